What follows belongs to an exercise in optimizing a design on an open flow for small area and a short achievable clock period; a production flow would make more cautious choices.
RTL that was checked went through simulation tests only; none was proved equivalent to the original.
Runs are listed by start time; runs that overlapped did not see each other's results, and the first one shown may already differ from the original design.
Some runs may be left out. An edit can pass the tests and still lose a function that they never use.
Only the layout flow was run in runs 2 and 5; the RTL was not checked for function there.
Power is estimated from default activity; no workload was simulated.

<file path="flow/run.sh">
#!/bin/bash
# synth_recipe.tcl (not shown) runs the flow's synth.tcl, then flattens the netlist and writes it again
# the make line also repeats each setting of config.mk as NAME=value (left out here)
make -C /OpenROAD-flow-scripts/flow DESIGN_CONFIG=/design/flow/config.mk WORK_HOME=/design/flow/orfs CLKGATE_MAP_FILE= SYNTH_SCRIPT=/design/flow/synth_recipe.tcl finish
</file>
<file path="flow/config.mk">
export PLATFORM = sky130hd
export DESIGN_NAME = axi_rd_mem_stub
export DESIGN_NICKNAME = axi_rd_mem_stub
export VERILOG_FILES = /design/flow/design.v
export SDC_FILE = /design/flow/constraint.sdc
export NUM_CORES = 4
export LEC_CHECK = 0
export CAP_MARGIN = 20
export CORE_MARGIN = 2
export CORE_UTILIZATION = 40
export SLEW_MARGIN = 20
</file>
<file path="flow/constraint.sdc">
create_clock -name core_clock -period 5.5 [get_ports {clk}]
set_input_delay 1.1000 -clock core_clock [delete_from_list [all_inputs] [get_ports {clk}]]
set_output_delay 1.1000 -clock core_clock [all_outputs]
set_load 0.01 [all_outputs]
</file>
<file path="flow/design.v">
package prefetcher_stub_pkg;
    typedef enum logic [1:0] {
        IDLE = 2'd0,
        WAIT = 2'd1,
        BEAT = 2'd2
    } engine_state_t;
    localparam logic [1:0] RESP_OKAY   = 2'b00;
    localparam logic [1:0] RESP_SLVERR = 2'b10;
    localparam int AR_ADDR_MAX = 64;
    localparam int AR_LEN_MAX  = 16;
    localparam int AR_ID_MAX   = 32;
    typedef struct packed {
        logic [AR_ADDR_MAX-1:0] addr;
        logic [AR_LEN_MAX-1:0]  len;
        logic [AR_ID_MAX-1:0]   id;
    } ar_entry_t;
endpackage
module stub_ar_fifo #(
    parameter int WIDTH     = 8,
    parameter int LOG_DEPTH = 2
) (
    input  logic                 clk,
    input  logic                 rst,
    input  logic                 push,
    input  logic [WIDTH-1:0]     push_data,
    input  logic                 pop,
    output logic [WIDTH-1:0]     head,
    output logic                 full,
    output logic                 empty,
    output logic [LOG_DEPTH:0]   count
);
    localparam int DEPTH = 1 << LOG_DEPTH;
    logic [WIDTH-1:0]     store_r [DEPTH];
    logic [LOG_DEPTH-1:0] wr_ptr_r;
    logic [LOG_DEPTH-1:0] rd_ptr_r;
    logic [LOG_DEPTH:0]   cnt_r;
    logic                 do_push_s;
    logic                 do_pop_s;
    assign full      = (cnt_r == (LOG_DEPTH+1)'(DEPTH));
    assign empty     = (cnt_r == {(LOG_DEPTH+1){1'b0}});
    assign count     = cnt_r;
    assign head      = store_r[rd_ptr_r];
    assign do_push_s = push && !full;
    assign do_pop_s  = pop && !empty;
    always_ff @(posedge clk) begin
        if (do_push_s) begin
            store_r[wr_ptr_r] <= push_data;
        end
    end
    always_ff @(posedge clk) begin
        if (rst) begin
            wr_ptr_r <= {LOG_DEPTH{1'b0}};
            rd_ptr_r <= {LOG_DEPTH{1'b0}};
            cnt_r    <= {(LOG_DEPTH+1){1'b0}};
        end else begin
            if (do_push_s) begin
                wr_ptr_r <= wr_ptr_r + LOG_DEPTH'(1);
            end
            if (do_pop_s) begin
                rd_ptr_r <= rd_ptr_r + LOG_DEPTH'(1);
            end
            case ({do_push_s, do_pop_s})
                2'b10:   cnt_r <= cnt_r + (LOG_DEPTH+1)'(1);
                2'b01:   cnt_r <= cnt_r - (LOG_DEPTH+1)'(1);
                default: cnt_r <= cnt_r;
            endcase
        end
    end
endmodule
module axi_rd_mem_stub #(
    parameter int ADDR_BITS            = 16,
    parameter int LOG_BLOCK_DATA_BYTES = 0,
    parameter int MEM_WORD_BITS        = 8,
    parameter int BURST_LEN_WIDTH      = 8,
    parameter int TID_WIDTH            = 8,
    parameter int LOG_OUTSTANDING      = 2,
    parameter int LAT_WIDTH            = 6,
    localparam int DATA_WIDTH          = 8 << LOG_BLOCK_DATA_BYTES
) (
    input  logic                       clk,
    input  logic                       rst,
    input  logic                       s_ar_valid,
    output logic                       s_ar_ready,
    input  logic [ADDR_BITS-1:0]       s_ar_addr,
    input  logic [BURST_LEN_WIDTH-1:0] s_ar_len,
    input  logic [TID_WIDTH-1:0]       s_ar_id,
    output logic                       s_r_valid,
    input  logic                       s_r_ready,
    output logic [DATA_WIDTH-1:0]      s_r_data,
    output logic [TID_WIDTH-1:0]       s_r_id,
    output logic                       s_r_last,
    output logic [1:0]                 s_r_resp,
    input  logic [LAT_WIDTH-1:0]       cfg_latency,
    input  logic                       ld_en,
    input  logic [MEM_WORD_BITS-1:0]   ld_addr,
    input  logic [DATA_WIDTH-1:0]      ld_data,
    output logic [LOG_OUTSTANDING:0]   outstanding,
    output logic                       busy
);
    localparam int IDX_W  = ADDR_BITS - LOG_BLOCK_DATA_BYTES;
    localparam int WIDE_W = IDX_W + MEM_WORD_BITS;
    localparam int AR_ADDR_W = prefetcher_stub_pkg::AR_ADDR_MAX;
    localparam int AR_LEN_W  = prefetcher_stub_pkg::AR_LEN_MAX;
    localparam int AR_ID_W   = prefetcher_stub_pkg::AR_ID_MAX;
    localparam int ENTRY_W   = AR_ADDR_W + AR_LEN_W + AR_ID_W;
    logic [DATA_WIDTH-1:0]      mem_r [1 << MEM_WORD_BITS];
    prefetcher_stub_pkg::ar_entry_t                  push_entry_s;
    prefetcher_stub_pkg::ar_entry_t                  head_entry_s;
    logic                       fifo_full_s;
    logic                       fifo_empty_s;
    logic [LOG_OUTSTANDING:0]   fifo_count_s;
    logic                       pop_s;
    logic [IDX_W-1:0]           head_idx_s;
    logic [BURST_LEN_WIDTH-1:0] head_len_s;
    logic [TID_WIDTH-1:0]       head_id_s;
    prefetcher_stub_pkg::engine_state_t              state_r;
    logic [IDX_W-1:0]           cur_idx_r;
    logic [BURST_LEN_WIDTH-1:0] beat_r;
    logic [BURST_LEN_WIDTH-1:0] len_r;
    logic [TID_WIDTH-1:0]       id_r;
    logic [LAT_WIDTH-1:0]       lat_r;
    logic                       r_valid_r;
    logic [DATA_WIDTH-1:0]      r_data_r;
    logic [TID_WIDTH-1:0]       r_id_r;
    logic                       r_last_r;
    logic [1:0]                 r_resp_r;
    logic [IDX_W-1:0]           cap_idx_s;
    logic [BURST_LEN_WIDTH-1:0] cap_beat_s;
    logic [BURST_LEN_WIDTH-1:0] cap_len_s;
    logic [TID_WIDTH-1:0]       cap_id_s;
    logic [WIDE_W-1:0]          cap_wide_s;
    logic                       cap_in_range_s;
    logic [DATA_WIDTH-1:0]      cap_data_s;
    logic [1:0]                 cap_resp_s;
    logic                       cap_last_s;
    logic                       capture_s;
    always_comb begin
        push_entry_s.addr = AR_ADDR_W'(s_ar_addr);
        push_entry_s.len  = AR_LEN_W'(s_ar_len);
        push_entry_s.id   = AR_ID_W'(s_ar_id);
    end
    assign head_idx_s = IDX_W'(ADDR_BITS'(head_entry_s.addr) >> LOG_BLOCK_DATA_BYTES);
    assign head_len_s = BURST_LEN_WIDTH'(head_entry_s.len);
    assign head_id_s  = TID_WIDTH'(head_entry_s.id);
    assign pop_s      = (state_r == prefetcher_stub_pkg::IDLE) && !fifo_empty_s;
    stub_ar_fifo #(
        .WIDTH     (ENTRY_W),
        .LOG_DEPTH (LOG_OUTSTANDING)
    ) u_ar_fifo (
        .clk       (clk),
        .rst       (rst),
        .push      (s_ar_valid),
        .push_data (push_entry_s),
        .pop       (pop_s),
        .head      (head_entry_s),
        .full      (fifo_full_s),
        .empty     (fifo_empty_s),
        .count     (fifo_count_s)
    );
    always_ff @(posedge clk) begin
        if (ld_en) begin
            mem_r[ld_addr] <= ld_data;
        end
    end
    always_comb begin
        cap_idx_s  = cur_idx_r;
        cap_beat_s = beat_r;
        cap_len_s  = len_r;
        cap_id_s   = id_r;
        if (state_r == prefetcher_stub_pkg::IDLE) begin
            cap_idx_s  = head_idx_s;
            cap_beat_s = {BURST_LEN_WIDTH{1'b0}};
            cap_len_s  = head_len_s;
            cap_id_s   = head_id_s;
        end else begin
            cap_idx_s  = cur_idx_r;
        end
        cap_wide_s     = WIDE_W'(cap_idx_s);
        cap_in_range_s = ((cap_wide_s >> MEM_WORD_BITS) == {WIDE_W{1'b0}});
        if (cap_in_range_s) begin
            cap_data_s = mem_r[cap_wide_s[MEM_WORD_BITS-1:0]];
            cap_resp_s = prefetcher_stub_pkg::RESP_OKAY;
        end else begin
            cap_data_s = {DATA_WIDTH{1'b0}};
            cap_resp_s = prefetcher_stub_pkg::RESP_SLVERR;
        end
        cap_last_s = (cap_beat_s == cap_len_s);
        case (state_r)
            prefetcher_stub_pkg::IDLE:    capture_s = !fifo_empty_s && (cfg_latency == {LAT_WIDTH{1'b0}});
            prefetcher_stub_pkg::WAIT:    capture_s = (lat_r == LAT_WIDTH'(1));
            prefetcher_stub_pkg::BEAT:    capture_s = s_r_ready && !r_last_r;
            default: capture_s = 1'b0;
        endcase
    end
    always_ff @(posedge clk) begin
        if (rst) begin
            state_r   <= prefetcher_stub_pkg::IDLE;
            cur_idx_r <= {IDX_W{1'b0}};
            beat_r    <= {BURST_LEN_WIDTH{1'b0}};
            len_r     <= {BURST_LEN_WIDTH{1'b0}};
            id_r      <= {TID_WIDTH{1'b0}};
            lat_r     <= {LAT_WIDTH{1'b0}};
            r_valid_r <= 1'b0;
            r_data_r  <= {DATA_WIDTH{1'b0}};
            r_id_r    <= {TID_WIDTH{1'b0}};
            r_last_r  <= 1'b0;
            r_resp_r  <= prefetcher_stub_pkg::RESP_OKAY;
        end else begin
            case (state_r)
                prefetcher_stub_pkg::IDLE: begin
                    if (!fifo_empty_s) begin
                        len_r     <= head_len_s;
                        id_r      <= head_id_s;
                        lat_r     <= cfg_latency;
                        cur_idx_r <= head_idx_s;
                        beat_r    <= {BURST_LEN_WIDTH{1'b0}};
                        state_r   <= capture_s ? prefetcher_stub_pkg::BEAT : prefetcher_stub_pkg::WAIT;
                    end
                end
                prefetcher_stub_pkg::WAIT: begin
                    if (capture_s) begin
                        state_r <= prefetcher_stub_pkg::BEAT;
                    end else begin
                        lat_r <= lat_r - LAT_WIDTH'(1);
                    end
                end
                prefetcher_stub_pkg::BEAT: begin
                    if (s_r_ready && r_last_r) begin
                        r_valid_r <= 1'b0;
                        r_last_r  <= 1'b0;
                        state_r   <= prefetcher_stub_pkg::IDLE;
                    end
                end
                default: state_r <= prefetcher_stub_pkg::IDLE;
            endcase
            if (capture_s) begin
                r_valid_r <= 1'b1;
                r_data_r  <= cap_data_s;
                r_resp_r  <= cap_resp_s;
                r_last_r  <= cap_last_s;
                r_id_r    <= cap_id_s;
                cur_idx_r <= cap_idx_s + IDX_W'(1);
                beat_r    <= cap_beat_s + BURST_LEN_WIDTH'(1);
            end
        end
    end
    assign s_ar_ready  = !fifo_full_s;
    assign s_r_valid   = r_valid_r;
    assign s_r_data    = r_data_r;
    assign s_r_id      = r_id_r;
    assign s_r_last    = r_last_r;
    assign s_r_resp    = r_resp_r;
    assign busy        = (state_r != prefetcher_stub_pkg::IDLE);
    assign outstanding = fifo_count_s + (LOG_OUTSTANDING+1)'(busy);
endmodule
</file>
==> results.toml, run 1 <==
[run_status]
status = "finished clean"

[clocking]
cts_buffer_depth = 3
hold_buffers = 0
cts_root_buf = "clkbuf_16"
clk_latency_ps = 880
cts_made_buffers = 220
clkTransAtPathRegs_ps = 60
cts_setup_buffers = 0
htreeDepth = 4
cts_sinks = 2252
cts_tree = "done"
cts-resized-gates = 0

[sta]
max_freq_ghz = 0.191
worst_slack_ps = 260
setup_tns_ps = 0
tightestPinTransition_ps = 1200
fin_worst_skew_ps = 47.8
final_max_slew_viol_count = 0
hold_viol_final = 0
rsz0062_at_grt = "no"
timing.final.crit_share_pct = 95.3
period_needed_ps = 5240
slew_headroom_pct = 19.7
finalSetupViolCount = 0

[critical_path]
r2r-start = "state_r[0]$_SDFFE_PP0P_"
cp-start-kind = "flop"
worstSetupPathType = "reg -> reg"
cp_max_fo = 48
reg2reg_slack_ps = 260
worstReg2RegEnd = "r_data_r[7]$_SDFFE_PP0P_"
path_cells = "or3b_1 > o221a_4 > buf_12 > buf_4 > nand2_1 > and3_1 > a311oi_1 > a311oi_1 > o311ai_1 > o311ai_1 > a211oi_1 > a22o_1"
cpPeakStageDelay_ps = 930
crit_start = "state_r[0]$_SDFFE_PP0P_"
r2r_cells = 12
cpMaxStageDelayCell = "a211oi_1"
endpoint_kind = "flop"
required_ps = 6310
arrival_ps = 6050

[pwr]
vdd_drop_max_v = 0.000437
p_leak_nw = 34.3
power_density_nw_per_um2 = 552

[hold_path]
min_to = "id_r[0]$_SDFFE_PP0P_"
hold_start = "id_r[0]$_SDFFE_PP0P_"
hp-class = "reg -> reg"
min_path_cells = 2

[routing]
wl_per_cell_um = 27.4
vias = 60300
drc = 0
highest_layer = "met4"
routed_wl_um = 283000
drt_iter0_drc = 8030
antenna_left = 0
viasPerCell = 5.84
drtPass1Iterations = 6
drt-met1-wl_um = 112000
dr_wl_met2_um = 129000
wl_met3_um = 29500

[floorplanning]
coreArea_um2 = 225000
rows = 174
die_w_um = 480
die_area_um2 = 230000
die_h_um = 480
ios = 84
start_util_pct = 40.3

[final_layout]
layout.cells.non_filler = 10300
layout.nets = 7221
layout-drive-gt1-share_pct = 9.14
fillers = 19800
syn2layout_area_growth_pct = 13.5
diodes = 0

[yosys]
synth_fa_ha_area_share_pct = 0.174
yosys_warnings = 2
yosys.area.top_type_share_pct = 72.1
synth_mux_area_share_pct = 1.86
yosys.area_share.simple_pct = 15.7
synthXorXnorAreaFrac_pct = 0.213
synthTopCellsByArea = "edfxtp_1, nand2_1, nand3_1"
synth.largest_area_cell = "edfxtp_1"
avgSynthCellArea_um2 = 12.9
yosysMostFrequentCell = "edfxtp_1"
synthDistinctLibCells = 76
synth_nets = 7090
synth-seq-cells = 2252
synthTopCellsByCount = "edfxtp_1, nand2_1, nand3_1, nor2_1, clkbuf_1"
syn-cell-area_um2 = 90600
synth_compound_area_share_pct = 5.73
synth_comb_area_leader = "simple AND/OR/NAND/NOR gates"
synth_edf_count = 2176
synth_seq_area_share_pct = 73.8
syn_inst = 7019
async_reset_ff_share_pct = 0
ys_dominant_reg_cell = "edfxtp_1"

[flow_run]
cap_violations = 0

[global_route]
grt-ovfl-total = 0
antenna_found_initial = 4
grt_start_max_net_pins = 140
grt_pass1_wl_um = 406000
track_usage_pct = 24.0
grt_pass1_vias = 56600

[place]
port_buffers = 82
placedCellCount = 9920
pre_cts_ws_ps = 362
gp_congestion = 0.898
dpl.hpwl_um = 173000
==> report_power, final <==
group | total, mW | internal, mW | switching, mW
Sequential | 19.3 | 19.1 | 0.190
Clock | 14.4 | 7.91 | 6.53
Combinational | 23.0 | 6.29 | 16.7
Total | 56.7 | 33.3 | 23.4
==> area by class of cell <==
cell class,instances,area [um2],share of cell area (%)
well taps,2992,3740,3.64
inverters,16,93.8,0.0913
flip-flops and latches,2252,66900,65.0
multi-input cells,4277,21700,21.1
repair buffers,383,3640,3.54
clock buffers,298,5870,5.71
clock inverters,104,905,0.880
==> metrics by stage <==
| stage | power (mW) | area, um2 | util, % | hold WS [ps] |
|---|---|---|---|---|
| CTS | 56.5 | 103000 | 45.7 | 456 |
| finish | 56.7 | 103000 | 45.7 | 457 |
| global route | 58.6 | 103000 | 45.7 | 480 |
| floorplan | 32.4 | 90600 | - | 437 |
| global placement | 42.1 | 96000 | 42.7 | 442 |
| detailed placement | 42.2 | 96000 | 42.7 | 447 |
==> layout by cell type (no fill, tap or decap), types with 9 or more instances in the layout <==
cell type           n
clkbuf_16         221
nor2_1            328
clkbuf_8           13
clkbuf_1           72
a2111oi_0           9
buf_4             258
clkdlybuf4s50_1    73
clkinv_1           48
dfxtp_1            75
nand2_1          2022
o211ai_1            9
a211oi_1           13
clkinv_2           29
a311oi_1          143
a32oi_1            25
a21oi_1           186
ha_1               11
a22oi_1            16
o22ai_1            30
bufinv_16           9
o221ai_1           15
nand4_1            25
and3_1            158
xnor2_1            17
edfxtp_1         2176
a31oi_1           161
o2111ai_1          18
buf_12             43
nand3_1           702
nor3_1             39
nor4_1             26
mux2i_1            86
inv_1              12
o21ai_0            56
nor2b_1            10
mux4_2             33
==> registers in the layout, indices dropped and copies added, names as in the netlist, named ones only <==
name / flops
mem_r: 2048
u_ar_fifo.store_r: 128
cur_idx_r: 16
beat_r: 8
id_r: 8
len_r: 8
r_data_r: 8
r_id_r: 8
lat_r: 6
u_ar_fifo.cnt_r: 3
state_r: 2
u_ar_fifo.rd_ptr_r: 2
u_ar_fifo.wr_ptr_r: 2
r_last_r: 1
r_resp_r: 1
r_valid_r: 1
==> critical path: cells and delay by family (launching register included) <==
family	cells	cell delay, ps
AO/OA/AOI/OAI	7	2930
buffers and inverters	2	820
AND/OR/NAND/NOR	3	690
flip-flops	1	630
==> routing by layer <==
metal  up-vias  GRT usage, %
met5         -             0
met4         0          10.0
met3       559          5.27
met2      3350          36.7
met1     30300          33.3
li1      26100             -
==> cell families after synthesis <==
group | count (synthesis)
other | 1
and+or+nand+nor | 3360
muxes | 127
xor gates and xnor gates | 22
DFF | 2252
adders and majority gates | 12
AOI/OAI and AO/OA | 755
buffers and inverters | 490
==> worst max-delay path by stage <==
| stage | to | cells after the start | slack [ps] |
|---|---|---|---|
| finish | r_data_r[7]$_SDFFE_PP0P_ | 12 | 260 |
| global route | r_data_r[7]$_SDFFE_PP0P_ | 12 | 200 |
| CTS | r_data_r[7]$_SDFFE_PP0P_ | 12 | 340 |
| detailed placement | r_data_r[7]$_SDFFE_PP0P_ | 12 | 360 |
| global placement | r_data_r[7]$_SDFFE_PP0P_ | 12 | 360 |
| floorplan | cur_idx_r[14]$_SDFFE_PP0P_ | 16 | 2190 |
==> run 2: changes to the inputs <==
==> flow/design.v (replaced) <==
package prefetcher_stub_pkg;
    localparam logic [1:0] RESP_OKAY   = 2'b00;
    localparam logic [1:0] RESP_SLVERR = 2'b10;
endpackage
module stub_ar_fifo #(
    parameter int WIDTH     = 8,
    parameter int LOG_DEPTH = 2
) (
    input  logic                 clk,
    input  logic                 rst,
    input  logic                 push,
    input  logic [WIDTH-1:0]     push_data,
    input  logic                 pop,
    output logic [WIDTH-1:0]     head,
    output logic                 full,
    output logic                 empty,
    output logic [LOG_DEPTH:0]   count
);
    localparam int DEPTH = 1 << LOG_DEPTH;
    logic [WIDTH-1:0]     store_r [DEPTH];
    logic [LOG_DEPTH-1:0] wr_ptr_r;
    logic [LOG_DEPTH-1:0] rd_ptr_r;
    logic [LOG_DEPTH:0]   cnt_r;
    logic [LOG_DEPTH:0]   cnt_nx;
    logic                 nempty_r;
    logic                 do_push_s;
    logic                 do_pop_s;
    assign full      = cnt_r[LOG_DEPTH];
    assign empty     = !nempty_r;
    assign count     = cnt_r;
    assign head      = store_r[rd_ptr_r];
    assign do_push_s = push && !full;
    assign do_pop_s  = pop && nempty_r;
    always_ff @(posedge clk) begin
        if (do_push_s) begin
            store_r[wr_ptr_r] <= push_data;
        end
    end
    always_comb begin
        cnt_nx = cnt_r;
        case ({do_push_s, do_pop_s})
            2'b10:   cnt_nx = cnt_r + (LOG_DEPTH+1)'(1);
            2'b01:   cnt_nx = cnt_r - (LOG_DEPTH+1)'(1);
            default: cnt_nx = cnt_r;
        endcase
    end
    always_ff @(posedge clk) begin
        if (rst) begin
            wr_ptr_r <= {LOG_DEPTH{1'b0}};
            rd_ptr_r <= {LOG_DEPTH{1'b0}};
            cnt_r    <= {(LOG_DEPTH+1){1'b0}};
            nempty_r <= 1'b0;
        end else begin
            if (do_push_s) begin
                wr_ptr_r <= wr_ptr_r + LOG_DEPTH'(1);
            end
            if (do_pop_s) begin
                rd_ptr_r <= rd_ptr_r + LOG_DEPTH'(1);
            end
            cnt_r    <= cnt_nx;
            nempty_r <= (cnt_nx != {(LOG_DEPTH+1){1'b0}});
        end
    end
endmodule
module axi_rd_mem_stub #(
    parameter int ADDR_BITS            = 16,
    parameter int LOG_BLOCK_DATA_BYTES = 0,
    parameter int MEM_WORD_BITS        = 8,
    parameter int BURST_LEN_WIDTH      = 8,
    parameter int TID_WIDTH            = 8,
    parameter int LOG_OUTSTANDING      = 2,
    parameter int LAT_WIDTH            = 6,
    localparam int DATA_WIDTH          = 8 << LOG_BLOCK_DATA_BYTES
) (
    input  logic                       clk,
    input  logic                       rst,
    input  logic                       s_ar_valid,
    output logic                       s_ar_ready,
    input  logic [ADDR_BITS-1:0]       s_ar_addr,
    input  logic [BURST_LEN_WIDTH-1:0] s_ar_len,
    input  logic [TID_WIDTH-1:0]       s_ar_id,
    output logic                       s_r_valid,
    input  logic                       s_r_ready,
    output logic [DATA_WIDTH-1:0]      s_r_data,
    output logic [TID_WIDTH-1:0]       s_r_id,
    output logic                       s_r_last,
    output logic [1:0]                 s_r_resp,
    input  logic [LAT_WIDTH-1:0]       cfg_latency,
    input  logic                       ld_en,
    input  logic [MEM_WORD_BITS-1:0]   ld_addr,
    input  logic [DATA_WIDTH-1:0]      ld_data,
    output logic [LOG_OUTSTANDING:0]   outstanding,
    output logic                       busy
);
    localparam int IDX_W   = ADDR_BITS - LOG_BLOCK_DATA_BYTES;
    localparam int ENTRY_W = IDX_W + BURST_LEN_WIDTH + TID_WIDTH;
    localparam int OUT_W   = LOG_OUTSTANDING + 1;
    logic [DATA_WIDTH-1:0]      mem_r [1 << MEM_WORD_BITS];
    logic [ENTRY_W-1:0]         push_entry_s;
    logic [ENTRY_W-1:0]         head_entry_s;
    logic                       fifo_full_s;
    logic                       fifo_empty_s;
    logic [OUT_W-1:0]           fifo_count_s;
    logic                       push_s;
    logic                       pop_s;
    logic [IDX_W-1:0]           head_idx_s;
    logic [BURST_LEN_WIDTH-1:0] head_len_s;
    logic [TID_WIDTH-1:0]       head_id_s;
    logic                       busy_r;
    logic                       valid_r;
    logic [IDX_W-1:0]           cur_idx_r;
    logic [BURST_LEN_WIDTH-1:0] rem_r;       
    logic [LAT_WIDTH-1:0]       lat_r;
    logic                       lat_one_r;   
    logic [OUT_W-1:0]           out_r;
    logic [DATA_WIDTH-1:0]      r_data_r;
    logic [TID_WIDTH-1:0]       r_id_r;
    logic                       r_last_r;
    logic                       r_err_r;
    logic                       cap_idle_s;
    logic                       cap_wait_s;
    logic                       cap_beat_s;
    logic                       capture_s;
    logic                       done_s;
    logic                       lat_zero_s;
    logic                       in_range_s;
    logic [DATA_WIDTH-1:0]      rd_word_s;
    logic [BURST_LEN_WIDTH-1:0] cap_rem_s;
    assign push_entry_s = {IDX_W'(s_ar_addr >> LOG_BLOCK_DATA_BYTES), s_ar_len, s_ar_id};
    assign {head_idx_s, head_len_s, head_id_s} = head_entry_s;
    assign push_s = s_ar_valid && !fifo_full_s;
    assign pop_s  = !busy_r && !fifo_empty_s;
    stub_ar_fifo #(
        .WIDTH     (ENTRY_W),
        .LOG_DEPTH (LOG_OUTSTANDING)
    ) u_ar_fifo (
        .clk       (clk),
        .rst       (rst),
        .push      (s_ar_valid),
        .push_data (push_entry_s),
        .pop       (pop_s),
        .head      (head_entry_s),
        .full      (fifo_full_s),
        .empty     (fifo_empty_s),
        .count     (fifo_count_s)
    );
    always_ff @(posedge clk) begin
        if (ld_en) begin
            mem_r[ld_addr] <= ld_data;
        end
    end
    assign lat_zero_s = (cfg_latency == {LAT_WIDTH{1'b0}});
    assign cap_idle_s = pop_s && lat_zero_s;
    assign cap_wait_s = busy_r && !valid_r && lat_one_r;
    assign cap_beat_s = valid_r && s_r_ready && !r_last_r;
    assign capture_s  = cap_idle_s || cap_wait_s || cap_beat_s;
    assign done_s     = valid_r && s_r_ready && r_last_r;
    assign in_range_s = ((cur_idx_r >> MEM_WORD_BITS) == {IDX_W{1'b0}});
    assign rd_word_s  = mem_r[cur_idx_r[MEM_WORD_BITS-1:0]];
    assign cap_rem_s  = busy_r ? rem_r : head_len_s;
    always_ff @(posedge clk) begin
        if (rst) begin
            busy_r    <= 1'b0;
            valid_r   <= 1'b0;
            out_r     <= {OUT_W{1'b0}};
            rem_r     <= {BURST_LEN_WIDTH{1'b0}};
            lat_r     <= {LAT_WIDTH{1'b0}};
            lat_one_r <= 1'b0;
            cur_idx_r <= {IDX_W{1'b0}};
            r_data_r  <= {DATA_WIDTH{1'b0}};
            r_id_r    <= {TID_WIDTH{1'b0}};
            r_last_r  <= 1'b0;
            r_err_r   <= 1'b0;
        end else begin
            out_r <= out_r + OUT_W'(push_s) - OUT_W'(done_s);
            if (pop_s) begin
                busy_r  <= 1'b1;
                valid_r <= lat_zero_s;
            end else if (cap_wait_s) begin
                valid_r <= 1'b1;
            end else if (done_s) begin
                busy_r  <= 1'b0;
                valid_r <= 1'b0;
            end
            if (pop_s) begin
                lat_r     <= cfg_latency;
                lat_one_r <= (cfg_latency == LAT_WIDTH'(1));
            end else begin
                lat_r     <= lat_r - LAT_WIDTH'(1);
                lat_one_r <= (lat_r == LAT_WIDTH'(2));
            end
            if (pop_s) begin
                r_id_r <= head_id_s;
                rem_r  <= head_len_s;
            end
            if (capture_s) begin
                cur_idx_r <= cur_idx_r + IDX_W'(1);
                rem_r     <= cap_rem_s - BURST_LEN_WIDTH'(1);
            end else if ((!busy_r && fifo_empty_s) || done_s) begin
                cur_idx_r <= fifo_empty_s ? IDX_W'(s_ar_addr >> LOG_BLOCK_DATA_BYTES) : head_idx_s;
            end
            if (capture_s) begin
                r_data_r <= in_range_s ? rd_word_s : {DATA_WIDTH{1'b0}};
                r_err_r  <= !in_range_s;
                r_last_r <= (cap_rem_s == {BURST_LEN_WIDTH{1'b0}});
            end
        end
    end
    assign s_ar_ready  = !fifo_full_s;
    assign s_r_valid   = valid_r;
    assign s_r_data    = r_data_r;
    assign s_r_id      = r_id_r;
    assign s_r_last    = r_last_r;
    assign s_r_resp    = r_err_r ? prefetcher_stub_pkg::RESP_SLVERR : prefetcher_stub_pkg::RESP_OKAY;
    assign busy        = busy_r;
    assign outstanding = out_r;
endmodule
--- a/flow/config.mk
+++ b/flow/config.mk
@@ -7,5 +7,5 @@
 export LEC_CHECK = 0
 export CAP_MARGIN = 20
 export CORE_MARGIN = 2
-export CORE_UTILIZATION = 40
+export CORE_UTILIZATION = 60
 export SLEW_MARGIN = 20
==> run 2 against run 1 <==
- area after synthesis down 2.7%
- critical path type unchanged
- register-to-register slack better by 1300 ps
- synthesized cell count down 37%
- via count down 25%
- still clean on timing, DRC and antenna
- final area down 4.4%
==> results.toml, run 2 <==
[critical_path]
endpoint_kind = "flop"
r2r_cells = 10
reg2reg_slack_ps = 1530
worstSetupPathType = "reg -> reg"
cp-start-kind = "flop"
required_ps = 6210
worstReg2RegEnd = "r_data_r[7]$_SDFFE_PP0N_"
cp_max_fo = 29
arrival_ps = 4690

[hold_path]
hp-class = "reg -> reg"
min_to = "r_id_r[7]$_SDFFE_PP0P_"
hold_start = "r_id_r[7]$_SDFFE_PP0P_"
min_path_cells = 2

[routing]
drc = 0
drt_iter0_drc = 6598
wl_per_cell_um = 34.9
drtPass1Iterations = 6
antenna_left = 0
viasPerCell = 6.72
routed_wl_um = 235000
vias = 45100

[final_layout]
largest_register_ffs = 2048
max_flop_register = "mem_r"
layout-drive-gt1-share_pct = 21.2
largestRegisters = "mem_r (2048), u_ar_fifo.store_r (128), cur_idx_r (16)"
layout.nets = 4687
regArea_um2 = 66800
layout.cells.non_filler = 6715
fin_util_pct = 67.4
final_common_cell = "edfxtp_1"
mostFrequentLayoutCells = "edfxtp_1, mux4_2, nor2_1"
syn2layout_area_growth_pct = 11.5
multi_input_area_um2 = 19700
fillers = 9555
stdcell_area_um2 = 98200

[pwr]
power_mw = 44.8
power_density_nw_per_um2 = 456
vdd_drop_max_v = 0.000383
p_leak_nw = 30.2

[yosys]
async_reset_ff_share_pct = 0
yosysMostFrequentCell = "edfxtp_1"
syn-cell-area_um2 = 88100
synth_compound_area_share_pct = 3.24
synth_comb_area_leader = "multiplexers"
ys_dominant_reg_cell = "edfxtp_1"
synthTopCellsByCount = "edfxtp_1, mux4_2, nor2_1, mux2i_1, nand2_1"
synthXorXnorAreaFrac_pct = 0.159
synth_nets = 4493
syn_inst = 4420
yosys.area_share.simple_pct = 3.69
synth.largest_area_cell = "edfxtp_1"
synthDistinctLibCells = 87
avgSynthCellArea_um2 = 19.9
synth_mux_area_share_pct = 15.0
synth-seq-cells = 2248
synth_fa_ha_area_share_pct = 0.216
synth_seq_area_share_pct = 75.8
yosys_warnings = 2
yosys.area.top_type_share_pct = 74.1
synth_edf_count = 2176
synthTopCellsByArea = "edfxtp_1, mux4_2, mux2i_1"

[place]
gp_congestion = 0.910
dpl_cell_area_um2 = 91200
port_buffers = 82
pre_cts_ws_ps = 1020
dpl.hpwl_um = 147000
placedCellCount = 6311

[floorplanning]
die_area_um2 = 150000
die_h_um = 387
ios = 84
rows = 140
die_w_um = 387
coreArea_um2 = 146000
start_util_pct = 60.5

[global_route]
track_usage_pct = 31.6
grt-ovfl-total = 0
antenna_found_initial = 16
grt_pass1_wl_um = 333000
grt_pass1_vias = 44200
grt_start_max_net_pins = 124

[clocking]
htreeDepth = 4
cts_made_buffers = 218
cts_sinks = 2248
cts_buffer_depth = 3
hold_buffers = 0
cts_setup_buffers = 0
cts_root_buf = "clkbuf_16"
clk_latency_ps = 860
clkTransAtPathRegs_ps = 70
cts-resized-gates = 0
cts_tree = "done"

[flow_run]
cap_violations = 0

[sta]
hold_ws_ps = 454
tightestPinTransition_ps = 1260
period_needed_ps = 3970
timing.final.crit_share_pct = 72.2
rsz0062_at_grt = "no"
hold_viol_final = 0
fin_worst_skew_ps = 38.9
setup_tns_ps = 0
final_max_slew_viol_count = 0
slew_headroom_pct = 16.3
worst_slack_ps = 1530
finalSetupViolCount = 0
max_freq_ghz = 0.252

[run_status]
status = "finished clean"
==> run 2: cell types whose count changed after synthesis, moves of 89 or more <==
cell      change
a21oi_1     -110
a311oi_1    -137
a31oi_1     -142
and3_1      -141
buf_2        -89
clkbuf_1    -104
mux2i_1     +103
mux4_2      +455
nand2_1    -1864
nand3_1     -664
==> run 2: worst max path at each step <==
stage	to	slack, ps
3_5_place_dp	mem_r[91][0]$_DFFE_PP_	1020
4_1_cts	r_data_r[1]$_SDFFE_PP0N_	1570
6_report	r_data_r[7]$_SDFFE_PP0N_	1530
3_3_place_gp	mem_r[91][1]$_DFFE_PP_	1060
2_1_floorplan	r_data_r[5]$_SDFFE_PP0N_	2660
5_1_grt	r_data_r[1]$_SDFFE_PP0N_	1510
==> run 2: power by group <==
group          switching (mW)  internal [mW]
clock                    6.25           8.44
combinational            6.32           4.22
sequential              0.464           19.1
total                    13.0           31.8
==> run 2: critical path, stage by stage (launching register included) <==
cell	delay, ps
dfxtp_4	850
buf_12	280
buf_12	280
buf_4	270
mux2_1	340
o22ai_1	180
nor2_1	60
o21ai_0	180
o2111ai_1	180
a2111oi_1	1020
o41ai_2	140
==> run 2: kinds of logic (layout without fill, tap and decap cells) <==
family | count (synthesis) | in the layout
fa+ha+maj | 14 | 14
simple gates | 734 | 734
flops | 2248 | 2248
mux | 707 | 707
other cells | 1 | 5
xor+xnor | 16 | 16
buf+inv | 280 | 654
compound gates | 420 | 420
==> run 2: routing by layer <==
metal / track usage, % / wire length, um / share of wire (%)
met5: 0 / 68 / 0.029
met4: 9.94 / 7820 / 3.3
met3: 7.41 / 25200 / 11
met2: 47.2 / 108000 / 46
met1: 47.1 / 93000 / 40
==> run 2: final cells by class <==
cell class	instances	area share, %
Timing Repair Buffer	233	2.27
Antenna cell	4	0.0102
Clock buffer	291	6.09
Multi-Input combinational cell	1892	20.1
Clock inverter	109	1.03
Inverter	21	0.0815
Tap cell	1917	2.44
Sequential cell	2248	68.0
==> run 3: changes to the inputs <==
--- a/flow/design.v
+++ b/flow/design.v
@@ -95,7 +95,12 @@
     localparam int IDX_W   = ADDR_BITS - LOG_BLOCK_DATA_BYTES;
     localparam int ENTRY_W = IDX_W + BURST_LEN_WIDTH + TID_WIDTH;
     localparam int OUT_W   = LOG_OUTSTANDING + 1;
-    logic [DATA_WIDTH-1:0]      mem_r [1 << MEM_WORD_BITS];
+    localparam int WORDS    = 1 << MEM_WORD_BITS;
+    localparam int ROW_BITS = MEM_WORD_BITS / 2;
+    localparam int COL_BITS = MEM_WORD_BITS - ROW_BITS;
+    localparam int ROWS     = 1 << ROW_BITS;
+    localparam int COLS     = 1 << COL_BITS;
+    logic [WORDS*DATA_WIDTH-1:0] mem_r;
     logic [ENTRY_W-1:0]         push_entry_s;
     logic [ENTRY_W-1:0]         head_entry_s;
     logic                       fifo_full_s;
@@ -125,6 +130,8 @@
     logic                       lat_zero_s;
     logic                       in_range_s;
     logic [DATA_WIDTH-1:0]      rd_word_s;
+    logic [DATA_WIDTH-1:0]      rd_data_s;
+    logic                       ld_hit_s;
     logic [BURST_LEN_WIDTH-1:0] cap_rem_s;
     assign push_entry_s = {IDX_W'(s_ar_addr >> LOG_BLOCK_DATA_BYTES), s_ar_len, s_ar_id};
     assign {head_idx_s, head_len_s, head_id_s} = head_entry_s;
@@ -144,9 +151,19 @@
         .empty     (fifo_empty_s),
         .count     (fifo_count_s)
     );
-    always_ff @(posedge clk) begin
-        if (ld_en) begin
-            mem_r[ld_addr] <= ld_data;
+    logic [ROWS-1:0]       ld_row_r;
+    logic [COLS-1:0]       ld_col_r;
+    logic [DATA_WIDTH-1:0] ld_data_r;
+    always_ff @(posedge clk) begin
+        ld_row_r  <= ld_en ? (ROWS'(1) << ld_addr[MEM_WORD_BITS-1:COL_BITS]) : {ROWS{1'b0}};
+        ld_col_r  <= COLS'(1) << ld_addr[COL_BITS-1:0];
+        ld_data_r <= ld_data;
+    end
+    for (genvar w = 0; w < WORDS; w++) begin : g_word
+        always_ff @(posedge clk) begin
+            if (ld_row_r[w / COLS] && ld_col_r[w % COLS]) begin
+                mem_r[w*DATA_WIDTH +: DATA_WIDTH] <= ld_data_r;
+            end
         end
     end
     assign lat_zero_s = (cfg_latency == {LAT_WIDTH{1'b0}});
@@ -156,7 +173,9 @@
     assign capture_s  = cap_idle_s || cap_wait_s || cap_beat_s;
     assign done_s     = valid_r && s_r_ready && r_last_r;
     assign in_range_s = ((cur_idx_r >> MEM_WORD_BITS) == {IDX_W{1'b0}});
-    assign rd_word_s  = mem_r[cur_idx_r[MEM_WORD_BITS-1:0]];
+    assign rd_word_s  = mem_r[cur_idx_r[MEM_WORD_BITS-1:0]*DATA_WIDTH +: DATA_WIDTH];
+    assign ld_hit_s   = ld_row_r[cur_idx_r[MEM_WORD_BITS-1:COL_BITS]] && ld_col_r[cur_idx_r[COL_BITS-1:0]];
+    assign rd_data_s  = !in_range_s ? {DATA_WIDTH{1'b0}} : ld_hit_s ? ld_data_r : rd_word_s;
     assign cap_rem_s  = busy_r ? rem_r : head_len_s;
     always_ff @(posedge clk) begin
         if (rst) begin
@@ -200,7 +219,7 @@
                 cur_idx_r <= fifo_empty_s ? IDX_W'(s_ar_addr >> LOG_BLOCK_DATA_BYTES) : head_idx_s;
             end
             if (capture_s) begin
-                r_data_r <= in_range_s ? rd_word_s : {DATA_WIDTH{1'b0}};
+                r_data_r <= rd_data_s;
                 r_err_r  <= !in_range_s;
                 r_last_r <= (cap_rem_s == {BURST_LEN_WIDTH{1'b0}});
             end
==> flow/flow/run.sh (new file) <==
#!/bin/bash
# Standard ORFS layout (standard.sh), with two changes to how it is made:
# the port buffers are plain buffers (buffer_ports otherwise picks a delay
# cell), and timing repair may resize cells across footprints.
set -euo pipefail
bash standard.sh MATCH_CELL_FOOTPRINT=0 "BUFFER_PORTS_ARGS=-buffer_cell sky130_fd_sc_hd__buf_2" finish > make_finish.log 2>&1
==> flow/standard.sh (new file) <==
#!/bin/bash
# synth_recipe.tcl (not shown) runs the flow's synth.tcl, then flattens the netlist and writes it again
# the make line also repeats each setting of config.mk as NAME=value (left out here)
make -C /OpenROAD-flow-scripts/flow DESIGN_CONFIG=/design/flow/config.mk WORK_HOME=/design/flow/orfs CLKGATE_MAP_FILE= SYNTH_SCRIPT=/design/flow/synth_recipe.tcl "${@:-finish}"
--- a/flow/config.mk
+++ b/flow/config.mk
@@ -7,5 +7,9 @@
 export LEC_CHECK = 0
 export CAP_MARGIN = 20
 export CORE_MARGIN = 2
-export CORE_UTILIZATION = 60
+export CORE_UTILIZATION = 65
+export CTS_CLUSTER_DIAMETER = 100
+export CTS_CLUSTER_SIZE = 30
+export PLACE_DENSITY = 0.72
+export SETUP_SLACK_MARGIN = 2.9
 export SLEW_MARGIN = 20
removed: flow/run.sh
==> run 3 against run 2 <==
- clock skew rose by 17 ps
- sequential share of layout area up 1.3 points
- worst setup slack improved by 1100 ps
- still clean on timing, DRC and antenna
==> results.toml, run 3 <==
[place]
pre_cts_ws_ps = 1540
dpl_cell_area_um2 = 91800
gp_congestion = 0.876
dpl.hpwl_um = 123000
port_buffers = 82

[floorplanning]
ios = 84
die_h_um = 374
coreArea_um2 = 136000
start_util_pct = 65.7
rows = 135
die_w_um = 374
die_area_um2 = 140000

[sta]
final_max_slew_viol_count = 0
fin_worst_skew_ps = 55.4
max_freq_ghz = 0.344
setup_tns_ps = 0
period_needed_ps = 2910
timing.final.crit_share_pct = 52.8
finalSetupViolCount = 0
tightestPinTransition_ps = 1140
worst_slack_ps = 2590
hold_ws_ps = 457
slew_headroom_pct = 23.8
rsz0062_at_grt = "yes"
hold_viol_final = 0

[clocking]
cts_tree = "done"
cts_sinks = 2280
cts_root_buf = "clkbuf_16"
cts_made_buffers = 86
clk_latency_ps = 760
cts_buffer_depth = 3
htreeDepth = 3
clkTransAtPathRegs_ps = 120
hold_buffers = 0

[global_route]
grt_pass1_vias = 44300
grt-ovfl-total = 0
track_usage_pct = 30.8
grt_pass1_wl_um = 310000
antenna_found_initial = 16
grt_start_max_net_pins = 211

[critical_path]
path_cells = "buf_12 > buf_6 > nor2b_4 > buf_12 > a22oi_1 > nand3_1 > nand3_1 > a2111oi_1 > buf_4 > o22a_1 > o21ai_2"
crit_family = "compound AO/OA/AOI/OAI gates"
crit_start = "cur_idx_r[0]$_SDFFE_PP0P_"
r2r_cells = 11
cp-start-kind = "flop"
endpoint_kind = "flop"
worstReg2RegEnd = "r_data_r[4]$_SDFFE_PP0N_"
arrival_ps = 3540
reg2reg_slack_ps = 2590
crit_cells = 11
r2r-start = "cur_idx_r[0]$_SDFFE_PP0P_"
cpMaxStageDelayCell = "a2111oi_1"
worstSetupPathType = "reg -> reg"
cp_max_fo = 24
crit_end = "r_data_r[4]$_SDFFE_PP0N_"
required_ps = 6130
cpPeakStageDelay_ps = 440
critPathBufInv = 4

[pwr]
p_switching_mw = 11.8
power_density_nw_per_um2 = 404
p_leak_nw = 30.0
internal_power_mw = 27.6
vdd_drop_max_v = 0.000336
pwr-share-comb_pct = 29.5
switching_share_pct = 29.9
p_seq_share_pct = 50.0
clockPowerShare_pct = 20.6

[final_layout]
layout-drive-gt1-share_pct = 22.0
largestRegisters = "mem_r (2048), u_ar_fifo.store_r (128)"
stdcell_area_um2 = 97500
fin_util_pct = 71.8
fillers = 8131
layout.nets = 4829
max_flop_register = "mem_r"
largest_register_ffs = 2048
syn2layout_area_growth_pct = 9.33
final_common_cell = "edfxtp_1"
mostFrequentLayoutCells = "edfxtp_1, mux4_2, mux2i_1"

[routing]
drt_iter0_drc = 5944
drtPass1Iterations = 5
antenna_left = 0
vias = 45500
viasPerCell = 6.88
wl_per_cell_um = 32.3
drc = 0
routed_wl_um = 214000

[yosys]
synthTopCellsByArea = "edfxtp_1, mux4_2, mux2i_1"
synth-seq-cells = 2280
syn-cell-area_um2 = 89200
syn_inst = 4589
synth.largest_area_cell = "edfxtp_1"
ys_dominant_reg_cell = "edfxtp_1"
synthDistinctLibCells = 70
avgSynthCellArea_um2 = 19.4
synthTopCellsByCount = "edfxtp_1, mux4_2, mux2i_1, and2_1, a22oi_1"
yosysMostFrequentCell = "edfxtp_1"
async_reset_ff_share_pct = 0
synth_nets = 4662
yosys_warnings = 2
yosys.area.top_type_share_pct = 73.3
synth_seq_area_share_pct = 75.6
synth_edf_count = 2176

[hold_path]
hp-class = "in -> reg"

[flow_run]
cap_violations = 0

[run_status]
status = "finished clean"
## run 3: area by class of cell
cell class / instances / area [um2] / share of cell area [%]
Sequential cell: 2280 / 67500 / 69.3
Tap cell: 1781 / 2230 / 2.29
Clock buffer: 149 / 2440 / 2.50
Inverter: 17 / 67.6 / 0.0693
Multi-Input combinational cell: 2023 / 21300 / 21.8
Timing Repair Buffer: 348 / 3810 / 3.91
Antenna cell: 17 / 42.5 / 0.0436
Clock inverter: 6 / 81.3 / 0.0834
## run 3: routing by layer
metal,vias up,share of wire (%),GRT usage (%)
met5,-,0.0061,0
met4,2,3.5,9.47
met3,347,9.4,5.35
met2,2370,49,49.4
met1,23900,38,44.1
li1,18900,-,-
## run 3: what timing repair did
item | 4_1_cts | 5_1_grt
pin swaps | 42 | 21
resized for setup | 232 | 38
setup buffers | 105 | 19
cloned | 24 | 4
setup endpoints to repair | 36 | 20
## run 3: worst min path at each step
stage	from	endpoint	slack (ps)	depth (start not counted)
after global placement	r_id_r[3]$_SDFFE_PP0P_	r_id_r[3]$_SDFFE_PP0P_	440	2
after global routing	ld_data[2]	ld_data_r[2]$_DFF_P_	420	1
after CTS	ld_data[4]	ld_data_r[4]$_DFF_P_	410	1
after floorplan	lat_r[0]$_SDFF_PP0_	lat_r[0]$_SDFF_PP0_	440	1
final	ld_data[4]	ld_data_r[4]$_DFF_P_	460	1
after detailed placement	r_id_r[2]$_SDFFE_PP0P_	r_id_r[2]$_SDFFE_PP0P_	440	2
## run 3: logic make-up after synthesis
kind of cell             share of synthesized area, %
AO/OA/AOI/OAI                                    3.60
XOR/XNOR                                        0.196
adder cells (fa/ha/maj)                         0.213
buffers and inverters                            1.52
flip-flops                                       75.6
multiplexers                                     14.2
other                                         0.00421
AND/OR/NAND/NOR                                  4.65
## run 3: stage by stage
stage,power (mW),cells
2_1_floorplan,26.4,4589
3_3_place_gp,29.2,6297
3_5_place_dp,29.3,6297
4_1_cts,39.0,6581
5_1_grt,40.5,6605
6_report,39.3,6621
## run 3: power by group through the flow
stage	Combinational (mW)	Sequential (mW)	Clock, mW
after global placement	8.98	20.2	0
final	11.6	19.7	8.10
after floorplan	6.42	20.0	0
after detailed placement	9.05	20.2	0
after CTS	11.2	19.6	8.15
after global routing	12.1	19.7	8.68
==> run 4: changes to the inputs <==
==> flow/run.sh (new file) <==
#!/bin/bash
# synth_recipe.tcl (not shown) runs the flow's synth.tcl, then flattens the netlist and writes it again
# the make line also repeats each setting of config.mk as NAME=value (left out here)
make -C /OpenROAD-flow-scripts/flow DESIGN_CONFIG=/design/flow/config.mk WORK_HOME=/design/flow/orfs CLKGATE_MAP_FILE= SYNTH_SCRIPT=/design/flow/synth_recipe.tcl finish
--- a/flow/config.mk
+++ b/flow/config.mk
@@ -11,5 +11,5 @@
 export CTS_CLUSTER_DIAMETER = 100
 export CTS_CLUSTER_SIZE = 30
 export PLACE_DENSITY = 0.72
-export SETUP_SLACK_MARGIN = 2.9
+export SETUP_SLACK_MARGIN = 2.6
 export SLEW_MARGIN = 20
removed: flow/flow/run.sh
removed: flow/standard.sh
==> run 4 against run 3 <==
- hold slack improved by 2.3 ps
- core utilization decreased by 0.051 points
- wire length decreased by 0.46%
- critical path type unchanged
- register-to-register slack lost 30 ps
- worst setup slack got worse by 26 ps
- first-iteration DRC count rose by 1.1%
- non-clock buffer count decreased by 40
- power down 0.69%
- final cell count is 0.45% lower
- sequential share of layout area rose by 0.063 points
- sequential power hardly changed
==> results.toml, run 4 <==
[yosys]
yosys.area.top_type_share_pct = 73.3
synth_edf_count = 2176
synth.largest_area_cell = "edfxtp_1"
ys_dominant_reg_cell = "edfxtp_1"
syn_inst = 4589
yosys_warnings = 2
synth_mux_area_share_pct = 14.2
syn-cell-area_um2 = 89200
synth-seq-cells = 2280
synth_fa_ha_area_share_pct = 0.213
synth_compound_area_share_pct = 3.60
synth_nets = 4662
synth_seq_area_share_pct = 75.6
yosys.area_share.simple_pct = 4.65
yosysMostFrequentCell = "edfxtp_1"
avgSynthCellArea_um2 = 19.4
synthXorXnorAreaFrac_pct = 0.196
synthTopCellsByCount = "edfxtp_1, mux4_2, mux2i_1, and2_1, a22oi_1"
async_reset_ff_share_pct = 0
synthTopCellsByArea = "edfxtp_1, mux4_2, mux2i_1"
synthDistinctLibCells = 70
synth_comb_area_leader = "multiplexers"

[sta]
final_max_slew_viol_count = 0
tightestPinTransition_ps = 1210
rsz0062_at_grt = "yes"
hold_viol_final = 0
timing.final.crit_share_pct = 53.3
worst_slack_ps = 2570
setup_tns_ps = 0
period_needed_ps = 2930
finalSetupViolCount = 0
max_freq_ghz = 0.341
fin_worst_skew_ps = 57.7
slew_headroom_pct = 19.2

[critical_path]
critPathBufInv = 3
reg2reg_slack_ps = 2570
cp-start-kind = "flop"
r2r-start = "cur_idx_r[0]$_SDFFE_PP0P_"
cpMaxStageDelayCell = "o41ai_4"
r2r_cells = 9
required_ps = 6140
arrival_ps = 3570
cp_max_fo = 13
worstSetupPathType = "reg -> reg"
endpoint_kind = "flop"
worstReg2RegEnd = "r_data_r[2]$_SDFFE_PP0N_"
crit_family = "compound AO/OA/AOI/OAI gates"
cpPeakStageDelay_ps = 630
path_cells = "buf_4 > buf_12 > clkbuf_16 > mux4_2 > a2bb2oi_2 > nand4_1 > o41ai_4 > a211o_1 > o21ai_2"

[routing]
routed_wl_um = 213000
drc = 0
viasPerCell = 6.82
wl_per_cell_um = 32.3
drtPass1Iterations = 5
antenna_left = 0
drt_iter0_drc = 6008
vias = 45000

[floorplanning]
die_w_um = 374
ios = 84
die_h_um = 374
start_util_pct = 65.7
die_area_um2 = 140000
coreArea_um2 = 136000
rows = 135

[run_status]
status = "finished clean"

[global_route]
grt_pass1_vias = 43700
use_met1_pct = 42.4
grt_start_max_net_pins = 178
grt_pass1_wl_um = 302000
top_usage_layer = "met2"
grt-ovfl-total = 0
antenna_found_initial = 26
track_usage_pct = 30.1
use_met2_pct = 46.9
gr-usage-met3_pct = 8.16

[pwr]
power_density_nw_per_um2 = 401
p_switching_mw = 11.7
vdd_drop_max_v = 0.000337
pwr-share-comb_pct = 29.1
p_leak_nw = 29.7
switching_share_pct = 30.0
p_seq_share_pct = 50.2
internal_power_mw = 27.3
clockPowerShare_pct = 20.7

[hold_path]
min_path_cells = 2
hp-class = "reg -> reg"
min_to = "r_id_r[2]$_SDFFE_PP0P_"
hold_start = "r_id_r[2]$_SDFFE_PP0P_"

[clocking]
cts_root_buf = "clkbuf_16"
cts_made_buffers = 86
cts_sinks = 2280
clk_latency_ps = 750
cts_buffer_depth = 3
htreeDepth = 3
clkTransAtPathRegs_ps = 110
cts_tree = "done"

[final_layout]
final_common_cell = "edfxtp_1"
syn2layout_area_growth_pct = 9.25
mostFrequentLayoutCells = "edfxtp_1, mux4_2, mux2i_1"
max_flop_register = "mem_r"
largest_register_ffs = 2048
layout.nets = 4790
layout-drive-gt1-share_pct = 19.6
largestRegisters = "mem_r (2048), u_ar_fifo.store_r (128)"

[place]
port_buffers = 82
pre_cts_ws_ps = 1410
dpl.hpwl_um = 124000
gp_congestion = 0.858

[flow_run]
cap_violations = 0
## run 4: area by class of cell
cell class | count | area [um2]
flip-flops and latches | 2280 | 67500
fillers | 8182 | 38400
multi-input cells | 2024 | 21300
repair buffers | 308 | 3690
clock buffers | 150 | 2460
well taps | 1781 | 2230
clock inverters | 5 | 77.6
inverters | 17 | 67.6
diodes | 26 | 65.1
## run 4: logic make-up after synthesis
group | after synthesis
muxes | 749
adders and majority gates | 14
and+or+nand+nor | 781
AOI/OAI and AO/OA | 456
buffers and inverters | 288
DFF | 2280
other | 1
xor gates and xnor gates | 20
## run 4: metrics by stage
| step | std cells | area [um2] | util, % | power (mW) | hold WS (ps) |
|---|---|---|---|---|---|
| after floorplan | 4589 | 89200 | - | 26.4 | 437 |
| after global placement | 6293 | 92200 | 67.9 | 29.3 | 443 |
| after detailed placement | 6293 | 92200 | 67.9 | 29.4 | 447 |
| after CTS | 6521 | 96400 | 71.0 | 38.4 | 462 |
| after global routing | 6567 | 97300 | 71.7 | 40.2 | 485 |
| final | 6591 | 97400 | 71.7 | 39.1 | 459 |
## run 4: per-layer routing
metal,part of all wire (%),wire (um),up-vias
li1,-,-,18800
met1,38,80400,23400
met2,48,103000,2404
met3,11,23400,334
met4,3.0,6290,14
met5,0.052,111,-
## run 4: worst max-delay path by stage
stage               slack (ps)                       from                        to  depth (start not counted)
floorplan                 2350             cfg_latency[1]  r_data_r[2]$_SDFFE_PP0N_                          8
global placement          1450  cur_idx_r[0]$_SDFFE_PP0P_  r_data_r[0]$_SDFFE_PP0N_                          6
detailed placement        1410  cur_idx_r[0]$_SDFFE_PP0P_  r_data_r[0]$_SDFFE_PP0N_                          8
CTS                       2540  cur_idx_r[0]$_SDFFE_PP0P_  r_data_r[0]$_SDFFE_PP0N_                         10
global route              2520  cur_idx_r[2]$_SDFFE_PP0P_  r_data_r[2]$_SDFFE_PP0N_                         11
finish                    2570  cur_idx_r[0]$_SDFFE_PP0P_  r_data_r[2]$_SDFFE_PP0N_                          9
## run 4: power by group through the flow
stage	Sequential, mW	Combinational, mW	Clock, mW
floorplan	20.0	6.42	0
global placement	20.2	9.08	0
detailed placement	20.3	9.17	0
CTS	19.6	10.6	8.17
global route	19.6	11.8	8.71
finish	19.6	11.4	8.10
## run 4: tightest hold or removal path, cell delays in order, from the launching register on
cell,delay (ps)
dfxtp_1,320
nand2_1,50
a21oi_1,50
## run 4: what timing repair did
item                                    4_1_cts  5_1_grt
endpoints found under the setup margin       30       18
cloned                                       11        7
setup buffers                                62       36
gates resized for setup                     149      109
pin swaps                                    17       27
hold buffers                                  0        0
==> run 5: changes to the inputs <==
--- a/flow/design.v
+++ b/flow/design.v
@@ -13,6 +13,7 @@
     input  logic                 pop,
     output logic [WIDTH-1:0]     head,
     output logic                 full,
+    output logic                 ready,
     output logic                 empty,
     output logic [LOG_DEPTH:0]   count
 );
@@ -23,10 +24,12 @@
     logic [LOG_DEPTH:0]   cnt_r;
     logic [LOG_DEPTH:0]   cnt_nx;
     logic                 nempty_r;
+    logic                 ready_r;
     logic                 do_push_s;
     logic                 do_pop_s;
     assign full      = cnt_r[LOG_DEPTH];
     assign empty     = !nempty_r;
+    assign ready     = ready_r;
     assign count     = cnt_r;
     assign head      = store_r[rd_ptr_r];
     assign do_push_s = push && !full;
@@ -50,6 +53,7 @@
             rd_ptr_r <= {LOG_DEPTH{1'b0}};
             cnt_r    <= {(LOG_DEPTH+1){1'b0}};
             nempty_r <= 1'b0;
+            ready_r  <= 1'b1;
         end else begin
             if (do_push_s) begin
                 wr_ptr_r <= wr_ptr_r + LOG_DEPTH'(1);
@@ -59,6 +63,7 @@
             end
             cnt_r    <= cnt_nx;
             nempty_r <= (cnt_nx != {(LOG_DEPTH+1){1'b0}});
+            ready_r  <= !cnt_nx[LOG_DEPTH];
         end
     end
 endmodule
@@ -92,9 +97,9 @@
     output logic [LOG_OUTSTANDING:0]   outstanding,
     output logic                       busy
 );
-    localparam int IDX_W   = ADDR_BITS - LOG_BLOCK_DATA_BYTES;
-    localparam int ENTRY_W = IDX_W + BURST_LEN_WIDTH + TID_WIDTH;
-    localparam int OUT_W   = LOG_OUTSTANDING + 1;
+    localparam int IDX_W    = ADDR_BITS - LOG_BLOCK_DATA_BYTES;
+    localparam int ENTRY_W  = IDX_W + BURST_LEN_WIDTH + TID_WIDTH;
+    localparam int OUT_W    = LOG_OUTSTANDING + 1;
     localparam int WORDS    = 1 << MEM_WORD_BITS;
     localparam int ROW_BITS = MEM_WORD_BITS / 2;
     localparam int COL_BITS = MEM_WORD_BITS - ROW_BITS;
@@ -104,6 +109,7 @@
     logic [ENTRY_W-1:0]         push_entry_s;
     logic [ENTRY_W-1:0]         head_entry_s;
     logic                       fifo_full_s;
+    logic                       fifo_ready_s;
     logic                       fifo_empty_s;
     logic [OUT_W-1:0]           fifo_count_s;
     logic                       push_s;
@@ -112,31 +118,39 @@
     logic [BURST_LEN_WIDTH-1:0] head_len_s;
     logic [TID_WIDTH-1:0]       head_id_s;
     logic                       busy_r;
+    logic                       idle_r;
     logic                       valid_r;
+    logic                       nvalid_r;
     logic [IDX_W-1:0]           cur_idx_r;
+    logic                       in_range_r;  
+    logic                       ld_hit_r;    
     logic [BURST_LEN_WIDTH-1:0] rem_r;       
     logic [LAT_WIDTH-1:0]       lat_r;
     logic                       lat_one_r;   
     logic [OUT_W-1:0]           out_r;
     logic [DATA_WIDTH-1:0]      r_data_r;
     logic [TID_WIDTH-1:0]       r_id_r;
-    logic                       r_last_r;
+    logic                       r_last_r;    
+    logic                       nlast_r;     
     logic                       r_err_r;
     logic                       cap_idle_s;
     logic                       cap_wait_s;
     logic                       cap_beat_s;
     logic                       capture_s;
     logic                       done_s;
+    logic                       load_s;
+    logic                       pay_en_s;
     logic                       lat_zero_s;
-    logic                       in_range_s;
+    logic [IDX_W-1:0]           inc_idx_s;
+    logic [IDX_W-1:0]           new_idx_s;
+    logic [IDX_W-1:0]           nxt_idx_s;
     logic [DATA_WIDTH-1:0]      rd_word_s;
     logic [DATA_WIDTH-1:0]      rd_data_s;
-    logic                       ld_hit_s;
     logic [BURST_LEN_WIDTH-1:0] cap_rem_s;
     assign push_entry_s = {IDX_W'(s_ar_addr >> LOG_BLOCK_DATA_BYTES), s_ar_len, s_ar_id};
     assign {head_idx_s, head_len_s, head_id_s} = head_entry_s;
     assign push_s = s_ar_valid && !fifo_full_s;
-    assign pop_s  = !busy_r && !fifo_empty_s;
+    assign pop_s  = idle_r && !fifo_empty_s;
     stub_ar_fifo #(
         .WIDTH     (ENTRY_W),
         .LOG_DEPTH (LOG_OUTSTANDING)
@@ -148,6 +162,7 @@
         .pop       (pop_s),
         .head      (head_entry_s),
         .full      (fifo_full_s),
+        .ready     (fifo_ready_s),
         .empty     (fifo_empty_s),
         .count     (fifo_count_s)
     );
@@ -166,40 +181,55 @@
             end
         end
     end
+    assign rd_word_s = mem_r[cur_idx_r[MEM_WORD_BITS-1:0]*DATA_WIDTH +: DATA_WIDTH];
+    assign rd_data_s = !in_range_r ? {DATA_WIDTH{1'b0}} : ld_hit_r ? ld_data_r : rd_word_s;
     assign lat_zero_s = (cfg_latency == {LAT_WIDTH{1'b0}});
     assign cap_idle_s = pop_s && lat_zero_s;
-    assign cap_wait_s = busy_r && !valid_r && lat_one_r;
-    assign cap_beat_s = valid_r && s_r_ready && !r_last_r;
+    assign cap_wait_s = !idle_r && nvalid_r && lat_one_r;
+    assign cap_beat_s = !nvalid_r && s_r_ready && nlast_r;
     assign capture_s  = cap_idle_s || cap_wait_s || cap_beat_s;
-    assign done_s     = valid_r && s_r_ready && r_last_r;
-    assign in_range_s = ((cur_idx_r >> MEM_WORD_BITS) == {IDX_W{1'b0}});
-    assign rd_word_s  = mem_r[cur_idx_r[MEM_WORD_BITS-1:0]*DATA_WIDTH +: DATA_WIDTH];
-    assign ld_hit_s   = ld_row_r[cur_idx_r[MEM_WORD_BITS-1:COL_BITS]] && ld_col_r[cur_idx_r[COL_BITS-1:0]];
-    assign rd_data_s  = !in_range_s ? {DATA_WIDTH{1'b0}} : ld_hit_s ? ld_data_r : rd_word_s;
-    assign cap_rem_s  = busy_r ? rem_r : head_len_s;
+    assign done_s     = !nvalid_r && s_r_ready && !nlast_r;
+    assign load_s     = (idle_r && fifo_empty_s) || done_s;
+    assign pay_en_s   = nvalid_r || s_r_ready;
+    assign cap_rem_s  = idle_r ? head_len_s : rem_r;
+    assign inc_idx_s = cur_idx_r + IDX_W'(1);
+    assign new_idx_s = fifo_empty_s ? IDX_W'(s_ar_addr >> LOG_BLOCK_DATA_BYTES) : head_idx_s;
+    assign nxt_idx_s = capture_s ? inc_idx_s : load_s ? new_idx_s : cur_idx_r;
+    always_ff @(posedge clk) begin
+        cur_idx_r  <= nxt_idx_s;
+        in_range_r <= ((nxt_idx_s >> MEM_WORD_BITS) == {IDX_W{1'b0}});
+        ld_hit_r   <= ld_en && (ld_addr == nxt_idx_s[MEM_WORD_BITS-1:0]);
+    end
     always_ff @(posedge clk) begin
         if (rst) begin
-            busy_r    <= 1'b0;
-            valid_r   <= 1'b0;
-            out_r     <= {OUT_W{1'b0}};
-            rem_r     <= {BURST_LEN_WIDTH{1'b0}};
-            lat_r     <= {LAT_WIDTH{1'b0}};
-            lat_one_r <= 1'b0;
-            cur_idx_r <= {IDX_W{1'b0}};
-            r_data_r  <= {DATA_WIDTH{1'b0}};
-            r_id_r    <= {TID_WIDTH{1'b0}};
-            r_last_r  <= 1'b0;
-            r_err_r   <= 1'b0;
+            busy_r     <= 1'b0;
+            idle_r     <= 1'b1;
+            valid_r    <= 1'b0;
+            nvalid_r   <= 1'b1;
+            out_r      <= {OUT_W{1'b0}};
+            rem_r      <= {BURST_LEN_WIDTH{1'b0}};
+            lat_r      <= {LAT_WIDTH{1'b0}};
+            lat_one_r  <= 1'b0;
+            r_data_r   <= {DATA_WIDTH{1'b0}};
+            r_id_r     <= {TID_WIDTH{1'b0}};
+            r_last_r   <= 1'b0;
+            nlast_r    <= 1'b1;
+            r_err_r    <= 1'b0;
         end else begin
             out_r <= out_r + OUT_W'(push_s) - OUT_W'(done_s);
             if (pop_s) begin
-                busy_r  <= 1'b1;
-                valid_r <= lat_zero_s;
+                busy_r   <= 1'b1;
+                idle_r   <= 1'b0;
+                valid_r  <= lat_zero_s;
+                nvalid_r <= !lat_zero_s;
             end else if (cap_wait_s) begin
-                valid_r <= 1'b1;
+                valid_r  <= 1'b1;
+                nvalid_r <= 1'b0;
             end else if (done_s) begin
-                busy_r  <= 1'b0;
-                valid_r <= 1'b0;
+                busy_r   <= 1'b0;
+                idle_r   <= 1'b1;
+                valid_r  <= 1'b0;
+                nvalid_r <= 1'b1;
             end
             if (pop_s) begin
                 lat_r     <= cfg_latency;
@@ -213,19 +243,17 @@
                 rem_r  <= head_len_s;
             end
             if (capture_s) begin
-                cur_idx_r <= cur_idx_r + IDX_W'(1);
-                rem_r     <= cap_rem_s - BURST_LEN_WIDTH'(1);
-            end else if ((!busy_r && fifo_empty_s) || done_s) begin
-                cur_idx_r <= fifo_empty_s ? IDX_W'(s_ar_addr >> LOG_BLOCK_DATA_BYTES) : head_idx_s;
-            end
-            if (capture_s) begin
+                rem_r <= cap_rem_s - BURST_LEN_WIDTH'(1);
+            end
+            if (pay_en_s) begin
                 r_data_r <= rd_data_s;
-                r_err_r  <= !in_range_s;
+                r_err_r  <= !in_range_r;
                 r_last_r <= (cap_rem_s == {BURST_LEN_WIDTH{1'b0}});
-            end
-        end
-    end
-    assign s_ar_ready  = !fifo_full_s;
+                nlast_r  <= (cap_rem_s != {BURST_LEN_WIDTH{1'b0}});
+            end
+        end
+    end
+    assign s_ar_ready  = fifo_ready_s;
     assign s_r_valid   = valid_r;
     assign s_r_data    = r_data_r;
     assign s_r_id      = r_id_r;
==> flow/flow/run.sh (new file) <==
#!/bin/bash
# Standard ORFS layout (standard.sh), with two changes to how it is made:
# the port buffers are plain buffers (buffer_ports otherwise picks a delay
# cell), and timing repair may resize cells across footprints.
set -euo pipefail
bash standard.sh MATCH_CELL_FOOTPRINT=0 "BUFFER_PORTS_ARGS=-buffer_cell sky130_fd_sc_hd__buf_2" finish > make_finish.log 2>&1
==> flow/standard.sh (new file) <==
#!/bin/bash
# synth_recipe.tcl (not shown) runs the flow's synth.tcl, then flattens the netlist and writes it again
# the make line also repeats each setting of config.mk as NAME=value (left out here)
make -C /OpenROAD-flow-scripts/flow DESIGN_CONFIG=/design/flow/config.mk WORK_HOME=/design/flow/orfs CLKGATE_MAP_FILE= SYNTH_SCRIPT=/design/flow/synth_recipe.tcl "${@:-finish}"
--- a/flow/config.mk
+++ b/flow/config.mk
@@ -8,8 +8,9 @@
 export CAP_MARGIN = 20
 export CORE_MARGIN = 2
 export CORE_UTILIZATION = 65
-export CTS_CLUSTER_DIAMETER = 100
-export CTS_CLUSTER_SIZE = 30
+export CTS_CLUSTER_DIAMETER = 80
+export CTS_CLUSTER_SIZE = 24
 export PLACE_DENSITY = 0.72
-export SETUP_SLACK_MARGIN = 2.6
+export SETUP_SLACK_MARGIN = 3.2
 export SLEW_MARGIN = 20
+export TNS_END_PERCENT = 5
removed: flow/run.sh
==> run 5 against run 4 <==
- global-route usage is 2.4 points higher
- critical path depth is 2 higher
- combinational power is 41% higher
- final area is 0.21% higher
- hold slack worse by 4.1 ps
- clock skew is 32 ps lower
- non-clock buffer count is 7 lower
- sequential share of layout area hardly changed
- fmax is 4.7% lower
- power is 15% higher
- critical endpoint is now r_data_r[5]$_SDFFE_PP0P_
- largest power group unchanged
- synthesized cell count is 0.96% higher
==> results.toml, run 5 <==
[yosys]
yosys.area.top_type_share_pct = 72.9
synth_seq_area_share_pct = 75.3
synth_nets = 4706
synthDistinctLibCells = 77
syn_inst = 4633
ys_dominant_reg_cell = "edfxtp_1"
yosys_warnings = 2
synthTopCellsByCount = "edfxtp_1, mux4_2, mux2i_1, and2_1, o221ai_1"
async_reset_ff_share_pct = 0
synth-seq-cells = 2286
avgSynthCellArea_um2 = 19.4
synth_edf_count = 2176
syn-cell-area_um2 = 89700
synthTopCellsByArea = "edfxtp_1, mux4_2, mux2i_1"
synth.largest_area_cell = "edfxtp_1"
yosysMostFrequentCell = "edfxtp_1"

[clocking]
cts_made_buffers = 107
cts_buffer_depth = 3
cts_tree = "done"
cts_sinks = 2286
hold_buffers = 0
clkTransAtPathRegs_ps = 100
htreeDepth = 3
cts_root_buf = "clkbuf_16"
clk_latency_ps = 760

[sta]
hold_viol_final = 0
period_needed_ps = 3080
timing.final.crit_share_pct = 56.0
fin_worst_skew_ps = 26.0
max_freq_ghz = 0.325
setup_tns_ps = 0
finalSetupViolCount = 0
tightestPinTransition_ps = 1280
rsz0062_at_grt = "yes"
slew_headroom_pct = 14.6
hold_ws_ps = 455
final_max_slew_viol_count = 0

[critical_path]
worstSetupPathType = "reg -> reg"
cpMostUsedCell = "buf_12"
cp_max_fo = 6
cpMaxStageDelayCell = "mux4_2"
cpPeakStageDelay_ps = 510
required_ps = 6160
endpoint_kind = "flop"
cp-start-kind = "flop"
reg2reg_slack_ps = 2420
arrival_ps = 3730
path_cells = "buf_12 > buf_12 > buf_6 > buf_8 > mux4_2 > a22o_1 > a221oi_2 > o22ai_1 > o31ai_4 > a21oi_1 > o31a_1"
crit_start = "cur_idx_r[0]$_DFF_P_"
r2r-start = "cur_idx_r[0]$_DFF_P_"

[floorplanning]
die_w_um = 375
die_h_um = 375
coreArea_um2 = 137000
ios = 84
die_area_um2 = 141000
rows = 136
start_util_pct = 65.4

[place]
port_buffers = 82
gp_congestion = 0.903
placedCellCount = 6342
dpl.hpwl_um = 132000

[final_layout]
largest_register_ffs = 2048
final_common_cell = "edfxtp_1"
largestRegisters = "mem_r (2048), u_ar_fifo.store_r (128)"
mostFrequentLayoutCells = "edfxtp_1, mux4_2, mux2i_1"
syn2layout_area_growth_pct = 8.84
layout.cells.non_filler = 6683
layout-drive-gt1-share_pct = 20.0
max_flop_register = "mem_r"
layout.nets = 4839

[pwr]
switching_share_pct = 33.6
vdd_drop_max_v = 0.000460
p_leak_nw = 31.5
power_density_nw_per_um2 = 462
power_mw = 45.1
pwr-share-comb_pct = 35.8
internal_power_mw = 29.9
p_switching_mw = 15.1
p_seq_share_pct = 43.9
clockPowerShare_pct = 20.3

[global_route]
antenna_found_initial = 20
track_usage_pct = 32.5
grt_pass1_vias = 44800
grt-ovfl-total = 0
grt_pass1_wl_um = 325000
grt_start_max_net_pins = 154

[routing]
drt_iter0_drc = 7198
routed_wl_um = 229000
viasPerCell = 7.06
antenna_left = 0
drtPass1Iterations = 6
vias = 47200
wl_per_cell_um = 34.3
drc = 0

[hold_path]
hold_start = "r_id_r[6]$_SDFFE_PP0P_"
hp-class = "reg -> reg"

[run_status]
status = "finished clean"

[flow_run]
cap_violations = 0
-- run 5: changes by cell type after synthesis, moves of 51 or more --
cell / before / now
nand3_1: 87 / 35
clkbuf_1: 85 / 136
a22oi_1: 196 / 24
o221ai_1: 0 / 138
buf_2: 121 / 56
o22ai_1: 22 / 85
-- run 5: timing repair --
action / 4_1_cts / 5_1_grt
gates cloned: 13 / 6
gates resized for setup: 143 / 64
pin swaps: 18 / 25
endpoints found under the hold margin: 0 / 0
setup buffers: 36 / 52
endpoints found under the setup margin: 64 / 65
-- run 5: power groups by stage --
stage | Combinational, mW | Clock [mW] | Sequential (mW)
finish | 16.1 | 9.16 | 19.8
global route | 16.7 | 9.77 | 19.8
CTS | 15.1 | 9.22 | 19.8
detailed placement | 13.5 | 0 | 20.3
global placement | 13.4 | 0 | 20.3
floorplan | 9.24 | 0 | 20.0
-- run 5: cell type report --
class / count / area [um2]
Antenna cell: 40 / 100
Inverter: 23 / 109
Clock buffer: 179 / 3030
Tap cell: 1794 / 2240
Sequential cell: 2286 / 67600
Fill cell: 8264 / 39500
Timing Repair Buffer: 301 / 3160
Multi-Input combinational cell: 2047 / 21200
Clock inverter: 13 / 171
-- run 5: worst max-delay path, delay by kind of cell (launching register included) --
kind                   cells  cell delay [ps]
AO/OA/AOI/OAI              6             1410
multiplexers               1              510
buffers and inverters      4              600
flip-flops                 1              450
-- run 5: path summary, 6_finish.rpt --
path,depth (start not counted),end
worst max register to register,11,r_data_r[5]$_SDFFE_PP0P_
worst min register to register,2,r_id_r[6]$_SDFFE_PP0P_
worst min-delay path,2,r_id_r[6]$_SDFFE_PP0P_
worst max-delay path,11,r_data_r[5]$_SDFFE_PP0P_
-- run 5: cell families (layout without fill, tap and decap cells) --
logic type / count (synthesis) / count (layout) / share of synthesized area, %
multiplexers: 762 / 762 / 14.0
other: 1 / 41 / 0.00418
adder cells (fa/ha/maj): 14 / 14 / 0.212
flip-flops: 2286 / 2286 / 75.3
XOR/XNOR: 23 / 23 / 0.225
AND/OR/NAND/NOR: 669 / 672 / 4.00
AO/OA/AOI/OAI: 575 / 575 / 4.43
buffers and inverters: 303 / 516 / 1.77
-- run 5: per-stage QoR --
stage          area (um2)  worst slack, ps  util, %
3_3_place_gp        92100             1510     67.1
3_5_place_dp        92100             1440     67.1
5_1_grt             97500             2410     71.1
2_1_floorplan       89700             2340        -
6_report            97600             2420     71.2
4_1_cts             96600             2480     70.5
-- run 5: metal layers --
metal | GRT usage (%) | wire length, um | vias to the layer above | share of wire [%]
met5 | 0 | 26 | - | 0.011
met4 | 12.2 | 8690 | 6 | 3.8
met3 | 6.97 | 25900 | 451 | 11
met2 | 49.7 | 108000 | 3062 | 47
met1 | 47.0 | 86200 | 24400 | 38
li1 | - | - | 19200 | -
==> run 6: changes to the inputs <==
==> flow/design.v: back to that of run 3 <==
==> flow/run.sh (new file) <==
#!/bin/bash
# synth_recipe.tcl (not shown) runs the flow's synth.tcl, then flattens the netlist and writes it again
# the make line also repeats each setting of config.mk as NAME=value (left out here)
make -C /OpenROAD-flow-scripts/flow DESIGN_CONFIG=/design/flow/config.mk WORK_HOME=/design/flow/orfs CLKGATE_MAP_FILE= SYNTH_SCRIPT=/design/flow/synth_recipe.tcl finish
--- a/flow/config.mk
+++ b/flow/config.mk
@@ -7,10 +7,9 @@
 export LEC_CHECK = 0
 export CAP_MARGIN = 20
 export CORE_MARGIN = 2
-export CORE_UTILIZATION = 65
+export CORE_UTILIZATION = 70
 export CTS_CLUSTER_DIAMETER = 80
 export CTS_CLUSTER_SIZE = 24
-export PLACE_DENSITY = 0.72
-export SETUP_SLACK_MARGIN = 3.2
+export PLACE_DENSITY = 0.76
+export SETUP_SLACK_MARGIN = 2.9
 export SLEW_MARGIN = 20
-export TNS_END_PERCENT = 5
removed: flow/flow/run.sh
removed: flow/standard.sh
==> run 6 against run 5 <==
- core utilization increased by 6.7 points
- count of clock-buffer cells in the layout decreased by 10
- sequential power about the same
- fmax increased by 5.3%
- via count decreased by 1.3%
- worst setup slack improved by 150 ps
- non-clock buffer count increased by 43
- area after synthesis decreased by 0.59%
- global-route usage increased by 1.4 points
- wire length decreased by 4.5%
==> results.toml, run 6 <==
[yosys]
synthTopCellsByArea = "edfxtp_1, mux4_2, mux2i_1"
syn_inst = 4589
yosys_warnings = 2
async_reset_ff_share_pct = 0
synthDistinctLibCells = 70
yosys.area.top_type_share_pct = 73.3
synth-seq-cells = 2280
synth_edf_count = 2176
avgSynthCellArea_um2 = 19.4
synth.largest_area_cell = "edfxtp_1"
synth_seq_area_share_pct = 75.6
yosysMostFrequentCell = "edfxtp_1"
syn-cell-area_um2 = 89200
synthTopCellsByCount = "edfxtp_1, mux4_2, mux2i_1, and2_1, a22oi_1"
ys_dominant_reg_cell = "edfxtp_1"
synth_nets = 4662

[final_layout]
mostFrequentLayoutCells = "edfxtp_1, mux4_2, mux2i_1"
final_common_cell = "edfxtp_1"
largest_register_ffs = 2048
largestRegisters = "mem_r (2048), u_ar_fifo.store_r (128)"
layout-drive-gt1-share_pct = 20.7
layout.nets = 4846
layout.cells.non_filler = 6524
regArea_um2 = 67500
fillers = 6517
multi_input_area_um2 = 21100
syn2layout_area_growth_pct = 10.1
max_flop_register = "mem_r"

[sta]
worst_slack_ps = 2580
rsz0062_at_grt = "yes"
setup_tns_ps = 0
final_max_slew_viol_count = 0
period_needed_ps = 2920
tightestPinTransition_ps = 1070
slew_headroom_pct = 28.9
finalSetupViolCount = 0
hold_ws_ps = 456
timing.final.crit_share_pct = 53.1
max_freq_ghz = 0.342
hold_viol_final = 0
fin_worst_skew_ps = 35.8

[routing]
routed_wl_um = 219000
vias = 46500
antenna_left = 0
drtPass1Iterations = 6
viasPerCell = 7.13
wl_per_cell_um = 33.5
drt_iter0_drc = 6742
drc = 0

[clocking]
clk_latency_ps = 770
cts_made_buffers = 107
hold_buffers = 0
cts_buffer_depth = 3
cts_root_buf = "clkbuf_16"
cts_sinks = 2280
clkTransAtPathRegs_ps = 100
cts_tree = "done"
htreeDepth = 3

[floorplanning]
ios = 84
coreArea_um2 = 126000
die_h_um = 361
die_w_um = 361
rows = 130
die_area_um2 = 130000
start_util_pct = 70.7

[global_route]
track_usage_pct = 33.9
grt_pass1_vias = 44700
grt-ovfl-total = 0
antenna_found_initial = 18
grt_pass1_wl_um = 314000
grt_start_max_net_pins = 176

[place]
dpl.hpwl_um = 123000
pre_cts_ws_ps = 1320
port_buffers = 82
gp_congestion = 0.897
placedCellCount = 6157

[pwr]
power_density_nw_per_um2 = 411
p_leak_nw = 30.3
vdd_drop_max_v = 0.000335
power_mw = 40.4

[hold_path]
hp-class = "reg -> reg"

[critical_path]
required_ps = 6150
worstSetupPathType = "reg -> reg"
cp_max_fo = 20
endpoint_kind = "flop"
arrival_ps = 3580
cp-start-kind = "flop"

[run_status]
status = "finished clean"

[flow_run]
cap_violations = 0
==> run 6: metal layers <==
layer / share of wire (%) / GRT usage [%] / wire length (um) / vias up
met5: 0.016 / 0 / 34 / -
met4: 3.3 / 11.1 / 7180 / 6
met3: 12 / 7.42 / 25700 / 383
met2: 48 / 51.7 / 104000 / 2884
met1: 37 / 50.1 / 81800 / 24300
li1: - / - / - / 19000
==> run 6: through the flow <==
step | util (%) | area (um2)
6_report | 77.9 | 98200
5_1_grt | 77.8 | 98100
4_1_cts | 77.5 | 97700
3_5_place_dp | 72.9 | 91900
3_3_place_gp | 72.9 | 91900
2_1_floorplan | - | 89200
==> run 6: critical path, cell delays in order, from the launching register on <==
cell	delay, ps
dfxtp_4	370
buf_4	160
buf_4	250
and4b_2	460
nor3_4	310
a2bb2oi_1	390
nand4_1	340
o41ai_4	330
a211o_1	160
o21ai_2	50
==> run 6: layout make-up <==
class,count,area share (%)
diodes,24,0.0612
clock buffers,169,3.04
clock inverters,17,0.194
inverters,17,0.0688
multi-input cells,2023,21.5
flip-flops and latches,2280,68.8
well taps,1650,2.10
repair buffers,344,4.22
==> run 6: path summary, 6_finish.rpt <==
| path | from | to | slack [ps] | cells after the start |
|---|---|---|---|---|
| max | cur_idx_r[2]$_SDFFE_PP0P_ | r_data_r[2]$_SDFFE_PP0N_ | 2580 | 9 |
| max reg2reg | cur_idx_r[2]$_SDFFE_PP0P_ | r_data_r[2]$_SDFFE_PP0N_ | 2580 | 9 |
| min | r_id_r[2]$_SDFFE_PP0P_ | r_id_r[2]$_SDFFE_PP0P_ | 460 | 2 |
| min reg2reg | r_id_r[2]$_SDFFE_PP0P_ | r_id_r[2]$_SDFFE_PP0P_ | 460 | 2 |
==> run 6: cells by family (layout without fill, tap and decap cells) <==
kind of cell	after synthesis	count (layout)	synth area share (%)
AO/OA/AOI/OAI	456	456	3.60
other	1	25	0.00421
AND/OR/NAND/NOR	781	783	4.65
XOR/XNOR	20	20	0.196
flip-flops	2280	2280	75.6
buffers and inverters	288	547	1.52
adder cells (fa/ha/maj)	14	14	0.213
multiplexers	749	749	14.2
==> run 6: report_power, final <==
group          internal (mW)  total [mW]  switching (mW)
logic                   5.12        11.7            6.58
clock network           3.88        9.04            5.16
registers               19.3        19.6           0.320
==> run 6: timing repair <==
action / 4_1_cts / 5_1_grt
gates resized for setup: 252 / 37
gates cloned: 21 / 5
setup buffers: 108 / 23
pin swaps: 50 / 12
setup endpoints to repair: 60 / 33
==> run 7: changes to the inputs <==
==> flow/flow/run.sh (new file) <==
#!/bin/bash
# Standard ORFS layout (standard.sh), with two changes to how it is made:
# the port buffers are plain buffers (buffer_ports otherwise picks a delay
# cell), and timing repair may resize cells across footprints.
set -euo pipefail
bash standard.sh MATCH_CELL_FOOTPRINT=0 "BUFFER_PORTS_ARGS=-buffer_cell sky130_fd_sc_hd__buf_2" finish > make_finish.log 2>&1
==> flow/standard.sh (new file) <==
#!/bin/bash
# synth_recipe.tcl (not shown) runs the flow's synth.tcl, then flattens the netlist and writes it again
# the make line also repeats each setting of config.mk as NAME=value (left out here)
make -C /OpenROAD-flow-scripts/flow DESIGN_CONFIG=/design/flow/config.mk WORK_HOME=/design/flow/orfs CLKGATE_MAP_FILE= SYNTH_SCRIPT=/design/flow/synth_recipe.tcl "${@:-finish}"
--- a/flow/config.mk
+++ b/flow/config.mk
@@ -11,5 +11,5 @@
 export CTS_CLUSTER_DIAMETER = 80
 export CTS_CLUSTER_SIZE = 24
 export PLACE_DENSITY = 0.76
-export SETUP_SLACK_MARGIN = 2.9
+export SETUP_SLACK_MARGIN = 3.3
 export SLEW_MARGIN = 20
removed: flow/run.sh
==> run 7 against run 6 <==
- worst setup slack improved by 19 ps
- area after synthesis did not move
- synthesized cell count did not move
- critical endpoint is now r_data_r[6]$_SDFFE_PP0N_
- largest cell class unchanged
- highest routed layer unchanged
==> results.toml, run 7 <==
[run_status]
status = "finished clean"

[sta]
setup_tns_ps = 0
rsz0062_at_grt = "yes"
fin_worst_skew_ps = 51.1
worst_slack_ps = 2600
slew_headroom_pct = 21.8
period_needed_ps = 2900
final_max_slew_viol_count = 0
max_freq_ghz = 0.344
hold_viol_final = 0
timing.final.crit_share_pct = 52.8
tightestPinTransition_ps = 1170
finalSetupViolCount = 0

[floorplanning]
die_h_um = 361
ios = 84
die_w_um = 361
start_util_pct = 70.7
rows = 130
coreArea_um2 = 126000
die_area_um2 = 130000

[yosys]
synthDistinctLibCells = 70
synth.largest_area_cell = "edfxtp_1"
synth_edf_count = 2176
async_reset_ff_share_pct = 0
synth_nets = 4662
synth_seq_area_share_pct = 75.6
yosys_warnings = 2
ys_dominant_reg_cell = "edfxtp_1"
syn-cell-area_um2 = 89200
avgSynthCellArea_um2 = 19.4
synthTopCellsByCount = "edfxtp_1, mux4_2, mux2i_1, and2_1, a22oi_1"
yosysMostFrequentCell = "edfxtp_1"
synthTopCellsByArea = "edfxtp_1, mux4_2, mux2i_1"
synth-seq-cells = 2280
syn_inst = 4589
yosys.area.top_type_share_pct = 73.3

[clocking]
cts_sinks = 2280
clk_latency_ps = 780
cts_made_buffers = 108
htreeDepth = 3
cts_tree = "done"
cts_buffer_depth = 3
clkTransAtPathRegs_ps = 100
cts_root_buf = "clkbuf_16"

[routing]
routed_wl_um = 226000
vias = 47300
drc = 0
viasPerCell = 7.18
drtPass1Iterations = 6
antenna_left = 0
wl_per_cell_um = 34.3
drt_iter0_drc = 7289

[place]
port_buffers = 82
dpl.hpwl_um = 123000
placedCellCount = 6159
pre_cts_ws_ps = 1480
gp_congestion = 0.880

[global_route]
track_usage_pct = 34.6
grt_pass1_wl_um = 322000
antenna_found_initial = 21
grt_start_max_net_pins = 190
grt-ovfl-total = 0
grt_pass1_vias = 45400

[critical_path]
cp_max_fo = 19
required_ps = 6170
worstSetupPathType = "reg -> reg"
arrival_ps = 3570
cp-start-kind = "flop"
endpoint_kind = "flop"

[final_layout]
mostFrequentLayoutCells = "edfxtp_1, mux4_2, mux2i_1"
fillers = 6235
final_common_cell = "edfxtp_1"
syn2layout_area_growth_pct = 11.5
fin_util_pct = 78.9
largest_register_ffs = 2048
max_flop_register = "mem_r"
layout.nets = 4910
layout-drive-gt1-share_pct = 25.2
largestRegisters = "mem_r (2048), u_ar_fifo.store_r (128)"
layout.cells.non_filler = 6583

[hold_path]
hp-class = "in -> reg"

[pwr]
p_leak_nw = 30.8
vdd_drop_max_v = 0.000327
power_density_nw_per_um2 = 416
power_mw = 41.3

[flow_run]
cap_violations = 0
==> run 7: changes by cell type in the layout (fill, tap and decap cells not counted), sizes merged, moves of 3 or more <==
| cell | change |
|---|---|
| clkdlybuf4s15 | -9 |
| dlygate4sd2 | -16 |
| clkbuf | +20 |
| clkdlybuf4s50 | -53 |
| buf | +121 |
| clkinvlp | +3 |
| bufbuf | -9 |
==> run 7: what timing repair did <==
action	in CTS	in global routing
endpoints found under the setup margin	61	324
gates cloned	43	2
pin swaps	86	40
hold buffers	0	0
setup buffers	129	44
hold endpoints to repair	0	0
resized for setup	338	98
==> run 7: routing by layer <==
metal | wire length (um) | vias up | track usage, %
met1 | 83500 | 24300 | 51.5
met3 | 27500 | 511 | 7.39
li1 | - | 19100 | -
met4 | 7960 | 10 | 11.3
met2 | 107000 | 3351 | 52.7
met5 | 98 | - | 0.222
==> run 7: kinds of logic after synthesis <==
| logic type | Yosys count | synth area share, % |
|---|---|---|
| buffers and inverters | 288 | 1.52 |
| other | 1 | 0.00421 |
| AND/OR/NAND/NOR | 781 | 4.65 |
| multiplexers | 749 | 14.2 |
| XOR/XNOR | 20 | 0.196 |
| flip-flops | 2280 | 75.6 |
| adder cells (fa/ha/maj) | 14 | 0.213 |
| AO/OA/AOI/OAI | 456 | 3.60 |
==> run 7: final timing paths <==
check                                                 to                       from  slack (ps)  cells past startpoint
worst max-delay path            r_data_r[6]$_SDFFE_PP0N_  cur_idx_r[0]$_SDFFE_PP0P_        2600                     11
worst min-delay path                ld_data_r[7]$_DFF_P_                 ld_data[7]         430                      1
worst max register to register  r_data_r[6]$_SDFFE_PP0N_  cur_idx_r[0]$_SDFFE_PP0P_        2600                     11
worst min register to register    r_id_r[0]$_SDFFE_PP0P_     r_id_r[0]$_SDFFE_PP0P_         460                      2
==> run 7: metrics by stage <==
step                hold slack [ps]  instance area, um2
floorplan                       437               89300
global placement                440               91700
detailed placement              443               91700
CTS                             384               98500
global route                    385               99400
finish                          427               99400
==> run 7: critical path: stages (launching register included) <==
cell and delay [ps]:
dfxtp_4 420, buf_12 190, buf_12 120, buf_4 100
buf_6 280, nor4bb_4 80, buf_4 180, buf_4 160
a221oi_1 330, nand4_1 390, o21a_1 320, a31o_2 200
==> run 7: area by class of cell <==
class                   instances  area, um2  share of cell area [%]
flip-flops and latches       2280      67500                    67.9
multi-input cells            2023      21600                    21.8
repair buffers                407       4890                    4.91
clock buffers                 160       2940                    2.96
well taps                    1650       2060                    2.08
clock inverters                20        208                   0.209
inverters                      17       67.6                  0.0680
diodes                         26       65.1                  0.0654
==> run 7: power by group <==
part	switching (mW)	internal, mW	total, mW
logic	7.06	5.60	12.7
registers	0.308	19.3	19.6
clock network	5.23	3.81	9.04
total	12.6	28.7	41.3
==> run 8: changes to the inputs <==
==> flow/design.v (replaced) <==
package prefetcher_stub_pkg;
    localparam logic [1:0] RESP_OKAY   = 2'b00;
    localparam logic [1:0] RESP_SLVERR = 2'b10;
endpackage
module stub_rd_nor2 (
    input  logic a,
    input  logic b,
    output logic y
);
    assign y = !(a || b);
endmodule
module stub_rd_nand2 (
    input  logic a,
    input  logic b,
    output logic y
);
    assign y = !(a && b);
endmodule
module stub_rd_nand3 (
    input  logic a,
    input  logic b,
    input  logic c,
    output logic y
);
    assign y = !(a && b && c);
endmodule
module stub_rd_nand4 (
    input  logic a,
    input  logic b,
    input  logic c,
    input  logic d,
    output logic y
);
    assign y = !(a && b && c && d);
endmodule
module stub_rd_nor4 (
    input  logic a,
    input  logic b,
    input  logic c,
    input  logic d,
    output logic y
);
    assign y = !(a || b || c || d);
endmodule
module stub_rd_aoi222 (
    input  logic a0,
    input  logic s0,
    input  logic a1,
    input  logic s1,
    input  logic a2,
    input  logic s2,
    output logic y
);
    assign y = !((a0 && s0) || (a1 && s1) || (a2 && s2));
endmodule
module stub_rd_mux2 (
    input  logic s,
    input  logic a,
    input  logic b,
    output logic y
);
    assign y = s ? a : b;
endmodule
module stub_rd_inv (
    input  logic a,
    output logic y
);
    assign y = !a;
endmodule
module axi_rd_mem_stub #(
    parameter int ADDR_BITS            = 16,
    parameter int LOG_BLOCK_DATA_BYTES = 0,
    parameter int MEM_WORD_BITS        = 8,
    parameter int BURST_LEN_WIDTH      = 8,
    parameter int TID_WIDTH            = 8,
    parameter int LOG_OUTSTANDING      = 2,
    parameter int LAT_WIDTH            = 6,
    localparam int DATA_WIDTH          = 8 << LOG_BLOCK_DATA_BYTES
) (
    input  logic                       clk,
    input  logic                       rst,
    input  logic                       s_ar_valid,
    output logic                       s_ar_ready,
    input  logic [ADDR_BITS-1:0]       s_ar_addr,
    input  logic [BURST_LEN_WIDTH-1:0] s_ar_len,
    input  logic [TID_WIDTH-1:0]       s_ar_id,
    output logic                       s_r_valid,
    input  logic                       s_r_ready,
    output logic [DATA_WIDTH-1:0]      s_r_data,
    output logic [TID_WIDTH-1:0]       s_r_id,
    output logic                       s_r_last,
    output logic [1:0]                 s_r_resp,
    input  logic [LAT_WIDTH-1:0]       cfg_latency,
    input  logic                       ld_en,
    input  logic [MEM_WORD_BITS-1:0]   ld_addr,
    input  logic [DATA_WIDTH-1:0]      ld_data,
    output logic [LOG_OUTSTANDING:0]   outstanding,
    output logic                       busy
);
    localparam int IDX_W    = ADDR_BITS - LOG_BLOCK_DATA_BYTES;
    localparam int ENTRY_W  = IDX_W + BURST_LEN_WIDTH + TID_WIDTH;
    localparam int OUT_W    = LOG_OUTSTANDING + 1;
    localparam int WORDS    = 1 << MEM_WORD_BITS;
    localparam int ROW_BITS = MEM_WORD_BITS / 2;
    localparam int COL_BITS = MEM_WORD_BITS - ROW_BITS;
    localparam int ROWS     = 1 << ROW_BITS;
    localparam int COLS     = 1 << COL_BITS;
    logic [WORDS*DATA_WIDTH-1:0] mem_r;
    logic [ENTRY_W-1:0]         push_entry_s;
    logic [ENTRY_W-1:0]         head_entry_s;
    logic                       fifo_full_s;
    logic                       fifo_ready_s;
    logic                       fifo_empty_s;
    logic [OUT_W-1:0]           fifo_count_s;
    logic                       push_s;
    logic                       pop_s;
    logic [IDX_W-1:0]           head_idx_s;
    logic [BURST_LEN_WIDTH-1:0] head_len_s;
    logic [TID_WIDTH-1:0]       head_id_s;
    logic                       busy_r;
    logic                       idle_r;
    logic                       valid_r;
    logic                       nvalid_r;
    logic [IDX_W-1:0]           cur_idx_r;
    logic                       in_range_r;  
    logic                       mem_sel_r;   
    logic                       byp_sel_r;   
    logic                       nxt_in_range_s;
    logic                       nxt_mem_sel_s;
    logic                       nxt_byp_sel_s;
    logic [ROWS-1:0]            nxt_row_n_s;
    logic [COLS-1:0]            nxt_col_n_s;
    logic [BURST_LEN_WIDTH-1:0] rem_r;       
    logic [LAT_WIDTH-1:0]       lat_r;
    logic                       lat_one_r;   
    logic [OUT_W-1:0]           out_r;
    logic [DATA_WIDTH-1:0]      r_data_r;
    logic [TID_WIDTH-1:0]       r_id_r;
    logic                       r_last_r;    
    logic                       nlast_r;     
    logic                       r_err_r;
    logic                       cap_idle_s;
    logic                       cap_wait_s;
    logic                       cap_beat_s;
    logic                       capture_s;
    logic                       done_s;
    logic                       load_s;
    logic                       pay_en_s;
    logic                       lat_zero_s;
    logic [IDX_W-1:0]           inc_idx_s;
    logic [IDX_W-1:0]           new_idx_s;
    logic [IDX_W-1:0]           nxt_idx_s;
    logic [DATA_WIDTH-1:0]      rd_word_s;
    logic [DATA_WIDTH-1:0]      rd_data_s;
    logic [BURST_LEN_WIDTH-1:0] cap_rem_s;
    assign push_entry_s = {IDX_W'(s_ar_addr >> LOG_BLOCK_DATA_BYTES), s_ar_len, s_ar_id};
    assign {head_idx_s, head_len_s, head_id_s} = head_entry_s;
    assign push_s = s_ar_valid && !fifo_full_s;
    assign pop_s  = idle_r && !fifo_empty_s;
    localparam int DEPTH = 1 << LOG_OUTSTANDING;
    logic [ENTRY_W-1:0]         q_store_r [DEPTH];
    logic [LOG_OUTSTANDING-1:0] q_wr_ptr_r;
    logic [LOG_OUTSTANDING-1:0] q_rd_ptr_r;
    logic [OUT_W-1:0]           q_cnt_r;
    logic [OUT_W-1:0]           q_cnt_nx;
    logic                       q_nempty_r;
    logic                       q_ready_r;
    assign fifo_full_s  = q_cnt_r[LOG_OUTSTANDING];
    assign fifo_empty_s = !q_nempty_r;
    assign fifo_ready_s = q_ready_r;
    assign fifo_count_s = q_cnt_r;
    assign head_entry_s = q_store_r[q_rd_ptr_r];
    always_ff @(posedge clk) begin
        if (push_s) begin
            q_store_r[q_wr_ptr_r] <= push_entry_s;
        end
    end
    always_comb begin
        q_cnt_nx = q_cnt_r;
        case ({push_s, pop_s})
            2'b10:   q_cnt_nx = q_cnt_r + OUT_W'(1);
            2'b01:   q_cnt_nx = q_cnt_r - OUT_W'(1);
            default: q_cnt_nx = q_cnt_r;
        endcase
    end
    always_ff @(posedge clk) begin
        if (rst) begin
            q_wr_ptr_r <= {LOG_OUTSTANDING{1'b0}};
            q_rd_ptr_r <= {LOG_OUTSTANDING{1'b0}};
            q_cnt_r    <= {OUT_W{1'b0}};
            q_nempty_r <= 1'b0;
            q_ready_r  <= 1'b1;
        end else begin
            if (push_s) begin
                q_wr_ptr_r <= q_wr_ptr_r + LOG_OUTSTANDING'(1);
            end
            if (pop_s) begin
                q_rd_ptr_r <= q_rd_ptr_r + LOG_OUTSTANDING'(1);
            end
            q_cnt_r    <= q_cnt_nx;
            q_nempty_r <= (q_cnt_nx != {OUT_W{1'b0}});
            q_ready_r  <= !q_cnt_nx[LOG_OUTSTANDING];
        end
    end
    logic [ROWS-1:0]       ld_row_n_r;
    logic [COLS-1:0]       ld_col_n_r;
    logic [DATA_WIDTH-1:0] ld_data_r;
    logic [WORDS-1:0]      ld_we_s;
    always_ff @(posedge clk) begin
        ld_row_n_r <= ~(ld_en ? (ROWS'(1) << ld_addr[MEM_WORD_BITS-1:COL_BITS]) : {ROWS{1'b0}});
        ld_col_n_r <= ~(COLS'(1) << ld_addr[COL_BITS-1:0]);
        ld_data_r  <= ld_data;
    end
    for (genvar w = 0; w < WORDS; w++) begin : g_word
        stub_rd_nor2 u_we (.a(ld_row_n_r[w / COLS]), .b(ld_col_n_r[w % COLS]), .y(ld_we_s[w]));
        always_ff @(posedge clk) begin
            if (ld_we_s[w]) begin
                mem_r[w*DATA_WIDTH +: DATA_WIDTH] <= ld_data_r;
            end
        end
    end
    logic [ROWS-1:0]  row_n_r;
    logic [COLS-1:0]  col_n_r;
    logic [WORDS-1:0] word_sel_s;
    always_ff @(posedge clk) begin
        row_n_r <= nxt_row_n_s;
        col_n_r <= nxt_col_n_s;
    end
    for (genvar w = 0; w < WORDS; w++) begin : g_sel
        stub_rd_nor2 u_sel (.a(row_n_r[w / COLS]), .b(col_n_r[w % COLS]), .y(word_sel_s[w]));
    end
    localparam int L1 = (WORDS + 2) / 3;
    localparam int L2 = (L1 + 3) / 4;
    localparam int L3 = (L2 + 1) / 2;
    localparam int L4 = (L3 + 3) / 4;
    for (genvar b = 0; b < DATA_WIDTH; b++) begin : g_bit
        logic [L1-1:0] l1_n;
        logic [L2-1:0] l2;
        logic [L3-1:0] l3_n;
        logic [L4-1:0] l4;
        logic [1:0]    l5_n;
        for (genvar g = 0; g < L1; g++) begin : g_l1
            if (3*g + 2 < WORDS) begin : g_three
                stub_rd_aoi222 u_aoi (
                    .a0(mem_r[(3*g)*DATA_WIDTH + b]),   .s0(word_sel_s[3*g]),
                    .a1(mem_r[(3*g+1)*DATA_WIDTH + b]), .s1(word_sel_s[3*g+1]),
                    .a2(mem_r[(3*g+2)*DATA_WIDTH + b]), .s2(word_sel_s[3*g+2]),
                    .y(l1_n[g]));
            end else begin : g_one
                stub_rd_nand2 u_nand (.a(mem_r[(3*g)*DATA_WIDTH + b]), .b(word_sel_s[3*g]), .y(l1_n[g]));
            end
        end
        for (genvar g = 0; g < L2; g++) begin : g_l2
            if (4*g + 3 < L1) begin : g_four
                stub_rd_nand4 u_nand (.a(l1_n[4*g]), .b(l1_n[4*g+1]), .c(l1_n[4*g+2]), .d(l1_n[4*g+3]), .y(l2[g]));
            end else begin : g_two
                stub_rd_nand2 u_nand (.a(l1_n[4*g]), .b(l1_n[4*g+1]), .y(l2[g]));
            end
        end
        for (genvar g = 0; g < L3; g++) begin : g_l3
            stub_rd_nor2 u_nor (.a(l2[2*g]), .b(l2[2*g+1]), .y(l3_n[g]));
        end
        for (genvar g = 0; g < L4; g++) begin : g_l4
            if (4*g + 3 < L3) begin : g_four
                stub_rd_nand4 u_nand (.a(l3_n[4*g]), .b(l3_n[4*g+1]), .c(l3_n[4*g+2]), .d(l3_n[4*g+3]), .y(l4[g]));
            end else begin : g_three
                stub_rd_nand3 u_nand (.a(l3_n[4*g]), .b(l3_n[4*g+1]), .c(l3_n[4*g+2]), .y(l4[g]));
            end
        end
        stub_rd_nor2 u_l5a (.a(l4[0]), .b(l4[1]), .y(l5_n[0]));
        stub_rd_inv  u_l5b (.a(l4[2]), .y(l5_n[1]));
        stub_rd_nand2 u_l6 (.a(l5_n[0]), .b(l5_n[1]), .y(rd_word_s[b]));
    end
    assign rd_data_s = (rd_word_s & {DATA_WIDTH{mem_sel_r && !rst}})
                     | (ld_data_r & {DATA_WIDTH{byp_sel_r && !rst}});
    assign lat_zero_s = (cfg_latency == {LAT_WIDTH{1'b0}});
    assign cap_idle_s = pop_s && lat_zero_s;
    assign cap_wait_s = !idle_r && nvalid_r && lat_one_r;
    assign cap_beat_s = !nvalid_r && s_r_ready && nlast_r;
    assign capture_s  = cap_idle_s || cap_wait_s || cap_beat_s;
    assign done_s     = !nvalid_r && s_r_ready && !nlast_r;
    assign load_s     = (idle_r && fifo_empty_s) || done_s;
    assign pay_en_s   = nvalid_r || s_r_ready;
    assign cap_rem_s  = idle_r ? head_len_s : rem_r;
    assign inc_idx_s = cur_idx_r + IDX_W'(1);
    assign new_idx_s = fifo_empty_s ? IDX_W'(s_ar_addr >> LOG_BLOCK_DATA_BYTES) : head_idx_s;
    localparam int ST_W = IDX_W + ROWS + COLS + 3;
    logic [IDX_W-1:0] cand_idx_s [3];
    logic [ST_W-1:0]  cand_st_s [3];
    logic [ST_W-1:0]  ld_st_s;
    logic [ST_W-1:0]  nxt_st_s;
    assign cand_idx_s[0] = inc_idx_s;
    assign cand_idx_s[1] = new_idx_s;
    assign cand_idx_s[2] = cur_idx_r;
    for (genvar c = 0; c < 3; c++) begin : g_cand
        logic inr;
        logic hit;
        assign inr = ((cand_idx_s[c] >> MEM_WORD_BITS) == {IDX_W{1'b0}});
        assign hit = ld_en && (ld_addr == cand_idx_s[c][MEM_WORD_BITS-1:0]);
        if (c < 2) begin : g_dec
            assign cand_st_s[c] = {cand_idx_s[c],
                                   ~(inr ? (ROWS'(1) << cand_idx_s[c][MEM_WORD_BITS-1:COL_BITS]) : {ROWS{1'b0}}),
                                   ~(COLS'(1) << cand_idx_s[c][COL_BITS-1:0]),
                                   inr, inr && !hit, inr && hit};
        end else begin : g_hold
            assign cand_st_s[c] = {cur_idx_r, row_n_r, col_n_r, in_range_r, in_range_r && !hit, in_range_r && hit};
        end
    end
    assign ld_st_s = load_s ? cand_st_s[1] : cand_st_s[2];
    for (genvar i = 0; i < ST_W; i++) begin : g_nxt
        stub_rd_mux2 u_mux (.s(capture_s), .a(cand_st_s[0][i]), .b(ld_st_s[i]), .y(nxt_st_s[i]));
    end
    assign {nxt_idx_s, nxt_row_n_s, nxt_col_n_s, nxt_in_range_s, nxt_mem_sel_s, nxt_byp_sel_s} = nxt_st_s;
    always_ff @(posedge clk) begin
        if (rst || pay_en_s) begin
            r_data_r <= rd_data_s;
        end
    end
    always_ff @(posedge clk) begin
        cur_idx_r  <= nxt_idx_s;
        in_range_r <= nxt_in_range_s;
        mem_sel_r  <= nxt_mem_sel_s;
        byp_sel_r  <= nxt_byp_sel_s;
    end
    always_ff @(posedge clk) begin
        if (rst) begin
            busy_r     <= 1'b0;
            idle_r     <= 1'b1;
            valid_r    <= 1'b0;
            nvalid_r   <= 1'b1;
            out_r      <= {OUT_W{1'b0}};
            rem_r      <= {BURST_LEN_WIDTH{1'b0}};
            lat_r      <= {LAT_WIDTH{1'b0}};
            lat_one_r  <= 1'b0;
            r_id_r     <= {TID_WIDTH{1'b0}};
            r_last_r   <= 1'b0;
            nlast_r    <= 1'b1;
            r_err_r    <= 1'b0;
        end else begin
            out_r <= out_r + OUT_W'(push_s) - OUT_W'(done_s);
            if (pop_s) begin
                busy_r   <= 1'b1;
                idle_r   <= 1'b0;
                valid_r  <= lat_zero_s;
                nvalid_r <= !lat_zero_s;
            end else if (cap_wait_s) begin
                valid_r  <= 1'b1;
                nvalid_r <= 1'b0;
            end else if (done_s) begin
                busy_r   <= 1'b0;
                idle_r   <= 1'b1;
                valid_r  <= 1'b0;
                nvalid_r <= 1'b1;
            end
            if (pop_s) begin
                lat_r     <= cfg_latency;
                lat_one_r <= (cfg_latency == LAT_WIDTH'(1));
            end else begin
                lat_r     <= lat_r - LAT_WIDTH'(1);
                lat_one_r <= (lat_r == LAT_WIDTH'(2));
            end
            if (pop_s) begin
                r_id_r <= head_id_s;
                rem_r  <= head_len_s;
            end
            if (capture_s) begin
                rem_r <= cap_rem_s - BURST_LEN_WIDTH'(1);
            end
            if (pay_en_s) begin
                r_err_r  <= !in_range_r;
                r_last_r <= (cap_rem_s == {BURST_LEN_WIDTH{1'b0}});
                nlast_r  <= (cap_rem_s != {BURST_LEN_WIDTH{1'b0}});
            end
        end
    end
    assign s_ar_ready  = fifo_ready_s;
    assign s_r_valid   = valid_r;
    assign s_r_data    = r_data_r;
    assign s_r_id      = r_id_r;
    assign s_r_last    = r_last_r;
    assign s_r_resp    = r_err_r ? prefetcher_stub_pkg::RESP_SLVERR : prefetcher_stub_pkg::RESP_OKAY;
    assign busy        = busy_r;
    assign outstanding = out_r;
endmodule
module stub_mem_rd_mux #(
    parameter int DATA_WIDTH = 8,
    parameter int SEL_BITS   = 6
) (
    input  logic [(DATA_WIDTH << SEL_BITS)-1:0] words,
    input  logic [SEL_BITS-1:0]                 sel,
    output logic [DATA_WIDTH-1:0]               word
);
    assign word = words[sel*DATA_WIDTH +: DATA_WIDTH];
endmodule
==> flow/run.sh (new file) <==
#!/bin/bash
# synth_recipe.tcl (not shown) runs the flow's synth.tcl, then flattens the netlist and writes it again
# the make line also repeats each setting of config.mk as NAME=value (left out here)
make -C /OpenROAD-flow-scripts/flow DESIGN_CONFIG=/design/flow/config.mk WORK_HOME=/design/flow/orfs CLKGATE_MAP_FILE= SYNTH_SCRIPT=/design/flow/synth_recipe.tcl finish
--- a/flow/config.mk
+++ b/flow/config.mk
@@ -7,9 +7,10 @@
 export LEC_CHECK = 0
 export CAP_MARGIN = 20
 export CORE_MARGIN = 2
-export CORE_UTILIZATION = 70
+export CORE_UTILIZATION = 66
 export CTS_CLUSTER_DIAMETER = 80
 export CTS_CLUSTER_SIZE = 24
-export PLACE_DENSITY = 0.76
+export PLACE_DENSITY = 0.72
 export SETUP_SLACK_MARGIN = 3.3
 export SLEW_MARGIN = 20
+export SYNTH_HIERARCHICAL = 1
removed: flow/flow/run.sh
removed: flow/standard.sh
==> run 8 against run 7 <==
- first-iteration DRC count grew 42%
- synthesized cell count grew 0.20%
- clock power shrank 0.6%
- sequential share of layout area grew 5.2 points
- still clean
- core utilization shrank 5.2 points
- hold slack gained 43 ps
- largest power group unchanged
- die area grew 0.13%
==> results.toml, run 8 <==
[run_status]
status = "finished clean"

[place]
port_buffers = 82
dpl.hpwl_um = 134000
gp_congestion = 0.917
pre_cts_ws_ps = 1710
dpl_cell_area_um2 = 87500

[pwr]
p_seq_share_pct = 58.5
pwr-share-comb_pct = 15.5
switching_share_pct = 25.7
power_density_nw_per_um2 = 370
internal_power_mw = 25.7
p_switching_mw = 8.89
vdd_drop_max_v = 0.000331
p_leak_nw = 28.7
clockPowerShare_pct = 25.9

[clocking]
htreeDepth = 3
hold_buffers = 0
cts_root_buf = "clkbuf_16"
cts_buffer_depth = 3
cts_made_buffers = 108
cts_tree = "done"
cts_sinks = 2319
clk_latency_ps = 770
clkTransAtPathRegs_ps = 100

[sta]
rsz0062_at_grt = "yes"
final_max_slew_viol_count = 0
setup_tns_ps = 0
finalSetupViolCount = 0
fin_worst_skew_ps = 24.5
max_freq_ghz = 0.341
slew_headroom_pct = 13.7
hold_viol_final = 0
period_needed_ps = 2930
tightestPinTransition_ps = 1290
worst_slack_ps = 2570
timing.final.crit_share_pct = 53.3

[routing]
viasPerCell = 7.42
dr_wl_met2_um = 104000
vias = 49500
wl_per_cell_um = 33.5
wl_met3_um = 31100
drt_iter0_drc = 10400
drtPass1Iterations = 13
drc = 0
drt-met1-wl_um = 79500
highest_layer = "met5"
antenna_left = 0
routed_wl_um = 224000

[critical_path]
worstReg2RegEnd = "r_data_r[3]$_DFFE_PP_"
crit_cells = 12
cp_max_fo = 6
required_ps = 6000
r2r_cells = 12
worstSetupPathType = "reg -> reg"
cpMostUsedCell = "buf_6"
cpPeakStageDelay_ps = 460
crit_family = "simple AND/OR/NAND/NOR gates"
r2r-start = "row_n_r[4]$_DFF_P_"
arrival_ps = 3430
cp-start-kind = "flop"
path_cells = "buf_6 > buf_6 > nor2_4 > buf_6 > a222oi_1 > nand4_1 > nor2_2 > nand4_1 > nor2_1 > nand2_1 > a22oi_2 > nor2_1"
endpoint_kind = "flop"
critPathBufInv = 3
cpMaxStageDelayCell = "dfxtp_4"
reg2reg_slack_ps = 2570

[flow_run]
cap_violations = 0

[hold_path]
hold_start = "r_last_r$_SDFFE_PP0P_"
min_to = "r_last_r$_SDFFE_PP0P_"
min_path_cells = 2
hp-class = "reg -> reg"

[yosys]
synth_nets = 4674
syn-cell-area_um2 = 84200
ys_dominant_reg_cell = "edfxtp_1"
avgSynthCellArea_um2 = 18.3
syn_inst = 4598
synth_seq_area_share_pct = 81.1
yosys.area.top_type_share_pct = 77.9
synthDistinctLibCells = 65
synth-seq-cells = 2319
yosysMostFrequentCell = "edfxtp_1"
yosys_warnings = 11
async_reset_ff_share_pct = 0
synthTopCellsByArea = "edfxtp_1, a222oi_1, dfxtp_1"
synth.largest_area_cell = "edfxtp_1"
synth_edf_count = 2184
synthTopCellsByCount = "edfxtp_1, nor2_1, a222oi_1, nand4_1, dfxtp_1"

[final_layout]
layout-drive-gt1-share_pct = 13.9
syn2layout_area_growth_pct = 11.2
final_common_cell = "edfxtp_1"
fin_util_pct = 73.7
multi_input_area_um2 = 16400
stdcell_area_um2 = 93600
largestRegisters = "mem_r (2048), q_store_r (128)"
max_flop_register = "mem_r"
mostFrequentLayoutCells = "edfxtp_1, a222oi_1, nor2_1"
largest_register_ffs = 2048
layout.nets = 5013
regArea_um2 = 68500
fillers = 7371

[floorplanning]
rows = 131
die_h_um = 361
start_util_pct = 66.3
ios = 84
die_w_um = 361
die_area_um2 = 130000
coreArea_um2 = 127000

[global_route]
antenna_found_initial = 10
grt_pass1_wl_um = 319000
track_usage_pct = 33.8
grt_pass1_vias = 47000
grt-ovfl-total = 0
grt_start_max_net_pins = 142
==> run 8: cell types whose count changed after synthesis, sizes merged, moves of 38 or more <==
cell    previous run  this run
a222oi             0       680
nor2             119       706
mux4             409        21
mux2i            310        44
and2             266        12
a22oi            196         8
nand4             22       210
buf              186        25
clkbuf            85        26
nand3             87        33
nand2            160       112
a21oi             89        51
==> run 8: cells by family (layout without fill, tap and decap cells) <==
kind of cell    count (synthesis)  count (layout)  share of synthesized area [%]
flops                        2319            2319                           81.1
xor+xnor                       67              67                          0.697
mux                           125             125                           2.13
other cells                     1               7                        0.00446
buf+inv                        95             506                          0.479
fa+ha+maj                      17              17                          0.271
compound gates                830             830                           9.25
simple gates                 1144            1144                           6.05
==> run 8: timing repair <==
action                                  CTS  global route
cloned                                    7             1
pin swaps                               138           113
endpoints found under the setup margin  105           160
setup buffers                           106            36
resized for setup                       438            98
==> run 8: through the flow <==
stage	cells	hold WS, ps	power [mW]
6_report	6677	469	34.6
5_1_grt	6673	491	35.5
4_1_cts	6634	469	34.2
3_5_place_dp	6339	450	24.3
3_3_place_gp	6339	443	24.3
2_1_floorplan	4598	436	22.6
==> run 8: power groups by stage <==
stage	sequential [mW]	clock, mW	combinational [mW]
2_1_floorplan	20.6	0	2.00
3_3_place_gp	21.1	0	3.19
3_5_place_dp	21.1	0	3.24
4_1_cts	20.2	9.05	4.90
5_1_grt	20.3	9.64	5.54
6_report	20.3	8.99	5.38
==> run 8: worst max path at each step <==
| stage | endpoint | start | slack, ps |
|---|---|---|---|
| 6_report | r_data_r[3]$_DFFE_PP_ | row_n_r[4]$_DFF_P_ | 2570 |
| 5_1_grt | r_data_r[4]$_DFFE_PP_ | row_n_r[4]$_DFF_P_ | 2530 |
| 4_1_cts | r_data_r[4]$_DFFE_PP_ | row_n_r[4]$_DFF_P_ | 2640 |
| 3_5_place_dp | r_data_r[7]$_DFFE_PP_ | col_n_r[13]$_DFF_P_ | 1710 |
| 3_3_place_gp | r_data_r[7]$_DFFE_PP_ | col_n_r[13]$_DFF_P_ | 1660 |
| 2_1_floorplan | row_n_r[13]$_DFF_P_ | s_ar_addr[11] | 2380 |
==> run 8: per-module statistics from Yosys (local to each module, per instance) <==
module,flip-flops and latches,times used
stub_rd_nand4,0,184
stub_rd_mux2,0,51
stub_rd_nand3,0,8
stub_rd_nor2,0,608
axi_rd_mem_stub,2319,1
stub_rd_nand2,0,24
stub_rd_aoi222,0,680
stub_rd_inv,0,8
==> run 8: layout make-up <==
| class | instances | share of cell area (%) |
|---|---|---|
| sequential | 2319 | 73.2 |
| multi-input combinational | 2184 | 17.5 |
| timing repair buffer | 277 | 3.45 |
| clock buffer | 167 | 3.15 |
| tap | 1662 | 2.22 |
| clock inverter | 15 | 0.210 |
| inverter | 44 | 0.207 |
| timing repair inverter | 3 | 0.0668 |
| antenna | 6 | 0.0160 |
==> run 8: worst reg2reg max path, delay by kind of cell (launching register included) <==
family                 cells  cell delay, ps
and+or+nand+nor            7            1240
AOI/OAI and AO/OA          2             620
DFF                        1             460
buffers and inverters      3             340
==> run 8: routing by layer <==
layer / GRT usage (%) / vias up
li1: - / 20500
met1: 48.1 / 24900
met2: 51.9 / 3667
met3: 7.68 / 455
met4: 12.8 / 14
met5: 0 / -
==> run 9: changes to the inputs <==
--- a/flow/config.mk
+++ b/flow/config.mk
@@ -11,6 +11,6 @@
 export CTS_CLUSTER_DIAMETER = 80
 export CTS_CLUSTER_SIZE = 24
 export PLACE_DENSITY = 0.72
-export SETUP_SLACK_MARGIN = 3.3
+export SETUP_SLACK_MARGIN = 2.9
 export SLEW_MARGIN = 20
 export SYNTH_HIERARCHICAL = 1
==> run 9 against run 8 <==
- wire length fell by 0.66%
- sequential share of layout area up 0.13 points
- core utilization fell by 0.16 points
- final area shrank 0.22%
- combinational power fell by 3%
- worst setup slack worse by 90 ps
- hold slack lost 4.1 ps
- area after synthesis is the same
- register-to-register slack worse by 90 ps
- global-route usage decreased by 0.24 points
- via count fell by 0.39%
- final cell count about the same
- critical endpoint is now r_data_r[6]$_DFFE_PP_
- largest power group unchanged
==> results.toml, run 9 <==
[place]
dpl.hpwl_um = 131000
pre_cts_ws_ps = 1550
gp_congestion = 0.874
port_buffers = 82

[sta]
tightestPinTransition_ps = 1250
fin_worst_skew_ps = 19.6
timing.final.crit_share_pct = 54.9
period_needed_ps = 3020
slew_headroom_pct = 16.7
setup_tns_ps = 0
max_freq_ghz = 0.331
final_max_slew_viol_count = 0
worst_slack_ps = 2480
rsz0062_at_grt = "yes"
finalSetupViolCount = 0
hold_ws_ps = 465
hold_viol_final = 0

[floorplanning]
start_util_pct = 66.3
ios = 84
rows = 131
die_w_um = 361
die_h_um = 361
coreArea_um2 = 127000
die_area_um2 = 130000

[yosys]
avgSynthCellArea_um2 = 18.3
yosys.area.top_type_share_pct = 77.9
synthTopCellsByCount = "edfxtp_1, nor2_1, a222oi_1, nand4_1, dfxtp_1"
async_reset_ff_share_pct = 0
synthTopCellsByArea = "edfxtp_1, a222oi_1, dfxtp_1"
ys_dominant_reg_cell = "edfxtp_1"
syn_inst = 4598
yosysMostFrequentCell = "edfxtp_1"
synth_edf_count = 2184
synth-seq-cells = 2319
synthDistinctLibCells = 65
synth.largest_area_cell = "edfxtp_1"
synth_nets = 4674
yosys_warnings = 11
synth_seq_area_share_pct = 81.1
syn-cell-area_um2 = 84200

[final_layout]
largest_register_ffs = 2048
syn2layout_area_growth_pct = 10.9
max_flop_register = "mem_r"
fillers = 7312
mostFrequentLayoutCells = "edfxtp_1, a222oi_1, nor2_1"
layout-drive-gt1-share_pct = 13.6
largestRegisters = "mem_r (2048), q_store_r (128)"
fin_util_pct = 73.5
layout.nets = 5012
final_common_cell = "edfxtp_1"

[flow_run]
cap_violations = 0

[routing]
drt_iter0_drc = 10600
drt-met1-wl_um = 79000
antenna_left = 0
drtPass1Iterations = 12
highest_layer = "met5"
wl_per_cell_um = 33.3
vias = 49300
drc = 0
viasPerCell = 7.39
wl_met3_um = 32200
dr_wl_met2_um = 102000
routed_wl_um = 222000

[global_route]
grt_pass1_vias = 46700
grt_start_max_net_pins = 211
grt-ovfl-total = 0
antenna_found_initial = 8
grt_pass1_wl_um = 316000
track_usage_pct = 33.5

[critical_path]
path_cells = "buf_4 > buf_4 > nor2_1 > a222oi_1 > nand4_1 > nor2_2 > nand3_2 > inv_1 > nand2_1 > a22oi_2 > nor2_1"
required_ps = 6000
endpoint_kind = "flop"
cp-start-kind = "flop"
cpPeakStageDelay_ps = 660
cp_max_fo = 8
cpMaxStageDelayCell = "a222oi_1"
worstSetupPathType = "reg -> reg"
arrival_ps = 3520

[pwr]
pwr-share-comb_pct = 15.1
p_switching_mw = 8.76
p_seq_share_pct = 58.9
power_density_nw_per_um2 = 369
clockPowerShare_pct = 26.0
p_leak_nw = 28.7
internal_power_mw = 25.7
vdd_drop_max_v = 0.000338
switching_share_pct = 25.5

[clocking]
cts_root_buf = "clkbuf_16"
hold_buffers = 0
clk_latency_ps = 760
clkTransAtPathRegs_ps = 100
cts_tree = "done"
cts_buffer_depth = 3
cts_made_buffers = 108
htreeDepth = 3
cts_sinks = 2319

[run_status]
status = "finished clean"

[hold_path]
hp-class = "reg -> reg"
-- run 9: cell counts after synthesis --
Identical to the previous run, type by type.
-- run 9: per-layer routing --
layer  vias to the layer above  GRT usage [%]
met5                         -              0
li1                      20500              -
met1                     24700           48.7
met4                         4           12.5
met2                      3711           51.2
met3                       415           6.92
-- run 9: final cells by class --
type,instances,area (um2),share of cell area [%]
Multi-Input combinational cell,2186,16300,17.5
Clock inverter,11,100,0.107
Sequential cell,2319,68500,73.3
Clock buffer,172,3020,3.23
Antenna cell,4,10.0,0.0107
Tap cell,1662,2080,2.23
Inverter,44,185,0.198
Timing Repair Buffer,276,3210,3.43
Timing Repair inverter,1,16.3,0.0174
-- run 9: cell families after synthesis --
| kind of cell | share of synthesized area [%] |
|---|---|
| DFF | 81.1 |
| and+or+nand+nor | 6.05 |
| AOI/OAI and AO/OA | 9.25 |
| muxes | 2.13 |
| buffers and inverters | 0.479 |
| xor gates and xnor gates | 0.697 |
| adders and majority gates | 0.271 |
| other | 0.00446 |
-- run 9: modules after synthesis, one instance, submodules excluded --
module | times used | cell area, um2 | flip-flops and latches | cells inside
stub_rd_mux2 | 51 | 15.0 | 0 | 1
stub_rd_aoi222 | 680 | 10.0 | 0 | 1
stub_rd_nand2 | 24 | 3.75 | 0 | 1
stub_rd_nor2 | 608 | 3.75 | 0 | 1
stub_rd_nand3 | 8 | 5.00 | 0 | 1
axi_rd_mem_stub | 1 | 73000 | 2319 | 3035
stub_rd_nand4 | 184 | 6.26 | 0 | 1
stub_rd_inv | 8 | 3.75 | 0 | 1
-- run 9: timing repair --
| item | 4_1_cts | 5_1_grt |
|---|---|---|
| cloned | 4 | 1 |
| pin swaps | 121 | 158 |
| resized for setup | 292 | 135 |
| setup buffers | 100 | 48 |
| endpoints found under the setup margin | 215 | 75 |
-- run 9: critical path, delay by kind of cell, from the launching register on --
| kind | cells | cell delay, ps |
|---|---|---|
| and+or+nand+nor | 6 | 970 |
| buffers and inverters | 3 | 480 |
| DFF | 1 | 490 |
| AOI/OAI and AO/OA | 2 | 810 |
-- run 9: path summary, 6_finish.rpt --
kind         slack [ps]  depth (start not counted)               endpoint                   from
max reg2reg        2480                         11  r_data_r[6]$_DFFE_PP_     col_n_r[0]$_DFF_P_
max                2480                         11  r_data_r[6]$_DFFE_PP_     col_n_r[0]$_DFF_P_
min                 470                          2  rem_r[1]$_SDFFE_PP0P_  rem_r[1]$_SDFFE_PP0P_
min reg2reg         470                          2  rem_r[1]$_SDFFE_PP0P_  rem_r[1]$_SDFFE_PP0P_
-- run 9: power groups by stage --
stage | combinational (mW) | clock, mW | sequential [mW]
floorplan | 1.97 | 0 | 20.6
detailed placement | 3.06 | 0 | 21.2
finish | 5.20 | 8.95 | 20.3
global route | 5.36 | 9.58 | 20.3
global placement | 3.01 | 0 | 21.2
CTS | 4.63 | 8.99 | 20.3
-- run 9: per-stage QoR --
step | std cells | power [mW] | area [um2]
after CTS | 6619 | 33.9 | 92300
after global placement | 6332 | 24.2 | 87400
after global routing | 6672 | 35.3 | 93400
after floorplan | 4598 | 22.5 | 84200
after detailed placement | 6332 | 24.3 | 87400
final | 6675 | 34.4 | 93400
==> run 10: changes to the inputs <==
--- a/flow/config.mk
+++ b/flow/config.mk
@@ -11,6 +11,6 @@
 export CTS_CLUSTER_DIAMETER = 80
 export CTS_CLUSTER_SIZE = 24
 export PLACE_DENSITY = 0.72
-export SETUP_SLACK_MARGIN = 2.9
+export SETUP_SLACK_MARGIN = 3.6
 export SLEW_MARGIN = 20
 export SYNTH_HIERARCHICAL = 1
==> run 10 against run 9 <==
- still clean on timing, DRC and antenna
- count of clock-buffer cells in the layout is 7 lower
- first-iteration DRC count is 3.0% higher
- sequential share of layout area is 1.2 points lower
- critical path type unchanged
- sequential power hardly changed
- highest routed layer unchanged
==> results.toml, run 10 <==
[sta]
period_needed_ps = 3010
finalSetupViolCount = 0
timing.final.crit_share_pct = 54.7
final_max_slew_viol_count = 0
setup_tns_ps = 0
max_freq_ghz = 0.333
slew_headroom_pct = 22.6
hold_viol_final = 0
rsz0062_at_grt = "yes"
fin_worst_skew_ps = 48.0
tightestPinTransition_ps = 1160

[floorplanning]
ios = 84
die_h_um = 361
rows = 131
start_util_pct = 66.3
coreArea_um2 = 127000
die_area_um2 = 130000
die_w_um = 361

[hold_path]
min_path_cells = 2
hp-class = "reg -> reg"

[routing]
antenna_left = 0
wl_per_cell_um = 34.9
drt-met1-wl_um = 82700
vias = 50500
dr_wl_met2_um = 108000
viasPerCell = 7.48
drt_iter0_drc = 10900
drtPass1Iterations = 17
routed_wl_um = 236000
drc = 0
wl_met3_um = 33200
highest_layer = "met5"

[clocking]
cts_sinks = 2319
clkTransAtPathRegs_ps = 100
clk_latency_ps = 780
cts_tree = "done"
cts_buffer_depth = 3
cts_made_buffers = 109
htreeDepth = 3
cts_root_buf = "clkbuf_16"

[final_layout]
layout-drive-gt1-share_pct = 16.6
layout.nets = 5092
max_flop_register = "mem_r"
layout.cells.non_filler = 6757
fin_util_pct = 74.8
final_common_cell = "edfxtp_1"
syn2layout_area_growth_pct = 12.8
mostFrequentLayoutCells = "edfxtp_1, a222oi_1, nor2_1"
largestRegisters = "mem_r (2048), q_store_r (128)"
largest_register_ffs = 2048

[yosys]
synthTopCellsByArea = "edfxtp_1, a222oi_1, dfxtp_1"
avgSynthCellArea_um2 = 18.3
synth_seq_area_share_pct = 81.1
yosys_warnings = 11
syn-cell-area_um2 = 84200
synthDistinctLibCells = 65
synth_edf_count = 2184
synth.largest_area_cell = "edfxtp_1"
syn_inst = 4598
synthTopCellsByCount = "edfxtp_1, nor2_1, a222oi_1, nand4_1, dfxtp_1"
yosysMostFrequentCell = "edfxtp_1"
synth-seq-cells = 2319
async_reset_ff_share_pct = 0
synth_nets = 4674
ys_dominant_reg_cell = "edfxtp_1"
yosys.area.top_type_share_pct = 77.9

[critical_path]
r2r_cells = 11
cp_max_fo = 8
reg2reg_slack_ps = 2490
crit_end = "r_data_r[7]$_DFFE_PP_"
crit_start = "col_n_r[10]$_DFF_P_"
required_ps = 6020
r2r-start = "col_n_r[10]$_DFF_P_"
endpoint_kind = "flop"
cp-start-kind = "flop"
arrival_ps = 3520
worstReg2RegEnd = "r_data_r[7]$_DFFE_PP_"
worstSetupPathType = "reg -> reg"

[pwr]
power_density_nw_per_um2 = 379
vdd_drop_max_v = 0.000409
p_leak_nw = 29.3

[global_route]
antenna_found_initial = 6
grt_start_max_net_pins = 227
grt-ovfl-total = 0
grt_pass1_vias = 48000
track_usage_pct = 35.2
grt_pass1_wl_um = 331000

[place]
port_buffers = 82
dpl.hpwl_um = 134000
gp_congestion = 0.895
placedCellCount = 6334

[run_status]
status = "finished clean"

[flow_run]
cap_violations = 0
run 10: power by group:
group          switching [mW]  total (mW)  internal, mW
clock                    5.26        9.25          3.99
combinational            3.56        6.41          2.85
sequential              0.610        20.3          19.7
total                    9.44        36.0          26.6
run 10: critical path, stage by stage, from the launching register on:
cell	delay [ps]
dfxtp_4	480
buf_12	170
buf_12	150
nor2_2	100
a222oi_1	740
nand4_1	260
nor2_2	210
nand4_1	150
nor2_1	160
nand2_1	80
a22oi_1	190
nor2_1	60
run 10: final cells by class:
class,count,area [um2]
diodes,7,17.5
clock buffers,165,3070
clock inverters,18,181
fillers,7030,32100
inverters,44,204
multi-input cells,2187,16600
flip-flops and latches,2319,68500
well taps,1662,2080
repair buffers,350,4160
repair inverters,5,123
run 10: stage by stage:
stage                     instance area, um2  worst slack [ps]  hold slack [ps]  power [mW]
final                                  95000              2490              480        36.0
after CTS                              93800              2650              469        35.1
after detailed placement               87500              1710              448        24.3
after floorplan                        84400              2380              436        22.6
after global routing                   94900              2500              490        36.7
after global placement                 87500              1710              444        24.2
run 10: what timing repair did:
action                                  4_1_cts  5_1_grt
setup buffers                               160       50
gates cloned                                 17        5
endpoints found under the setup margin     1095      660
hold buffers                                  0        0
resized for setup                           459      160
pin swaps                                   131      122
run 10: how the worst min path moves through the flow:
stage,start,endpoint,slack (ps)
4_1_cts,rem_r[1]$_SDFFE_PP0P_,rem_r[1]$_SDFFE_PP0P_,470
6_report,r_id_r[1]$_SDFFE_PP0N_,r_id_r[1]$_SDFFE_PP0N_,480
5_1_grt,r_id_r[1]$_SDFFE_PP0N_,r_id_r[1]$_SDFFE_PP0N_,490
2_1_floorplan,rem_r[1]$_SDFFE_PP0P_,rem_r[1]$_SDFFE_PP0P_,440
3_5_place_dp,r_last_r$_SDFFE_PP0P_,r_last_r$_SDFFE_PP0P_,450
3_3_place_gp,rem_r[1]$_SDFFE_PP0P_,rem_r[1]$_SDFFE_PP0P_,440
run 10: cells by family (layout without fill, tap and decap cells):
group	Yosys count	in the layout	share of synthesized area (%)
adders and majority gates	17	17	0.271
AOI/OAI and AO/OA	830	830	9.25
other	1	8	0.00446
buffers and inverters	95	582	0.479
xor gates and xnor gates	67	67	0.697
and+or+nand+nor	1144	1147	6.05
DFF	2319	2319	81.1
muxes	125	125	2.13
run 10: per-layer routing:
metal	up-vias	GRT usage, %
li1	20600	-
met1	25300	50.1
met2	4010	53.2
met3	561	7.99
met4	2	15.7
met5	-	0
run 10: modules after synthesis (local to each module, per instance):
module | area, um2 | copies in the design
axi_rd_mem_stub | 73000 | 1
stub_rd_nand3 | 5.00 | 8
stub_rd_nand2 | 3.75 | 24
stub_rd_nor2 | 3.75 | 608
stub_rd_mux2 | 15.0 | 51
stub_rd_aoi222 | 10.0 | 680
stub_rd_nand4 | 6.26 | 184
stub_rd_inv | 3.75 | 8

[afterwards: timing with drivers on the ports]
The flow's constraints put no driver on any port. The routed layouts listed below were extracted and timed again, unchanged, in two steps.
Step 1, drivers: a clkbuf_16 drives clk and a buf_2 each remaining input, both assumed.
Step 2 also shifts input and output timing later by t, the mid clock arrival at the registers, as if the neighbouring blocks saw the same clock.
Three values: ideal ports, drivers, drivers and shift; two values: the first two.
| run | shift t [ns] | setup WS [ns] | hold WS [ns] | pins driven straight from the clock port |
|---|---|---|---|---|
| run 1 | 0.956 | 0.260 / 0.260 / 0.260 | 0.457 / 0.457 / 0.457 | 1 |
| run 2 | 0.921 | 1.526 / 1.526 / 0.962 | 0.454 / 0.454 / 0.454 | 1 |
| run 3 | 0.817 | 2.594 / 2.594 / 2.000 | 0.457 / 0.396 / 0.458 | 1 |
| run 4 | 0.801 | 2.568 / 2.563 / 1.882 | 0.459 / 0.459 / 0.459 | 1 |
| run 5 | 0.824 | 2.423 / 2.423 / 1.896 | 0.455 / 0.402 / 0.455 | 1 |
| run 6 | 0.837 | 2.577 / 2.577 / 2.028 | 0.456 / 0.456 / 0.456 | 1 |
| run 7 | 0.837 | 2.596 / 2.596 / 2.109 | 0.427 / 0.368 / 0.462 | 1 |
| run 8 | 0.837 | 2.569 / 2.569 / 1.948 | 0.469 / 0.469 / 0.469 | 1 |
| run 9 | 0.840 | 2.479 / 2.479 / 2.059 | 0.465 / 0.465 / 0.465 | 1 |
| run 10 | 0.833 | 2.493 / 2.493 / 1.873 | 0.480 / 0.480 / 0.480 | 1 |
After both steps every run listed still meets setup and hold. For run 4, which loses most, drivers alone change the setup slack by -0.005 ns; drivers and shift together by -0.686 ns.
